This is an optimization exercise on Yosys and OpenROAD, whose aim is small area, not a production implementation.
The RTL was checked by simulation tests, not by an equivalence proof against the original design.
The runs stand in the order in which they began. Some may have run side by side, so a run need not build on the results above it, and the first need not be the original design.
Not every run is shown, and edits may drop behaviour that the tests do not exercise.

**flow/design.v**
```verilog
`default_nettype none
package rv_lite_pkg;
  parameter int XLEN = 32;
  typedef logic [XLEN-1:0] word_t;
  typedef enum logic [6:0] {
    OP      = 7'b0110011,
    OP_IMM  = 7'b0010011,
    LUI     = 7'b0110111,
    AUIPC   = 7'b0010111,
    JAL     = 7'b1101111,
    JALR    = 7'b1100111,
    BRANCH  = 7'b1100011,
    LOAD    = 7'b0000011,
    STORE   = 7'b0100011,
    ILLEGAL = 7'b0000000    
  } opcode_t;
  typedef enum logic [3:0] {
    ALU_ADD   = 4'd0,
    ALU_SUB   = 4'd1,
    ALU_SLL   = 4'd2,
    ALU_SLT   = 4'd3,
    ALU_SLTU  = 4'd4,
    ALU_XOR   = 4'd5,
    ALU_SRL   = 4'd6,
    ALU_SRA   = 4'd7,
    ALU_OR    = 4'd8,
    ALU_AND   = 4'd9,
    ALU_PASSB = 4'd10    
  } alu_op_t;
  typedef enum logic [1:0] {
    MS_BYTE = 2'd0,
    MS_HALF = 2'd1,
    MS_WORD = 2'd2
  } mem_size_t;
  typedef enum logic [1:0] {
    ST_FETCH = 2'd0,
    ST_EXEC  = 2'd1,
    ST_MEM   = 2'd2
  } state_t;
endpackage
`default_nettype wire
`default_nettype none
module rv_lite_ctrl
#(
  parameter logic [31:0] RESET_PC = '0
) (
  input  logic    clk,
  input  logic    xreset,
  output logic    o_imem_valid,
  output rv_lite_pkg::word_t   o_imem_addr,
  input  logic    i_imem_ready,
  input  rv_lite_pkg::word_t   i_imem_rdata,
  output logic    o_dmem_valid,
  output logic    o_dmem_we,
  output rv_lite_pkg::word_t   o_dmem_addr,
  input  logic    i_dmem_ready,
  output rv_lite_pkg::word_t   o_ir,
  input  rv_lite_pkg::opcode_t i_opcode,
  input  rv_lite_pkg::word_t   i_imm,
  input  rv_lite_pkg::word_t   i_rs1_data,
  input  rv_lite_pkg::word_t   i_rs2_data,
  input  rv_lite_pkg::word_t   i_alu_result,
  input  logic    i_branch_taken,
  input  rv_lite_pkg::word_t   i_load_data,
  output rv_lite_pkg::word_t   o_alu_a,
  output rv_lite_pkg::word_t   o_alu_b,
  output logic    o_rd_we,
  output rv_lite_pkg::word_t   o_rd_data
);
  rv_lite_pkg::state_t state;
  logic   run;         
  rv_lite_pkg::word_t  pc;
  rv_lite_pkg::word_t  ir;
  rv_lite_pkg::word_t  pc_plus4;
  rv_lite_pkg::word_t  pc_target;
  rv_lite_pkg::word_t  next_pc;
  logic   imem_hs;
  logic   dmem_hs;
  logic   is_mem;
  logic   is_link;
  assign imem_hs = o_imem_valid && i_imem_ready;
  assign dmem_hs = o_dmem_valid && i_dmem_ready;
  assign is_mem  = (i_opcode == rv_lite_pkg::LOAD) || (i_opcode == rv_lite_pkg::STORE);
  assign is_link = (i_opcode == rv_lite_pkg::JAL) || (i_opcode == rv_lite_pkg::JALR);
  assign o_imem_valid = run && (state == rv_lite_pkg::ST_FETCH);
  assign o_imem_addr  = pc;
  assign o_dmem_valid = (state == rv_lite_pkg::ST_MEM);
  assign o_dmem_we    = o_dmem_valid && (i_opcode == rv_lite_pkg::STORE);
  assign o_dmem_addr  = i_alu_result;    
  assign o_ir         = ir;
  assign o_alu_a = (i_opcode == rv_lite_pkg::AUIPC || i_opcode == rv_lite_pkg::JAL) ? pc : i_rs1_data;
  assign o_alu_b = (i_opcode == rv_lite_pkg::OP || i_opcode == rv_lite_pkg::BRANCH) ? i_rs2_data : i_imm;
  assign pc_plus4  = pc + 32'd4;
  assign pc_target = pc + i_imm;
  always_comb begin
    case (i_opcode)
      rv_lite_pkg::JAL:     next_pc = pc_target;
      rv_lite_pkg::JALR:    next_pc = {i_alu_result[rv_lite_pkg::XLEN-1:1], 1'b0};
      rv_lite_pkg::BRANCH:  next_pc = i_branch_taken ? pc_target : pc_plus4;
      default: next_pc = pc_plus4;    
    endcase
  end
  always_comb begin
    case (state)
      rv_lite_pkg::ST_EXEC: o_rd_we = (i_opcode == rv_lite_pkg::OP)  || (i_opcode == rv_lite_pkg::OP_IMM) ||
                           (i_opcode == rv_lite_pkg::LUI) || (i_opcode == rv_lite_pkg::AUIPC)  ||
                           (i_opcode == rv_lite_pkg::JAL) || (i_opcode == rv_lite_pkg::JALR);
      rv_lite_pkg::ST_MEM:  o_rd_we = dmem_hs && (i_opcode == rv_lite_pkg::LOAD);
      default: o_rd_we = 1'b0;
    endcase
    if (is_link)
      o_rd_data = pc_plus4;
    else if (i_opcode == rv_lite_pkg::LOAD)
      o_rd_data = i_load_data;
    else
      o_rd_data = i_alu_result;
  end
  always_ff @(posedge clk) begin
    if (!xreset) begin
      state <= rv_lite_pkg::ST_FETCH;
      run   <= 1'b0;
      pc    <= RESET_PC;
    end else begin
      run <= 1'b1;
      case (state)
        rv_lite_pkg::ST_FETCH: if (imem_hs) state <= rv_lite_pkg::ST_EXEC;
        rv_lite_pkg::ST_EXEC: begin
          pc    <= next_pc;    
          state <= is_mem ? rv_lite_pkg::ST_MEM : rv_lite_pkg::ST_FETCH;
        end
        rv_lite_pkg::ST_MEM:   if (dmem_hs) state <= rv_lite_pkg::ST_FETCH;
        default:  state <= rv_lite_pkg::ST_FETCH;
      endcase
    end
  end
  always_ff @(posedge clk) begin
    if (imem_hs)
      ir <= i_imem_rdata;
  end
endmodule
`default_nettype wire
`default_nettype none
module rv_lite_decode
(
  input  rv_lite_pkg::word_t     i_ir,
  output rv_lite_pkg::opcode_t   o_opcode,
  output rv_lite_pkg::alu_op_t   o_alu_op,
  output rv_lite_pkg::mem_size_t o_size,
  output logic      o_load_unsigned,
  output logic [4:0] o_rs1_addr,
  output logic [4:0] o_rs2_addr,
  output logic [4:0] o_rd_addr,
  output rv_lite_pkg::word_t     o_imm
);
  logic [2:0] funct3;
  logic       funct7_5;    
  assign funct3   = i_ir[14:12];
  assign funct7_5 = i_ir[30];
  assign o_rs1_addr = i_ir[19:15];
  assign o_rs2_addr = i_ir[24:20];
  assign o_rd_addr  = i_ir[11:7];
  assign o_load_unsigned = funct3[2];    
  assign o_size = (funct3[1:0] == 2'd0) ? rv_lite_pkg::MS_BYTE :
                  (funct3[1:0] == 2'd1) ? rv_lite_pkg::MS_HALF : rv_lite_pkg::MS_WORD;
  always_comb begin
    case (i_ir[6:0])
      rv_lite_pkg::OP, rv_lite_pkg::OP_IMM, rv_lite_pkg::LUI, rv_lite_pkg::AUIPC, rv_lite_pkg::JAL, rv_lite_pkg::JALR, rv_lite_pkg::BRANCH, rv_lite_pkg::LOAD, rv_lite_pkg::STORE:
        o_opcode = rv_lite_pkg::opcode_t'(i_ir[6:0]);
      default:
        o_opcode = rv_lite_pkg::ILLEGAL;
    endcase
  end
  always_comb begin
    case (o_opcode)
      rv_lite_pkg::OP, rv_lite_pkg::OP_IMM: begin
        case (funct3)
          3'd0:    o_alu_op = (o_opcode == rv_lite_pkg::OP && funct7_5) ? rv_lite_pkg::ALU_SUB : rv_lite_pkg::ALU_ADD;
          3'd1:    o_alu_op = rv_lite_pkg::ALU_SLL;
          3'd2:    o_alu_op = rv_lite_pkg::ALU_SLT;
          3'd3:    o_alu_op = rv_lite_pkg::ALU_SLTU;
          3'd4:    o_alu_op = rv_lite_pkg::ALU_XOR;
          3'd5:    o_alu_op = funct7_5 ? rv_lite_pkg::ALU_SRA : rv_lite_pkg::ALU_SRL;
          3'd6:    o_alu_op = rv_lite_pkg::ALU_OR;
          default: o_alu_op = rv_lite_pkg::ALU_AND;
        endcase
      end
      rv_lite_pkg::LUI:     o_alu_op = rv_lite_pkg::ALU_PASSB;
      rv_lite_pkg::BRANCH:  o_alu_op = rv_lite_pkg::ALU_SUB;    
      default: o_alu_op = rv_lite_pkg::ALU_ADD;    
    endcase
  end
  always_comb begin
    case (o_opcode)
      rv_lite_pkg::OP_IMM, rv_lite_pkg::JALR, rv_lite_pkg::LOAD:
        o_imm = {{20{i_ir[31]}}, i_ir[31:20]};
      rv_lite_pkg::STORE:
        o_imm = {{20{i_ir[31]}}, i_ir[31:25], i_ir[11:7]};
      rv_lite_pkg::BRANCH:
        o_imm = {{19{i_ir[31]}}, i_ir[31], i_ir[7], i_ir[30:25], i_ir[11:8], 1'b0};
      rv_lite_pkg::LUI, rv_lite_pkg::AUIPC:
        o_imm = {i_ir[31:12], 12'h000};
      rv_lite_pkg::JAL:
        o_imm = {{11{i_ir[31]}}, i_ir[31], i_ir[19:12], i_ir[20], i_ir[30:21], 1'b0};
      default:
        o_imm = '0;    
    endcase
  end
endmodule
`default_nettype wire
`default_nettype none
module rv_lite_regfile
#(
  parameter int NREGS = 16
) (
  input  logic       clk,
  input  logic [4:0] i_rs1_addr,
  input  logic [4:0] i_rs2_addr,
  output rv_lite_pkg::word_t      o_rs1_data,
  output rv_lite_pkg::word_t      o_rs2_data,
  input  logic       i_we,
  input  logic [4:0] i_rd_addr,
  input  rv_lite_pkg::word_t      i_rd_data
);
  localparam int AW = $clog2(NREGS);
  rv_lite_pkg::word_t regs [NREGS];
  assign o_rs1_data = (i_rs1_addr[AW-1:0] == '0) ? '0 : regs[i_rs1_addr[AW-1:0]];
  assign o_rs2_data = (i_rs2_addr[AW-1:0] == '0) ? '0 : regs[i_rs2_addr[AW-1:0]];
  always_ff @(posedge clk) begin
    if (i_we && (i_rd_addr[AW-1:0] != '0))
      regs[i_rd_addr[AW-1:0]] <= i_rd_data;
  end
endmodule
`default_nettype wire
`default_nettype none
module rv_lite_alu
(
  input  rv_lite_pkg::alu_op_t    i_alu_op,
  input  logic [2:0] i_funct3_branch,
  input  rv_lite_pkg::word_t      i_a,
  input  rv_lite_pkg::word_t      i_b,
  output rv_lite_pkg::word_t      o_result,
  output logic       o_branch_taken
);
  logic [4:0] shamt;
  logic       eq;
  logic       lt;     
  logic       ltu;
  assign shamt = i_b[4:0];
  assign eq    = (i_a == i_b);
  assign lt    = ($signed(i_a) < $signed(i_b));
  assign ltu   = (i_a < i_b);
  always_comb begin
    case (i_alu_op)
      rv_lite_pkg::ALU_ADD:   o_result = i_a + i_b;
      rv_lite_pkg::ALU_SUB:   o_result = i_a - i_b;
      rv_lite_pkg::ALU_SLL:   o_result = i_a << shamt;
      rv_lite_pkg::ALU_SLT:   o_result = {{(rv_lite_pkg::XLEN-1){1'b0}}, lt};
      rv_lite_pkg::ALU_SLTU:  o_result = {{(rv_lite_pkg::XLEN-1){1'b0}}, ltu};
      rv_lite_pkg::ALU_XOR:   o_result = i_a ^ i_b;
      rv_lite_pkg::ALU_SRL:   o_result = i_a >> shamt;
      rv_lite_pkg::ALU_SRA:   o_result = rv_lite_pkg::word_t'($signed(i_a) >>> shamt);
      rv_lite_pkg::ALU_OR:    o_result = i_a | i_b;
      rv_lite_pkg::ALU_AND:   o_result = i_a & i_b;
      rv_lite_pkg::ALU_PASSB: o_result = i_b;
      default:   o_result = '0;
    endcase
  end
  always_comb begin
    case (i_funct3_branch)
      3'd0:    o_branch_taken = eq;      
      3'd1:    o_branch_taken = !eq;     
      3'd4:    o_branch_taken = lt;      
      3'd5:    o_branch_taken = !lt;     
      3'd6:    o_branch_taken = ltu;     
      3'd7:    o_branch_taken = !ltu;    
      default: o_branch_taken = 1'b0;
    endcase
  end
endmodule
`default_nettype wire
`default_nettype none
module rv_lite_lsu
(
  input  logic [1:0] i_addr_lo,
  input  rv_lite_pkg::mem_size_t  i_size,
  input  logic       i_load_unsigned,
  input  rv_lite_pkg::word_t      i_store_data,
  output rv_lite_pkg::word_t      o_dmem_wdata,
  output logic [3:0] o_dmem_strb,
  input  rv_lite_pkg::word_t      i_dmem_rdata,
  output rv_lite_pkg::word_t      o_load_data
);
  logic [7:0]  rd_byte;
  logic [15:0] rd_half;
  always_comb begin
    case (i_size)
      rv_lite_pkg::MS_BYTE: begin
        o_dmem_wdata = {4{i_store_data[7:0]}};
        o_dmem_strb  = 4'b0001 << i_addr_lo;
      end
      rv_lite_pkg::MS_HALF: begin
        o_dmem_wdata = {2{i_store_data[15:0]}};
        o_dmem_strb  = i_addr_lo[1] ? 4'b1100 : 4'b0011;
      end
      default: begin
        o_dmem_wdata = i_store_data;
        o_dmem_strb  = 4'b1111;
      end
    endcase
  end
  always_comb begin
    case (i_addr_lo)
      2'd0:    rd_byte = i_dmem_rdata[7:0];
      2'd1:    rd_byte = i_dmem_rdata[15:8];
      2'd2:    rd_byte = i_dmem_rdata[23:16];
      default: rd_byte = i_dmem_rdata[31:24];
    endcase
  end
  assign rd_half = i_addr_lo[1] ? i_dmem_rdata[31:16] : i_dmem_rdata[15:0];
  always_comb begin
    case (i_size)
      rv_lite_pkg::MS_BYTE: o_load_data = {{24{rd_byte[7] & !i_load_unsigned}}, rd_byte};
      rv_lite_pkg::MS_HALF: o_load_data = {{16{rd_half[15] & !i_load_unsigned}}, rd_half};
      default: o_load_data = i_dmem_rdata;
    endcase
  end
endmodule
`default_nettype wire
`default_nettype none
module rv_lite_core
#(
  parameter int    NREGS    = 16,
  parameter logic [31:0] RESET_PC = '0
) (
  input  logic       clk,
  input  logic       xreset,
  output logic       o_imem_valid,
  output rv_lite_pkg::word_t      o_imem_addr,
  input  logic       i_imem_ready,
  input  rv_lite_pkg::word_t      i_imem_rdata,
  output logic       o_dmem_valid,
  output logic       o_dmem_we,
  output rv_lite_pkg::word_t      o_dmem_addr,
  output rv_lite_pkg::word_t      o_dmem_wdata,
  output logic [3:0] o_dmem_strb,
  input  logic       i_dmem_ready,
  input  rv_lite_pkg::word_t      i_dmem_rdata
);
  rv_lite_pkg::word_t      ir;
  rv_lite_pkg::opcode_t    opcode;
  rv_lite_pkg::alu_op_t    alu_op;
  rv_lite_pkg::mem_size_t  size;
  logic       load_unsigned;
  logic [4:0] rs1_addr;
  logic [4:0] rs2_addr;
  logic [4:0] rd_addr;
  rv_lite_pkg::word_t      imm;
  rv_lite_pkg::word_t      rs1_data;
  rv_lite_pkg::word_t      rs2_data;
  rv_lite_pkg::word_t      alu_a;
  rv_lite_pkg::word_t      alu_b;
  rv_lite_pkg::word_t      alu_result;
  logic       branch_taken;
  rv_lite_pkg::word_t      load_data;
  logic       rd_we;
  rv_lite_pkg::word_t      rd_data;
  logic [3:0] lsu_strb;
  assign o_dmem_strb = lsu_strb & {4{o_dmem_we}};    
  rv_lite_ctrl #(.RESET_PC(RESET_PC)) u_ctrl (
    .clk            (clk),            .xreset        (xreset),
    .o_imem_valid   (o_imem_valid),   .o_imem_addr   (o_imem_addr),
    .i_imem_ready   (i_imem_ready),   .i_imem_rdata  (i_imem_rdata),
    .o_dmem_valid   (o_dmem_valid),   .o_dmem_we     (o_dmem_we),
    .o_dmem_addr    (o_dmem_addr),    .i_dmem_ready  (i_dmem_ready),
    .o_ir           (ir),             .i_opcode      (opcode),
    .i_imm          (imm),            .i_rs1_data    (rs1_data),
    .i_rs2_data     (rs2_data),       .i_alu_result  (alu_result),
    .i_branch_taken (branch_taken),   .i_load_data   (load_data),
    .o_alu_a        (alu_a),          .o_alu_b       (alu_b),
    .o_rd_we        (rd_we),          .o_rd_data     (rd_data)
  );
  rv_lite_decode u_decode (
    .i_ir (ir),             .o_opcode (opcode),       .o_alu_op (alu_op),
    .o_size (size),         .o_load_unsigned (load_unsigned),
    .o_rs1_addr (rs1_addr), .o_rs2_addr (rs2_addr),   .o_rd_addr (rd_addr),
    .o_imm (imm)
  );
  rv_lite_regfile #(.NREGS(NREGS)) u_regfile (
    .clk        (clk),
    .i_rs1_addr (rs1_addr), .i_rs2_addr (rs2_addr),
    .o_rs1_data (rs1_data), .o_rs2_data (rs2_data),
    .i_we       (rd_we),    .i_rd_addr  (rd_addr),  .i_rd_data (rd_data)
  );
  rv_lite_alu u_alu (
    .i_alu_op (alu_op), .i_funct3_branch (ir[14:12]),
    .i_a (alu_a),       .i_b (alu_b),
    .o_result (alu_result), .o_branch_taken (branch_taken)
  );
  rv_lite_lsu u_lsu (
    .i_addr_lo    (alu_result[1:0]), .i_size       (size),
    .i_load_unsigned (load_unsigned), .i_store_data (rs2_data),
    .o_dmem_wdata (o_dmem_wdata),    .o_dmem_strb  (lsu_strb),
    .i_dmem_rdata (i_dmem_rdata),    .o_load_data  (load_data)
  );
endmodule
`default_nettype wire
```
**flow/run.sh**
```bash
#!/bin/bash
# synth_recipe.tcl (not shown) runs the flow's synth.tcl, then flattens the netlist and writes it again
# the make line also repeats each setting of config.mk as NAME=value (left out here)
make -C /OpenROAD-flow-scripts/flow DESIGN_CONFIG=/design/flow/config.mk WORK_HOME=/design/flow/orfs CLKGATE_MAP_FILE= SYNTH_SCRIPT=/design/flow/synth_recipe.tcl finish
```
**flow/config.mk**
```make
export PLATFORM = sky130hd
export DESIGN_NAME = rv_lite_core
export DESIGN_NICKNAME = rv_lite_core
export VERILOG_FILES = /design/flow/design.v
export SDC_FILE = /design/flow/constraint.sdc
export NUM_CORES = 4
export LEC_CHECK = 0
export CAP_MARGIN = 20
export CORE_MARGIN = 2
export CORE_UTILIZATION = 40
export PLACE_DENSITY = 0.6
export SETUP_SLACK_MARGIN = 0.5
export SLEW_MARGIN = 20
```
**flow/constraint.sdc**
```tcl
create_clock -name core_clock -period 10.0 [get_ports {clk}]
set_input_delay 2.0000 -clock core_clock [delete_from_list [all_inputs] [get_ports {clk}]]
set_output_delay 2.0000 -clock core_clock [all_outputs]
set_load 0.01 [all_outputs]
```
==> results of run 1 <==
[cell type report]
type	instances	area, sq um
antenna	2	5.00
clock buffer	79	1720
clock inverter	38	384
fill	8993	53100
inverter	143	537
multi-input combinational	2534	21800
sequential	587	17200
tap	1298	1620
timing repair buffer	366	3330
[sequential cells by signal, indices dropped and copies added (netlist names), named ones only]
signal / count
u_ctrl.run: 1
u_regfile.regs: 512
u_ctrl.ir: 32
u_ctrl.pc: 32
u_ctrl.state: 2
[kinds of logic (layout without fill, tap and decap cells)]
kind of cell / Yosys count / after routing / synth area share (%)
mux: 527 / 527 / 22.1
other cells: 1 / 34 / 0.00935
flops: 587 / 587 / 42.9
simple gates: 830 / 831 / 9.43
fa+ha+maj: 135 / 135 / 4.27
xor+xnor: 70 / 70 / 1.53
compound gates: 939 / 939 / 15.9
buf+inv: 394 / 626 / 3.88
[how the worst max path moves through the flow]
stage,startpoint,to,slack (ps),depth (start not counted)
floorplan,flip-flop,o_dmem_addr[31],1240,26
global placement,u_ctrl.ir[2],o_dmem_addr[20],910,18
detailed placement,u_ctrl.ir[2],o_dmem_addr[29],840,20
CTS,u_ctrl.ir[3],o_dmem_addr[29],500,20
global route,u_ctrl.ir[3],o_dmem_strb[1],540,22
finish,flip-flop,o_dmem_strb[1],630,20
[through the flow]
stage | std cells | setup WS, ps
after floorplan | 3514 | 1240
after global placement | 4908 | 906
after detailed placement | 4909 | 844
after CTS | 5034 | 499
after global routing | 5045 | 539
final | 5047 | 629
[per-layer routing]
metal,global-route usage (%),vias up,routed length (microns)
met3,9.39,511,21900
met5,0,-,39
met1,45.6,17300,69200
li1,-,14100,-
met2,51.0,2571,78200
met4,18.3,6,11700
[cell usage in the layout, fill, tap and decap left out, drive strengths merged, types with 32 or more instances in the layout]
master,instances
xnor2,42
mux2,96
clkbuf,80
nand3,63
a21o,55
nor3,44
a211oi,51
mux4,275
conb,32
buf,195
a21oi,227
dfxtp,43
mux2i,156
nor2,279
a221o,32
nand2,267
o21ai,187
ha,132
a221oi,42
edfxtp,544
inv,146
clkdlybuf4s50,170
o22ai,41
[Yosys cell counts (all sizes together), types with 21 or more instances]
library cell  number  share of area (%)
a211oi            51               0.98
a21boi            28               0.52
a21o              55                1.0
a21oi            227                2.9
a221o             32               0.80
a221oi            42               0.93
a31oi             21               0.37
and3              30               0.47
buf               77               0.91
clkbuf           174                1.6
dfxtp             43                2.1
edfxtp           544                 41
ha               132                4.1
inv              140                1.3
mux2              96                2.7
mux2i            156                3.9
mux4             275                 15
nand2            267                2.5
nand2b            26               0.41
nand3             63               0.79
nor2             279                2.6
nor2b             22               0.34
nor3              44               0.55
o211ai            30               0.56
o21ai            187                2.3
o221ai            25               0.55
o22ai             41               0.64
xnor2             42               0.92
xor2              28               0.61
[critical path: cells and delay by family (launching register included)]
family,cells,cell delay [ps]
buffers and inverters,5,1350
flip-flops,1,480
adder cells (fa/ha/maj),1,610
multiplexers,2,1090
AO/OA/AOI/OAI,6,1790
AND/OR/NAND/NOR,6,1420
[timing repair]
action                     in CTS  in global routing
setup endpoints to repair      14                 19
resized for setup               8                 20
setup buffers                   8                  9
cloned                          0                  1
pin swaps                       0                  2
==> flow_metrics.tcl, run 1 <==
set metrics [dict create \
    worst_slew_pin_slew_ps 1310 \
    finalSetupViolations 0 \
    pin_count 171 \
    cp_cell_sequence "buf_12, buf_4, mux4_2, mux4_2, nand2_1, o21ai_0, ha_1, inv_1, a21oi_1, a21oi_1, or4_1, o211a_1, a32oi_1, o221ai_2, nor2_2, buf_4, nor2_1, nor2_1, nor2_1, clkdlybuf4s50_1" \
    endpoint_kind "output pin" \
    grt_max_degree 68 \
    overflow 0 \
    syn_avg_cell_area_sq_um 11.5 \
    synth.cell_area_sq_um 40100 \
    worstPathArrival_ps 7370 \
    hold_path_depth 3 \
    synthFlopType "edfxtp_1" \
    via_count 34500 \
    fin_area_sq_um 46600 \
    synth_cell_types 97 \
    drc_errors 0 \
    synth-seq-cells 587 \
    min_from "u_ctrl.state[0]" \
    grt_pass1_vias 32100 \
    hp-class "flip-flop to flip-flop" \
    criticalPathCategory "flip-flop to output pin" \
    crit_top_cell "nor2_1" \
    grt_usage_pct 34.3 \
    ys_seq_area_share_pct 42.9 \
    drive_above_1_share_pct 20.3 \
    rsz0062_at_grt "no" \
    final_max_slew_viol_count 0 \
    hold_viol 0 \
    final_nets 3901 \
    die_h_microns 321 \
    port_buffers 170 \
    slowest_stage "or4_1" \
    cts-root-buf "clkbuf_16" \
    worst_hold_slack_ps 645 \
    path_max_fanout 11 \
    clock_latency_ps 640 \
    critPathLaunchType "flip-flop" \
    ys_warn_count 5 \
    period_share_pct 93.7 \
    fmax_ghz 0.107 \
    drtIter0Drc 6479 \
    totalWireLength_microns 181000 \
    first_pass_iters 9 \
    placed_area_sq_um 44200 \
    status "complete, no violations" \
    cts_tree "done" \
    reg2reg_to "u_regfile.regs[0][20]" \
    fin_skew_ps 46.7 \
    whs_endpoint "u_ctrl.state[0]" \
    slowest_delay_ps 630 \
    synth_edf_count 544 \
    maxSlewHeadroom_pct 11.6 \
    htreeDepth 3 \
    rrSetupSlack_ps 2210 \
    grt_pass1_wl_microns 249000 \
    die_area_sq_um 103000 \
    numCtsBuffers 66 \
    postLayoutCoreUtil_pct 46.8 \
    wire_per_inst_microns 35.8 \
    core-area_sq_um 99700 \
    start_util_pct 40.2 \
    routed_via_density 6.84 \
    cts_hold_buffers 0 \
    cts_sinks 587 \
    async_flop_share_pct 0 \
    cap_violations 0 \
    setup-tns-final_ps 0 \
    required_ps 8000 \
    syn_inst 3483 \
    fp.dieW_microns 321 \
    reg2regPathDepth 22 \
    clock_path_buffers 3 \
    dp.final_hpwl_microns 134000 \
    antenna_found_initial 6 \
    gp_congestion 1.10 \
    num_rows 116 \
    layout_min_cycle_time_ps 9370 \
    clkSlewWorstSetupHoldPaths_ps 60 \
    detail-route-antenna-nets 0 \
    area_delta_synth_final_pct 16.3 \
]
Power of run 1 is not shown: the default activity estimate is doubtful for this run.
==> run 2: changes to the inputs <==
==> flow/design.v (replaced) <==
`default_nettype none
package rv_lite_pkg;
  parameter int XLEN = 32;
  typedef logic [XLEN-1:0] word_t;
  typedef enum logic [6:0] {
    OP      = 7'b0110011,
    OP_IMM  = 7'b0010011,
    LUI     = 7'b0110111,
    AUIPC   = 7'b0010111,
    JAL     = 7'b1101111,
    JALR    = 7'b1100111,
    BRANCH  = 7'b1100011,
    LOAD    = 7'b0000011,
    STORE   = 7'b0100011,
    ILLEGAL = 7'b0000000    
  } opcode_t;
  typedef enum logic [3:0] {
    ALU_ADD   = 4'd0,
    ALU_SUB   = 4'd1,
    ALU_SLL   = 4'd2,
    ALU_SLT   = 4'd3,
    ALU_SLTU  = 4'd4,
    ALU_XOR   = 4'd5,
    ALU_SRL   = 4'd6,
    ALU_SRA   = 4'd7,
    ALU_OR    = 4'd8,
    ALU_AND   = 4'd9,
    ALU_PASSB = 4'd10    
  } alu_op_t;
  typedef enum logic [1:0] {
    MS_BYTE = 2'd0,
    MS_HALF = 2'd1,
    MS_WORD = 2'd2
  } mem_size_t;
  typedef enum logic [1:0] {
    ST_FETCH = 2'd0,
    ST_EXEC  = 2'd1,
    ST_MEM   = 2'd2
  } state_t;
endpackage
`default_nettype wire
`default_nettype none
module rv_lite_core
#(
  parameter int    NREGS    = 16,
  parameter logic [31:0] RESET_PC = '0
) (
  input  logic       clk,
  input  logic       xreset,
  output logic       o_imem_valid,
  output logic [31:0] o_imem_addr,
  input  logic       i_imem_ready,
  input  logic [31:0] i_imem_rdata,
  output logic       o_dmem_valid,
  output logic       o_dmem_we,
  output logic [31:0] o_dmem_addr,
  output logic [31:0] o_dmem_wdata,
  output logic [3:0] o_dmem_strb,
  input  logic       i_dmem_ready,
  input  logic [31:0] i_dmem_rdata
);
  localparam logic [3:0] S_PCZ   = 4'd0;    
  localparam logic [3:0] S_FETCH = 4'd1;    
  localparam logic [3:0] S_XW    = 4'd2;    
  localparam logic [3:0] S_EXEC  = 4'd3;    
  localparam logic [3:0] S_EX2   = 4'd4;    
  localparam logic [3:0] S_DREQ  = 4'd5;    
  localparam logic [3:0] S_WBW   = 4'd6;    
  localparam logic [3:0] S_WB    = 4'd7;    
  localparam logic [3:0] S_CPW   = 4'd8;    
  localparam logic [3:0] S_COPY  = 4'd9;    
  localparam logic [3:0] S_SHW   = 4'd10;   
  localparam logic [3:0] S_SHR   = 4'd11;   
  localparam logic [3:0] C_NOP   = 4'd0;
  localparam logic [3:0] C_OP    = 4'd1;
  localparam logic [3:0] C_OPI   = 4'd2;
  localparam logic [3:0] C_LUI   = 4'd3;
  localparam logic [3:0] C_AUIPC = 4'd4;
  localparam logic [3:0] C_JAL   = 4'd5;
  localparam logic [3:0] C_JALR  = 4'd6;
  localparam logic [3:0] C_BR    = 4'd7;
  localparam logic [3:0] C_LD    = 4'd8;
  localparam logic [3:0] C_ST    = 4'd9;
  logic [3:0]  st;
  logic [4:0]  ph;
  logic [31:0] A;
  logic [31:0] W;
  logic [3:0]  cls;
  logic [3:0]  rdf, rs1f, rs2f;
  logic [2:0]  f3;
  logic        f7;
  logic        cy, icy, flag, last;
  logic [4:0]  shamt;
  logic [31:0] rf [16];    
  logic imem_hs, dmem_hs, p31, e0;
  assign imem_hs = o_imem_valid & i_imem_ready;
  assign dmem_hs = o_dmem_valid & i_dmem_ready;
  assign p31     = (ph == 5'd31);
  assign e0      = (ph == 5'd0);
  logic [3:0] cls_in;
  always_comb begin
    case (i_imem_rdata[6:0])
      7'b0110011: cls_in = C_OP;
      7'b0010011: cls_in = C_OPI;
      7'b0110111: cls_in = C_LUI;
      7'b0010111: cls_in = C_AUIPC;
      7'b1101111: cls_in = C_JAL;
      7'b1100111: cls_in = C_JALR;
      7'b1100011: cls_in = C_BR;
      7'b0000011: cls_in = C_LD;
      7'b0100011: cls_in = C_ST;
      default:    cls_in = C_NOP;
    endcase
  end
  logic isOP, isOPI, isLUI, isAUIPC, isJAL, isJALR, isBR, isLD, isST;
  assign isOP    = (cls == C_OP);
  assign isOPI   = (cls == C_OPI);
  assign isLUI   = (cls == C_LUI);
  assign isAUIPC = (cls == C_AUIPC);
  assign isJAL   = (cls == C_JAL);
  assign isJALR  = (cls == C_JALR);
  assign isBR    = (cls == C_BR);
  assign isLD    = (cls == C_LD);
  assign isST    = (cls == C_ST);
  logic is_alu, is_shift, is_slt, right, sra;
  assign is_alu   = isOP | isOPI;
  assign is_shift = is_alu & (f3[1:0] == 2'b01);
  assign is_slt   = is_alu & (f3[2:1] == 2'b01);
  assign right    = f3[2];
  assign sra      = f3[2] & f7;
  logic ex, ex2, wb;
  assign ex  = (st == S_EXEC);
  assign ex2 = (st == S_EX2);
  assign wb  = (st == S_WB);
  logic pcb, rs1b, rs2b;
  assign pcb  = rf[0][0];
  assign rs1b = (rs1f == 4'd0) ? 1'b0 : rf[rs1f][0];
  assign rs2b = (rs2f == 4'd0) ? 1'b0 : rf[rs2f][0];
  logic immb;
  always_comb begin
    if (isLUI | isAUIPC)
      immb = (ph < 5'd12) ? 1'b0 : A[0];
    else if (isJAL)
      immb = e0 ? 1'b0 : (ph < 5'd11) ? A[20] : (ph == 5'd11) ? A[9] :
             (ph < 5'd20) ? A[0] : (ph == 5'd20) ? A[11] : last;
    else if (isBR)
      immb = e0 ? 1'b0 : (ph < 5'd5) ? A[7] : (ph < 5'd11) ? A[20] :
             (ph == 5'd11) ? rdf[0] : (ph == 5'd12) ? A[19] : last;
    else if (isST)
      immb = (ph < 5'd5) ? A[7] : (ph < 5'd12) ? A[20] : last;
    else
      immb = (ph < 5'd12) ? A[20] : last;
  end
  logic a_bit, b_raw, inv, bb, cin, sum, cout, xab, alu;
  assign a_bit = ex2 ? pcb : (isAUIPC | isJAL) ? pcb : isLUI ? 1'b0 : rs1b;
  assign b_raw = ex2 ? ((isBR & flag) ? immb : (ph == 5'd2)) :
                 (isOP | isBR) ? rs2b : immb;
  assign inv   = ex & ((isOP & (f3 == 3'd0) & f7) | is_slt | isBR);
  assign bb    = b_raw ^ inv;
  assign cin   = e0 ? inv : cy;
  assign sum   = a_bit ^ bb ^ cin;
  assign cout  = (a_bit & bb) | (a_bit & cin) | (bb & cin);
  assign xab   = a_bit ^ b_raw;
  always_comb begin
    case (f3)
      3'd4:    alu = xab;
      3'd6:    alu = a_bit | b_raw;
      3'd7:    alu = a_bit & b_raw;
      default: alu = sum;
    endcase
  end
  logic neq, ltu, lt, cond;
  assign neq  = flag | xab;
  assign ltu  = ~cout;
  assign lt   = xab ? a_bit : ltu;
  assign cond = isBR ? ((f3[2] ? (f3[1] ? ltu : lt) : ~neq) ^ f3[0])
                     : (f3[0] ? ltu : lt);
  logic it, inc;
  assign it  = (ph == 5'd2) | icy;
  assign inc = pcb ^ it;
  logic [5:0] xs;
  logic       sh_go, sh_in;
  assign xs    = {1'b0, ph} + {1'b0, shamt ^ {5{right}}} + {5'd0, right};
  assign sh_go = ((st == S_SHW) & (xs[4:0] == 5'd0)) | (st == S_SHR);
  assign sh_in = (xs[5] ^ right) ? (sra & W[31]) : rs1b;
  logic tap, wbit, in_range;
  always_comb begin
    case (f3[1:0])
      2'd0: begin
        case (A[1:0])
          2'd0: tap = W[0];
          2'd1: tap = W[8];
          2'd2: tap = W[16];
          default: tap = W[24];
        endcase
        in_range = (ph < 5'd8);
      end
      2'd1: begin
        tap = A[1] ? W[16] : W[0];
        in_range = (ph < 5'd16);
      end
      default: begin
        tap = W[0];
        in_range = 1'b1;
      end
    endcase
    if (!isLD)
      wbit = W[0];
    else
      wbit = in_range ? tap : (~f3[2] & last);
  end
  logic rd_we, rd_bit, pc_we, pc_new, shA, a_in, shW, w_in;
  always_comb begin
    rd_we  = 1'b0;
    rd_bit = 1'b0;
    pc_we  = 1'b0;
    pc_new = 1'b0;
    shA    = 1'b0;
    a_in   = 1'b0;
    shW    = 1'b0;
    w_in   = 1'b0;
    case (st)
      S_PCZ: begin
        pc_we  = 1'b1;
        pc_new = RESET_PC[ph];
        shA    = 1'b1;
        a_in   = RESET_PC[ph];
      end
      S_EXEC: begin
        rd_we  = (is_alu & ~is_shift & ~is_slt) | isLUI | isAUIPC | isJAL | isJALR;
        rd_bit = (isJAL | isJALR) ? inc : is_alu ? alu : sum;
        pc_we  = ~(isBR | is_slt);
        pc_new = (isJAL | isJALR) ? (sum & ~e0) : inc;
        shA    = ~isBR;
        a_in   = (isLD | isST) ? sum : pc_new;
        shW    = isST;
        w_in   = ((f3[1:0] == 2'd0) & (ph >= 5'd8))  ? W[24] :
                 ((f3[1:0] == 2'd1) & (ph >= 5'd16)) ? W[16] : rs2b;
      end
      S_EX2: begin
        rd_we  = is_slt;
        rd_bit = e0 & flag;
        pc_we  = 1'b1;
        pc_new = sum;
        shA    = 1'b1;
        a_in   = sum;
      end
      S_WB: begin
        rd_we  = 1'b1;
        rd_bit = wbit;
        shW    = 1'b1;
      end
      S_COPY: begin
        shA    = 1'b1;
        a_in   = pcb;
      end
      S_SHW, S_SHR: begin
        shW    = sh_go;
        w_in   = sh_in;
      end
      default: ;
    endcase
  end
  always_ff @(posedge clk) begin
    rf[0] <= {pc_we ? pc_new : rf[0][0], rf[0][31:1]};
    for (int k = 1; k < 16; k++)
      rf[k] <= {(rd_we && rdf == 4'(k)) ? rd_bit : rf[k][0], rf[k][31:1]};
  end
  always_ff @(posedge clk) begin
    if (imem_hs)
      A <= i_imem_rdata;
    else if (shA)
      A <= {a_in, A[31:1]};
  end
  always_ff @(posedge clk) begin
    if (dmem_hs && !o_dmem_we)
      W <= i_dmem_rdata;
    else if (shW)
      W <= {w_in, W[31:1]};
  end
  always_ff @(posedge clk) begin
    if (imem_hs) begin
      cls  <= cls_in;
      rdf  <= i_imem_rdata[10:7];
      rs1f <= i_imem_rdata[18:15];
      rs2f <= i_imem_rdata[23:20];
      f3   <= i_imem_rdata[14:12];
      f7   <= i_imem_rdata[30];
    end
  end
  always_ff @(posedge clk) begin
    cy   <= cout;
    icy  <= ~p31 & pcb & it;
    last <= wb ? wbit : immb;
    if (ex && (is_slt || isBR))
      flag <= p31 ? cond : e0 ? xab : neq;
    if (ex && is_shift && (ph < 5'd5))
      shamt <= {b_raw, shamt[4:1]};
  end
  always_ff @(posedge clk) begin
    if (!xreset) begin
      st <= S_PCZ;
      ph <= 5'd0;
    end else begin
      ph <= ph + 5'd1;
      case (st)
        S_PCZ:   if (p31) st <= S_FETCH;
        S_FETCH: if (imem_hs) st <= p31 ? S_EXEC : S_XW;
        S_XW:    if (p31) st <= S_EXEC;
        S_EXEC:  if (p31) st <= (isBR | is_slt) ? S_EX2 :
                                (isLD | isST)   ? S_DREQ :
                                is_shift        ? S_SHW : S_FETCH;
        S_EX2:   if (p31) st <= S_FETCH;
        S_DREQ:  if (dmem_hs) st <= isLD ? (p31 ? S_WB : S_WBW)
                                         : (p31 ? S_COPY : S_CPW);
        S_WBW:   if (p31) st <= S_WB;
        S_WB:    if (p31) st <= isLD ? S_COPY : S_FETCH;
        S_CPW:   if (p31) st <= S_COPY;
        S_COPY:  if (p31) st <= S_FETCH;
        S_SHW:   if (xs[4:0] == 5'd0) st <= S_SHR;
        S_SHR:   if (xs[4:0] == 5'd31) st <= p31 ? S_WB : S_WBW;
        default: st <= S_PCZ;
      endcase
    end
  end
  assign o_imem_valid = (st == S_FETCH);
  assign o_imem_addr  = A;
  assign o_dmem_valid = (st == S_DREQ);
  assign o_dmem_we    = o_dmem_valid & isST;
  assign o_dmem_addr  = A;
  assign o_dmem_wdata = W;
  always_comb begin
    case (f3[1:0])
      2'd0:    o_dmem_strb = 4'b0001 << A[1:0];
      2'd1:    o_dmem_strb = A[1] ? 4'b1100 : 4'b0011;
      default: o_dmem_strb = 4'b1111;
    endcase
    if (!o_dmem_we)
      o_dmem_strb = 4'b0000;
  end
endmodule
`default_nettype wire
==> run 2 against run 1 <==
Still clean on timing, DRC and antenna. Register-to-register slack better by 3900 ps. Clock skew down 27 ps. Wire length down 83%. Via count down 74%. First-iteration DRC count down 92%. Sequential cell count up 27. Critical path depth down 15.
==> flow_metrics.tcl, run 2 <==
set metrics [dict create \
    die_h_microns 210 \
    layout_commonest_cell "dfxtp_1" \
    syn_avg_cell_area_sq_um 14.9 \
    detail-route-antenna-nets 0 \
    synth_top_area_cell "dfxtp_1" \
    cts_tree "done" \
    hold_viol 0 \
    async_flop_share_pct 0 \
    wire_per_inst_microns 16.5 \
    grt_pass1_vias 8831 \
    maxSlewHeadroom_pct 34.3 \
    largest_reg_flops 512 \
    drtIter0Drc 489 \
    syn_inst 1133 \
    fmax_ghz 0.198 \
    slowest_stage "dfxtp_1" \
    slowest_delay_ps 680 \
    htreeDepth 2 \
    cts-root-buf "clkbuf_16" \
    finalSetupViolations 0 \
    fin_skew_ps 20.1 \
    seq_area_sq_um 13200 \
    totalWireLength_microns 31100 \
    overflow 0 \
    dp.final_hpwl_microns 20200 \
    clkSlewWorstSetupHoldPaths_ps 70 \
    worstPathArrival_ps 3060 \
    cap_violations 0 \
    fillers 3621 \
    synth-seq-cells 614 \
    most-common-layout-cells "524 x dfxtp_1, 170 x clkdlybuf4s50_1, 90 x edfxtp_1" \
    criticalPathCategory "flip-flop to output pin" \
    clock_path_buffers 3 \
    grt_usage_pct 14.3 \
    synth.most_common_cell "dfxtp_1" \
    first_pass_iters 5 \
    grt_pass1_wl_microns 49200 \
    cts_hold_buffers 0 \
    synthTopCellsByCount "524 x dfxtp_1, 90 x edfxtp_1, 77 x mux2_2" \
    post_cts_buffers 0 \
    routed_via_density 4.67 \
    antenna_found_initial 2 \
    start_util_pct 40.4 \
    fin_area_sq_um 20800 \
    ys_top_cells_by_area "dfxtp_1 62%, edfxtp_1 16%, mux2_2 5.1%" \
    synthFlopType "dfxtp_1" \
    cts_resized 0 \
    via_count 8809 \
    critPathLaunchType "flip-flop" \
    area_delta_synth_final_pct 22.9 \
    endpoint_kind "output pin" \
    final_nets 1377 \
    port_buffers 170 \
    synth_cell_types 75 \
    hp-class "flip-flop to flip-flop" \
    layout_min_cycle_time_ps 5060 \
    cts_sinks 614 \
    numCtsBuffers 55 \
    period_share_pct 50.6 \
    core-area_sq_um 41900 \
    worst_slack_ps 4940 \
    drive_above_1_share_pct 14.3 \
    ys_warn_count 2 \
    preCtsSetupSlack_ps 5590 \
    placed_area_sq_um 18900 \
    pin_count 171 \
    required_ps 8000 \
    cp_cell_sequence "inv_1, nor3_1, nand3_1, a21oi_1, clkdlybuf4s50_1" \
    synth.cell_area_sq_um 16900 \
    worst_slew_pin_slew_ps 979 \
    drc_errors 0 \
    setup-tns-final_ps 0 \
    yosysTopAreaCellShare_pct 62.0 \
    multi_input_area_sq_um 3280 \
    synth_edf_count 90 \
    grt_max_degree 55 \
    gp_congestion 0.878 \
    final_max_slew_viol_count 0 \
    worst_hold_slack_ps 319 \
    antenna_cells 0 \
    status "complete, no violations" \
    die_area_sq_um 44000 \
    rsz0062_at_grt "no" \
    num_rows 75 \
    ys_seq_area_share_pct 78.0 \
    path_max_fanout 15 \
    fp.dieW_microns 210 \
    clock_latency_ps 590 \
]
run 2: cell count changes after synthesis, moves of 124 or more:
cell	before	now
dfxtp_1	43	524
edfxtp_1	544	90
mux4_2	275	7
nor2_1	278	47
nand2_1	267	44
a21oi_1	225	33
o21ai_0	184	21
clkbuf_1	174	20
mux2i_1	154	9
ha_1	132	8
run 2: worst max-delay path, delay by kind of cell (launching register included):
| kind | cells | cell delay, ps |
|---|---|---|
| simple gates | 2 | 780 |
| flops | 1 | 680 |
| compound gates | 1 | 200 |
| buf+inv | 2 | 820 |
run 2: layout make-up:
cell class | instances | share of cell area [%]
clock buffers | 75 | 7.49
clock inverters | 28 | 1.27
inverters | 19 | 0.343
multi-input cells | 436 | 15.8
flip-flops and latches | 614 | 63.5
well taps | 539 | 3.24
repair buffers | 174 | 8.43
run 2: cells by family (layout without fill, tap and decap cells):
group / after synthesis / count (layout) / share of synthesized area (%)
XOR/XNOR: 22 / 22 / 1.25
AO/OA/AOI/OAI: 135 / 135 / 5.33
multiplexers: 94 / 94 / 6.74
buffers and inverters: 83 / 296 / 2.78
AND/OR/NAND/NOR: 174 / 174 / 5.09
adder cells (fa/ha/maj): 11 / 11 / 0.828
flip-flops: 614 / 614 / 78.0
run 2: path summary, 6_finish.rpt:
kind | startpoint | end | slack (ps) | cells past startpoint
min | rf[8][31] | rf[8][30] | 320 | 0
max reg2reg | cls[0] | rf[6][31] | 6120 | 10
min reg2reg | rf[8][31] | rf[8][30] | 320 | 0
max | st[2] | o_dmem_strb[1] | 4940 | 5
run 2: stage by stage:
stage	utilization, %	instances
2_1_floorplan	-	1133
3_3_place_gp	45.3	1781
3_5_place_dp	45.3	1781
4_1_cts	49.6	1884
5_1_grt	49.7	1885
6_report	49.7	1885
run 2: per-layer routing:
| layer | track usage, % | up-vias | wire, microns |
|---|---|---|---|
| met1 | 21.2 | 4252 | 15600 |
| met4 | 6.46 | 4 | 991 |
| li1 | - | 4222 | - |
| met2 | 19.7 | 259 | 12600 |
| met5 | 0 | - | 25 |
| met3 | 3.53 | 72 | 1840 |
Power of run 2 is not shown: the default activity estimate is doubtful for this run.
==> run 3: changes to the inputs <==
--- a/flow/config.mk
+++ b/flow/config.mk
@@ -8,6 +8,7 @@
 export CAP_MARGIN = 20
 export CORE_MARGIN = 2
-export CORE_UTILIZATION = 40
-export PLACE_DENSITY = 0.6
+export CORE_UTILIZATION = 60
+export CTS_BUF_LIST = sky130_fd_sc_hd__clkbuf_4
+export PLACE_DENSITY = 0.75
 export SETUP_SLACK_MARGIN = 0.5
 export SLEW_MARGIN = 20
==> run 3 against run 2 <==
Fmax is 1.8% lower. Global-route usage up 7.6 points. Synthesized cell count unchanged. Die area fell by 33%. Clock skew is 42 ps higher. Synthesized area is the same. Setup slack got worse by 95 ps. Worst hold slack worse by 41 ps. Critical path depth unchanged. Utilization grew 24 points. Sequential share of layout area grew 0.91 points. Register-to-register slack about the same. Largest cell class unchanged.
==> flow_metrics.tcl, run 3 <==
set metrics [dict create \
    status "complete, no violations" \
    antenna_found_initial 1 \
    synth.cell_area_sq_um 16900 \
    path_max_fanout 15 \
    finalSetupViolations 0 \
    synth_compound_gate_area_share_pct 5.33 \
    largest_reg_flops 512 \
    synth-adder-area-share_pct 0.828 \
    totalWireLength_microns 32000 \
    crit_start "st[2]" \
    synth_comb_area_leader "multiplexers" \
    grt_pass1_wl_microns 49200 \
    htreeDepth 4 \
    yosysTopAreaCellShare_pct 62.0 \
    critPathBufInv 2 \
    worstPathArrival_ps 3150 \
    gp_congestion 0.902 \
    synth_cell_types 75 \
    final_nets 1462 \
    hp-class "flip-flop to flip-flop" \
    setup-tns-final_ps 0 \
    cts_hold_buffers 0 \
    synth_edf_count 90 \
    die_h_microns 172 \
    grt_max_degree 54 \
    synth.area.mux_share_pct 6.74 \
    crit_family "buffers and inverters" \
    fin_skew_ps 62.4 \
    pin_count 171 \
    clock_latency_ps 770 \
    synthTopCellsByCount "524 x dfxtp_1, 90 x edfxtp_1, 77 x mux2_2" \
    rr_startpoint "f3[1]" \
    slowest_stage "dfxtp_1" \
    post_cts_buffers 0 \
    synth-xor-area-share_pct 1.25 \
    period_share_pct 51.5 \
    port_buffers 170 \
    syn_inst 1133 \
    fp.dieW_microns 172 \
    first_pass_iters 5 \
    routed_via_density 5.06 \
    synthFlopType "dfxtp_1" \
    min_from "rf[0][27]" \
    ys_warn_count 2 \
    synth.most_common_cell "dfxtp_1" \
    start_util_pct 60.9 \
    drc_errors 0 \
    most-common-layout-cells "524 x dfxtp_1, 203 x clkbuf_4, 170 x clkdlybuf4s50_1" \
    final_max_slew_viol_count 0 \
    clkSlewWorstSetupHoldPaths_ps 60 \
    fmax_ghz 0.194 \
    grt_usage_pct 21.9 \
    slowest_delay_ps 640 \
    layout_min_cycle_time_ps 5150 \
    cts-root-buf "clkbuf_4" \
    maxSlewHeadroom_pct 29.8 \
    synth-seq-cells 614 \
    cts_resized 0 \
    syn_avg_cell_area_sq_um 14.9 \
    core-area_sq_um 27800 \
    cts_tree "done" \
    critPathLaunchType "flip-flop" \
    synthSimpleGateAreaFrac_pct 5.09 \
    dp.final_hpwl_microns 20100 \
    worst_slew_pin_slew_ps 1050 \
    ys_seq_area_share_pct 78.0 \
    cts_sinks 614 \
    grt_pass1_vias 9334 \
    async_flop_share_pct 0 \
    via_count 9366 \
    drive_above_1_share_pct 21.5 \
    wire_per_inst_microns 17.3 \
    num_rows 61 \
    ys_top_cells_by_area "dfxtp_1 62%, edfxtp_1 16%, mux2_2 5.1%" \
    die_area_sq_um 29600 \
    endpoint_kind "output pin" \
    cp_cell_sequence "inv_1, nor3_1, nand3_1, a21oi_1, clkdlybuf4s50_1" \
    numCtsBuffers 140 \
    criticalPathCategory "flip-flop to output pin" \
    clock_path_buffers 3 \
    detail-route-antenna-nets 0 \
    hold_viol 0 \
    rsz0062_at_grt "no" \
    required_ps 8000 \
    area_delta_synth_final_pct 21.1 \
    overflow 0 \
    layout_commonest_cell "dfxtp_1" \
    drtIter0Drc 556 \
    synth_top_area_cell "dfxtp_1" \
    cap_violations 0 \
]
[run 3: cell counts after synthesis]
Identical to the previous run, type by type.
[run 3: logic make-up after synthesis]
family	Yosys count
buffers and inverters	83
xor gates and xnor gates	22
adders and majority gates	11
AOI/OAI and AO/OA	135
DFF	614
and+or+nand+nor	174
muxes	94
[run 3: worst paths after layout]
kind	end	slack, ps	cells after the start
worst min register to register	rf[0][26]	280	0
worst max register to register	rf[13][31]	6130	10
worst min-delay path	rf[0][26]	280	0
worst max-delay path	o_dmem_strb[1]	4850	5
[run 3: layout make-up]
type	count	area (sq um)
inverter	19	71.3
clock inverter	27	225
multi-input combinational	436	3270
sequential	614	13200
clock buffer	203	1520
antenna	1	2.50
fill	1781	7290
timing repair buffer	174	1730
tap	378	473
[run 3: stage by stage]
stage | setup slack, ps | instance area, sq um | std cells | hold WS (ps) | util (%)
detailed placement | 5630 | 18700 | 1621 | 312 | 67.5
global route | 4560 | 20500 | 1852 | 275 | 73.8
CTS | 4760 | 20500 | 1851 | 279 | 73.8
global placement | 5700 | 18700 | 1621 | 310 | 67.5
floorplan | 5660 | 16900 | 1133 | 310 | -
finish | 4850 | 20500 | 1852 | 278 | 73.8
[run 3: layer usage]
metal | vias to the layer above | wire length (microns) | global-route usage (%)
li1 | 4466 | - | -
met3 | 56 | 2220 | 6.61
met2 | 352 | 14200 | 31.7
met5 | - | 0 | 0
met1 | 4492 | 14800 | 30.6
met4 | 0 | 761 | 10.2
Power of run 3 is not shown: the default activity estimate is doubtful for this run.
==> run 4: changes to the inputs <==
--- a/flow/design.v
+++ b/flow/design.v
@@ -91,5 +91,4 @@
   logic        f7;
   logic        cy, icy, flag, last;
-  logic [4:0]  shamt;
   logic [31:0] rf [16];    
   logic imem_hs, dmem_hs, p31, e0;
@@ -179,6 +178,8 @@
   assign it  = (ph == 5'd2) | icy;
   assign inc = pcb ^ it;
+  logic [4:0] shamt;
   logic [5:0] xs;
   logic       sh_go, sh_in;
+  assign shamt = A[4:0];    
   assign xs    = {1'b0, ph} + {1'b0, shamt ^ {5{right}}} + {5'd0, right};
   assign sh_go = ((st == S_SHW) & (xs[4:0] == 5'd0)) | (st == S_SHR);
@@ -233,5 +234,5 @@
         pc_new = (isJAL | isJALR) ? (sum & ~e0) : inc;
         shA    = ~isBR;
-        a_in   = (isLD | isST) ? sum : pc_new;
+        a_in   = (isLD | isST) ? sum : is_shift ? b_raw : pc_new;
         shW    = isST;
         w_in   = ((f3[1:0] == 2'd0) & (ph >= 5'd8))  ? W[24] :
@@ -250,4 +251,6 @@
         rd_bit = wbit;
         shW    = 1'b1;
+        shA    = ~isLD;    
+        a_in   = pcb;
       end
       S_COPY: begin
@@ -269,7 +272,9 @@
   always_ff @(posedge clk) begin
     if (imem_hs)
-      A <= i_imem_rdata;
+      A[31:7] <= i_imem_rdata[31:7];
     else if (shA)
-      A <= {a_in, A[31:1]};
+      A[31:7] <= {a_in, A[31:8]};
+    if (shA)
+      A[6:0] <= A[7:1];
   end
   always_ff @(posedge clk) begin
@@ -295,6 +300,4 @@
     if (ex && (is_slt || isBR))
       flag <= p31 ? cond : e0 ? xab : neq;
-    if (ex && is_shift && (ph < 5'd5))
-      shamt <= {b_raw, shamt[4:1]};
   end
   always_ff @(posedge clk) begin
==> flow/flow/run.sh (new file) <==
#!/bin/bash
# The standard layout, with smaller port buffers and a clock tree of small buffers
set -euo pipefail
export BUFFER_PORTS_ARGS="-buffer_cell sky130_fd_sc_hd__buf_1"
export CTS_ARGS="-sink_clustering_enable -repair_clock_nets -dont_use_dummy_load -buf_list sky130_fd_sc_hd__clkbuf_8 -sink_clustering_size 16 -sink_clustering_max_diameter 50"
bash standard.sh > standard.log 2>&1
==> flow/standard.sh (new file) <==
#!/bin/bash
# synth_recipe.tcl (not shown) runs the flow's synth.tcl, then flattens the netlist and writes it again
# the make line also repeats each setting of config.mk as NAME=value (left out here)
make -C /OpenROAD-flow-scripts/flow DESIGN_CONFIG=/design/flow/config.mk WORK_HOME=/design/flow/orfs CLKGATE_MAP_FILE= SYNTH_SCRIPT=/design/flow/synth_recipe.tcl "${@:-finish}"
--- a/flow/config.mk
+++ b/flow/config.mk
@@ -10,4 +10,6 @@
 export CORE_UTILIZATION = 60
 export CTS_BUF_LIST = sky130_fd_sc_hd__clkbuf_4
+export CTS_CLUSTER_DIAMETER = 100
+export CTS_CLUSTER_SIZE = 20
 export PLACE_DENSITY = 0.75
 export SETUP_SLACK_MARGIN = 0.5
removed: flow/run.sh
==> run 4 against run 3 <==
Still clean. Clock-buffer cell count is 155 lower. Critical path depth stayed put. Die area decreased by 2.1%. Worst hold slack worse by 35 ps. Sequential cell count decreased by 5. Sequential share of layout area rose by 8.1 points. Cell area is 12% lower. Register-to-register slack worse by 290 ps. Non-clock buffer count rose by 1. Cell count decreased by 11%. Global-route usage shrank 2.9 points. Critical path type unchanged.
==> flow_metrics.tcl, run 4 <==
set metrics [dict create \
    status "complete, no violations" \
    hold_viol 0 \
    cap_violations 0 \
    overflow 0 \
    hp-class "flip-flop to flip-flop" \
    cts_resized 0 \
    ys_warn_count 2 \
    clock_latency_ps 570 \
    synthFlopType "dfxtp_1" \
    synth_cell_types 67 \
    synth-adder-area-share_pct 0.998 \
    maxSlewHeadroom_pct 28.1 \
    largest_reg_flops 512 \
    yosysTopAreaCellShare_pct 63.4 \
    grt_pass1_wl_microns 42800 \
    die_area_sq_um 28900 \
    synth_comb_area_leader "simple AND/OR/NAND/NOR gates" \
    finalSetupViolations 0 \
    final_max_slew_viol_count 0 \
    htreeDepth 2 \
    drc_errors 0 \
    reg2regPathDepth 14 \
    start_util_pct 61.3 \
    grt_usage_pct 19.0 \
    routed_via_density 5.13 \
    path_max_fanout 18 \
    wire_per_inst_microns 16.9 \
    worst_slack_ps 5840 \
    synth.area.mux_share_pct 5.06 \
    fmax_ghz 0.240 \
    clock_path_buffers 3 \
    fp.dieW_microns 170 \
    first_pass_iters 5 \
    drive_above_1_share_pct 9.40 \
    preCtsSetupSlack_ps 5920 \
    synth.most_common_cell "dfxtp_1" \
    syn_avg_cell_area_sq_um 14.4 \
    synth_compound_gate_area_share_pct 4.19 \
    final_nets 1390 \
    most-common-layout-cells "524 x dfxtp_1, 170 x buf_1, 104 x nand2_1" \
    synth-seq-cells 609 \
    totalWireLength_microns 27900 \
    antenna_found_initial 0 \
    dp.final_hpwl_microns 18700 \
    required_ps 8000 \
    detail-route-antenna-nets 0 \
    layout_commonest_cell "dfxtp_1" \
    die_h_microns 170 \
    numCtsBuffers 48 \
    cts_sinks 609 \
    worstPathArrival_ps 2160 \
    via_count 8470 \
    synth_edf_count 85 \
    ys_seq_area_share_pct 78.8 \
    grt_pass1_vias 8137 \
    endpoint_kind "output pin" \
    synthSimpleGateAreaFrac_pct 7.46 \
    grt_max_degree 42 \
    synthTopCellsByCount "524 x dfxtp_1, 104 x nand2_1, 85 x edfxtp_1" \
    clkSlewWorstSetupHoldPaths_ps 80 \
    cts_hold_buffers 0 \
    rsz0062_at_grt "no" \
    synth-xor-area-share_pct 0.846 \
    worst_slew_pin_slew_ps 1080 \
    gp_congestion 0.851 \
    critPathLaunchType "flip-flop" \
    async_flop_share_pct 0 \
    setup-tns-final_ps 0 \
    layout_min_cycle_time_ps 4160 \
    fin_skew_ps 86.4 \
    port_buffers 170 \
    cts_tree "done" \
    period_share_pct 41.6 \
    syn_inst 1146 \
    synth.cell_area_sq_um 16600 \
    seq_area_sq_um 13000 \
    fillers 1942 \
    hold_path_depth 0 \
    core-area_sq_um 27000 \
    area_delta_synth_final_pct 8.68 \
    pin_count 171 \
    num_rows 60 \
    ys_top_cells_by_area "dfxtp_1 63%, edfxtp_1 15%, mux2_2 3.4%" \
    criticalPathCategory "flip-flop to output pin" \
    multi_input_area_sq_um 3110 \
    drtIter0Drc 532 \
    synth_top_area_cell "dfxtp_1" \
    post_cts_buffers 0 \
    cts-root-buf "clkbuf_8" \
]
run 4: cell type report:
class	instances	area share, %
Sequential cell	609	72.5
Tap cell	341	2.37
Inverter	21	0.438
Antenna cell	1	0.0139
Multi-Input combinational cell	455	17.3
Clock buffer	48	3.67
Timing Repair Buffer	175	3.75
run 4: logic make-up (layout without fill, tap and decap cells):
logic type	count (synthesis)	after routing
other	0	1
and+or+nand+nor	252	252
adders and majority gates	12	12
DFF	609	609
muxes	70	70
xor gates and xnor gates	16	16
AOI/OAI and AO/OA	105	105
buffers and inverters	82	244
run 4: stage by stage:
step	hold slack, ps	area (sq um)	utilization [%]	cells
CTS	239	18000	66.6	1649
floorplan	310	16600	-	1146
finish	243	18000	66.6	1650
global route	236	18000	66.6	1649
global placement	310	17300	64.1	1601
detailed placement	312	17300	64.1	1601
run 4: worst paths after layout:
path	startpoint	slack, ps	endpoint
setup / recovery	st[0]	5840	o_dmem_strb[1]
hold / removal	rf[0][23]	240	rf[0][22]
setup reg to reg	ph[0]	5840	rf[1][31]
hold reg to reg	rf[0][23]	240	rf[0][22]
run 4: routing by layer:
layer / up-vias / share of wire (%) / GRT usage, %
met2: 245 / 44 / 28.8
li1: 4140 / - / -
met1: 4027 / 48 / 27.9
met3: 58 / 5.7 / 3.88
met4: 0 / 2.3 / 5.95
met5: - / 0 / 0
run 4: worst max-delay path, stage by stage, from the launching register on:
cell and delay (ps):
dfxtp_1 720, nand2b_1 180, nor2_1 210, nand2_1 180, a21oi_1 190, buf_1 180
Power of run 4 is not shown: the default activity estimate is doubtful for this run.
==> run 5: changes to the inputs <==
==> flow/flow/run.sh (replaced) <==
#!/bin/bash
# The standard layout, with smaller port buffers and a clock tree of small buffers
set -euo pipefail
export BUFFER_PORTS_ARGS="-buffer_cell sky130_fd_sc_hd__buf_1"
export CTS_ARGS="-sink_clustering_enable -repair_clock_nets -dont_use_dummy_load -buf_list sky130_fd_sc_hd__clkbuf_8 -sink_clustering_size 20 -sink_clustering_max_diameter 60"
bash standard.sh > standard.log 2>&1
==> flow/config.mk (replaced) <==
export PLATFORM = sky130hd
export DESIGN_NAME = rv_lite_core
export DESIGN_NICKNAME = rv_lite_core
export VERILOG_FILES = /design/flow/design.v
export SDC_FILE = /design/flow/constraint.sdc
export NUM_CORES = 4
export LEC_CHECK = 0
export CAP_MARGIN = 20
export CORE_MARGIN = 2
export CORE_UTILIZATION = 75
export PLACE_DENSITY = 0.85
export SETUP_SLACK_MARGIN = 0.5
export SLEW_MARGIN = 20
==> run 5 against run 4 <==
Non-clock buffer count unchanged. Utilization is 15 points higher. Sequential share of layout area is 0.88 points higher. Still clean on timing, DRC and antenna. Sequential cell count is the same. Critical endpoint is now rf[10][31]. Wire length increased by 10%. Critical path depth increased by 9. Fmax fell by 2.1%. First-iteration DRC count rose by 37%. Clock skew up 23 ps.
==> flow_metrics.tcl, run 5 <==
set metrics [dict create \
    status "complete, no violations" \
    layout_commonest_cell "dfxtp_1" \
    ys_warn_count 2 \
    async_flop_share_pct 0 \
    largest_reg_flops 512 \
    required_ps 10500 \
    pin_count 171 \
    cts_hold_buffers 0 \
    grt_pass1_wl_microns 47300 \
    hold_viol 0 \
    detail-route-antenna-nets 0 \
    synth_cell_types 67 \
    cts-root-buf "clkbuf_8" \
    synth_comb_area_leader "simple AND/OR/NAND/NOR gates" \
    setup-tns-final_ps 0 \
    synth-xor-area-share_pct 0.846 \
    antenna_cells 0 \
    syn_avg_cell_area_sq_um 14.4 \
    fin_area_sq_um 17800 \
    numCtsBuffers 38 \
    final_max_slew_viol_count 0 \
    synth.most_common_cell "dfxtp_1" \
    fin_skew_ps 109 \
    cts_sinks 609 \
    fp.dieW_microns 153 \
    cp_cell_sequence "inv_1, ha_1, nor4b_4, nor3_2, and3_4, or3_1, o31a_1, nor3_2, xor2_1, fa_1, mux2i_1, mux2i_1, o21ai_2, mux2_2" \
    ys_seq_area_share_pct 78.8 \
    drc_errors 0 \
    routed_via_density 5.55 \
    via_count 8764 \
    totalWireLength_microns 30800 \
    placed_area_sq_um 17300 \
    grt_max_degree 34 \
    endpoint_kind "flip-flop" \
    die_h_microns 153 \
    rsz0062_at_grt "no" \
    antenna_found_initial 0 \
    path_max_fanout 15 \
    clkSlewWorstSetupHoldPaths_ps 120 \
    synth_compound_gate_area_share_pct 4.19 \
    post_cts_buffers 0 \
    slowest_stage "fa_1" \
    clock_path_buffers 3 \
    htreeDepth 2 \
    grt_usage_pct 26.2 \
    synthTopCellsByCount "524 x dfxtp_1, 104 x nand2_1, 85 x edfxtp_1" \
    overflow 0 \
    slowest_delay_ps 530 \
    core-area_sq_um 21800 \
    synth.cell_area_sq_um 16600 \
    synth-adder-area-share_pct 0.998 \
    syn_inst 1146 \
    die_area_sq_um 23300 \
    cts_resized 0 \
    fmax_ghz 0.235 \
    layout_min_cycle_time_ps 4260 \
    drive_above_1_share_pct 8.71 \
    start_util_pct 76.1 \
    drtIter0Drc 727 \
    hp-class "flip-flop to flip-flop" \
    dp.final_hpwl_microns 20700 \
    port_buffers 170 \
    num_rows 54 \
    worst_slack_ps 5740 \
    preCtsSetupSlack_ps 5620 \
    worst_slew_pin_slew_ps 1030 \
    cap_violations 0 \
    synth_edf_count 85 \
    gp_congestion 0.902 \
    cts_tree "done" \
    synth.area.mux_share_pct 5.06 \
    synth-seq-cells 609 \
    finalSetupViolations 0 \
    final_nets 1380 \
    yosysTopAreaCellShare_pct 63.4 \
    critPathLaunchType "flip-flop" \
    first_pass_iters 5 \
    grt_pass1_vias 8680 \
    area_delta_synth_final_pct 7.37 \
    worst_hold_slack_ps 251 \
    worstPathArrival_ps 4760 \
    synthSimpleGateAreaFrac_pct 7.46 \
    maxSlewHeadroom_pct 31.5 \
    synthFlopType "dfxtp_1" \
    clock_latency_ps 570 \
    criticalPathCategory "flip-flop to flip-flop" \
    synth_top_area_cell "dfxtp_1" \
    most-common-layout-cells "524 x dfxtp_1, 170 x buf_1, 104 x nand2_1" \
    wire_per_inst_microns 19.5 \
    period_share_pct 42.6 \
    ys_top_cells_by_area "dfxtp_1 63%, edfxtp_1 15%, mux2_2 3.4%" \
]
run 5: cell count changes in the layout (fill, tap and decap cells not counted):
cell | previous run | this run
clkbuf_8 | 48 | 38
diode_2 | 1 | 0
run 5: worst max-delay path: cells and delay by family (launching register included):
kind,cells,cell delay (ps)
buf+inv,1,140
flops,1,430
simple gates,5,1300
mux,3,560
xor+xnor,1,220
compound gates,2,860
fa+ha+maj,2,730
run 5: kinds of logic after synthesis:
family | count (synthesis)
AO/OA/AOI/OAI | 105
AND/OR/NAND/NOR | 252
XOR/XNOR | 16
buffers and inverters | 82
multiplexers | 70
flip-flops | 609
adder cells (fa/ha/maj) | 12
run 5: final cells by class:
cell class / instances / area (sq um)
fillers: 1104 / 3980
clock buffers: 38 / 523
multi-input cells: 455 / 3110
inverters: 21 / 78.8
flip-flops and latches: 609 / 13000
well taps: 280 / 350
repair buffers: 175 / 676
run 5: stage by stage:
step | instances | util, %
finish | 1578 | 81.7
global route | 1578 | 81.7
CTS | 1578 | 81.7
detailed placement | 1540 | 79.3
global placement | 1540 | 79.3
floorplan | 1146 | -
run 5: path summary, 6_finish.rpt:
kind                  from          to  slack, ps  cells past startpoint
setup / recovery     ph[0]  rf[10][31]       5740                     14
hold / removal    rf[3][1]    rf[3][0]        250                      0
setup reg to reg     ph[0]  rf[10][31]       5740                     14
hold reg to reg   rf[3][1]    rf[3][0]        250                      0
run 5: per-layer routing:
layer | vias to the layer above | share of wire, % | global-route usage (%)
li1 | 4119 | - | -
met1 | 4170 | 42 | 36.7
met2 | 397 | 48 | 41.9
met3 | 78 | 7.4 | 5.20
met4 | 0 | 3.0 | 8.86
met5 | - | 0 | 0
Power of run 5 is not shown: the default activity estimate is doubtful for this run.
==> run 6: changes to the inputs <==
==> flow/flow/run.sh (replaced) <==
#!/bin/bash
# The standard layout, with smaller port buffers and a clock tree of small buffers
set -euo pipefail
export BUFFER_PORTS_ARGS="-buffer_cell sky130_fd_sc_hd__buf_1"
export CTS_ARGS="-sink_clustering_enable -repair_clock_nets -dont_use_dummy_load -buf_list sky130_fd_sc_hd__clkbuf_4 -sink_clustering_size 10 -sink_clustering_max_diameter 40"
bash standard.sh > standard.log 2>&1
--- a/flow/config.mk
+++ b/flow/config.mk
@@ -8,6 +8,9 @@
 export CAP_MARGIN = 20
 export CORE_MARGIN = 2
-export CORE_UTILIZATION = 75
-export PLACE_DENSITY = 0.85
+export CORE_UTILIZATION = 60
+export CTS_BUF_LIST = sky130_fd_sc_hd__clkbuf_4
+export CTS_CLUSTER_DIAMETER = 100
+export CTS_CLUSTER_SIZE = 20
+export PLACE_DENSITY = 0.75
 export SETUP_SLACK_MARGIN = 0.5
 export SLEW_MARGIN = 20
==> run 6 against run 5 <==
Cell count is 6.4% higher. Cell area up 0.70%. Register-to-register slack gained 70 ps. Critical path depth decreased by 9. Sequential share of layout area is 0.51 points lower. Critical endpoint is now o_dmem_strb[1].
==> flow_metrics.tcl, run 6 <==
set metrics [dict create \
    drc_errors 0 \
    wire_per_inst_microns 16.8 \
    worst_slew_pin_slew_ps 1090 \
    cts_sinks 609 \
    worstPathArrival_ps 2330 \
    numCtsBuffers 75 \
    clkSlewWorstSetupHoldPaths_ps 90 \
    final_max_slew_viol_count 0 \
    hold_viol 0 \
    dp.final_hpwl_microns 18700 \
    synth.cell_area_sq_um 16600 \
    layout_min_cycle_time_ps 4330 \
    largest_reg_flops 512 \
    synthFlopType "dfxtp_1" \
    drive_above_1_share_pct 11.2 \
    clock_latency_ps 690 \
    fp.dieW_microns 170 \
    syn_avg_cell_area_sq_um 14.4 \
    syn_inst 1146 \
    status "complete, no violations" \
    fmax_ghz 0.231 \
    criticalPathCategory "flip-flop to output pin" \
    synth_edf_count 85 \
    maxSlewHeadroom_pct 27.6 \
    reg2regPathDepth 12 \
    hp-class "flip-flop to flip-flop" \
    post_cts_buffers 0 \
    ys_seq_area_share_pct 78.8 \
    cts_tree "done" \
    num_rows 60 \
    crit_family "flip-flops" \
    via_count 8621 \
    first_pass_iters 5 \
    crit_cells 5 \
    synth_top_area_cell "dfxtp_1" \
    required_ps 8000 \
    die_h_microns 170 \
    cts_hold_buffers 0 \
    synth.most_common_cell "dfxtp_1" \
    layout_commonest_cell "dfxtp_1" \
    ys_top_cells_by_area "dfxtp_1 63%, edfxtp_1 15%, mux2_2 3.4%" \
    endpoint_kind "output pin" \
    grt_pass1_wl_microns 43600 \
    totalWireLength_microns 28200 \
    fin_skew_ps 95.7 \
    grt_max_degree 42 \
    ys_warn_count 2 \
    yosysTopAreaCellShare_pct 63.4 \
    antenna_found_initial 1 \
    clock_path_buffers 3 \
    cap_violations 0 \
    synth-seq-cells 609 \
    synth_cell_types 67 \
    port_buffers 170 \
    rsz0062_at_grt "no" \
    cp_cell_sequence "nand2b_1, nor2_1, nand2_1, a21oi_1, buf_1" \
    async_flop_share_pct 0 \
    cts-root-buf "clkbuf_4" \
    overflow 0 \
    slowest_delay_ps 730 \
    cts_resized 0 \
    critPathLaunchType "flip-flop" \
    pin_count 171 \
    period_share_pct 43.3 \
    hold_path_depth 0 \
    setup-tns-final_ps 0 \
    htreeDepth 3 \
    most-common-layout-cells "524 x dfxtp_1, 170 x buf_1, 104 x nand2_1" \
    synthTopCellsByCount "524 x dfxtp_1, 104 x nand2_1, 85 x edfxtp_1" \
    path_max_fanout 18 \
    start_util_pct 61.3 \
    gp_congestion 0.851 \
    final_nets 1417 \
    core-area_sq_um 27000 \
    finalSetupViolations 0 \
    slowest_stage "dfxtp_1" \
    routed_via_density 5.13 \
    area_delta_synth_final_pct 8.12 \
    drtIter0Drc 563 \
    grt_pass1_vias 8358 \
    detail-route-antenna-nets 0 \
    critPathBufInv 1 \
    die_area_sq_um 28900 \
    grt_usage_pct 19.6 \
]
==> run 6: cell families after synthesis <==
family,Yosys count,synth area share [%]
flops,609,78.8
buf+inv,82,2.68
compound gates,105,4.19
simple gates,252,7.46
fa+ha+maj,12,0.998
mux,70,5.06
xor+xnor,16,0.846
==> run 6: cell type report <==
type	count	area (sq um)
fill	1959	9130
inverter	21	78.8
multi-input combinational	455	3110
antenna	3	7.51
sequential	609	13000
tap	341	427
timing repair buffer	175	676
clock buffer	75	563
==> run 6: worst reg2reg max path, cell delays in order (launching register included) <==
cell	delay, ps
dfxtp_1	590
ha_1	320
or4bb_1	550
o21ai_0	180
a211oi_1	90
o31a_1	320
nor3_2	270
xor2_1	230
fa_1	540
mux2i_1	180
mux2i_1	100
o21ai_2	470
mux2_2	270
==> run 6: worst paths after layout <==
kind	startpoint	end	slack (ps)
hold / removal	rf[0][23]	rf[0][22]	280
setup / recovery	st[0]	o_dmem_strb[1]	5670
hold reg to reg	rf[0][23]	rf[0][22]	280
setup reg to reg	ph[1]	rf[12][31]	5810
==> run 6: layer usage <==
layer | global-route usage [%] | part of all wire, %
met1 | 27.9 | 48
met2 | 29.1 | 43
met3 | 4.49 | 6.0
met4 | 8.36 | 3.2
met5 | 0 | 0
==> run 6: through the flow <==
step	util (%)	hold slack, ps	area [sq um]	setup WS (ps)	instances
after floorplan	-	310	16600	5760	1146
after global placement	64.1	310	17300	5950	1601
after detailed placement	64.1	312	17300	5920	1601
after CTS	66.2	277	17900	5620	1676
after global routing	66.2	288	17900	5410	1678
final	66.2	276	17900	5670	1679
Power of run 6 is not shown: the default activity estimate is doubtful for this run.
==> run 7: changes to the inputs <==
--- a/flow/design.v
+++ b/flow/design.v
@@ -70,6 +70,6 @@
   localparam logic [3:0] S_CPW   = 4'd8;    
   localparam logic [3:0] S_COPY  = 4'd9;    
-  localparam logic [3:0] S_SHW   = 4'd10;   
-  localparam logic [3:0] S_SHR   = 4'd11;   
+  localparam logic [3:0] S_SH1   = 4'd10;   
+  localparam logic [3:0] S_SH2   = 4'd11;   
   localparam logic [3:0] C_NOP   = 4'd0;
   localparam logic [3:0] C_OP    = 4'd1;
@@ -179,10 +179,7 @@
   assign inc = pcb ^ it;
   logic [4:0] shamt;
-  logic [5:0] xs;
-  logic       sh_go, sh_in;
+  logic       sh_en;
   assign shamt = A[4:0];    
-  assign xs    = {1'b0, ph} + {1'b0, shamt ^ {5{right}}} + {5'd0, right};
-  assign sh_go = ((st == S_SHW) & (xs[4:0] == 5'd0)) | (st == S_SHR);
-  assign sh_in = (xs[5] ^ right) ? (sra & W[31]) : rs1b;
+  assign sh_en = (((ph ^ {5{~right}}) < shamt)) ^ ~right;
   logic tap, wbit, in_range;
   always_comb begin
@@ -258,7 +255,11 @@
         a_in   = pcb;
       end
-      S_SHW, S_SHR: begin
-        shW    = sh_go;
-        w_in   = sh_in;
+      S_SH1: begin
+        shW    = 1'b1;
+        w_in   = (right | sh_en) & rs1b;
+      end
+      S_SH2: begin
+        shW    = sh_en;
+        w_in   = right ? (sra & W[31]) : W[0];
       end
       default: ;
@@ -313,5 +314,5 @@
         S_EXEC:  if (p31) st <= (isBR | is_slt) ? S_EX2 :
                                 (isLD | isST)   ? S_DREQ :
-                                is_shift        ? S_SHW : S_FETCH;
+                                is_shift        ? S_SH1 : S_FETCH;
         S_EX2:   if (p31) st <= S_FETCH;
         S_DREQ:  if (dmem_hs) st <= isLD ? (p31 ? S_WB : S_WBW)
@@ -321,6 +322,6 @@
         S_CPW:   if (p31) st <= S_COPY;
         S_COPY:  if (p31) st <= S_FETCH;
-        S_SHW:   if (xs[4:0] == 5'd0) st <= S_SHR;
-        S_SHR:   if (xs[4:0] == 5'd31) st <= p31 ? S_WB : S_WBW;
+        S_SH1:   if (p31) st <= S_SH2;
+        S_SH2:   if (p31) st <= S_WB;
         default: st <= S_PCZ;
       endcase
==> flow/flow/run.sh (replaced) <==
#!/bin/bash
# The standard layout, with smaller port buffers and a clock tree of small buffers
set -euo pipefail
export BUFFER_PORTS_ARGS="-buffer_cell sky130_fd_sc_hd__buf_1"
export CTS_ARGS="-sink_clustering_enable -repair_clock_nets -dont_use_dummy_load -buf_list sky130_fd_sc_hd__clkbuf_8 -sink_clustering_size 16 -sink_clustering_max_diameter 50"
bash standard.sh > standard.log 2>&1
==> flow/config.mk (replaced) <==
export PLATFORM = sky130hd
export DESIGN_NAME = rv_lite_core
export DESIGN_NICKNAME = rv_lite_core
export VERILOG_FILES = /design/flow/design.v
export SDC_FILE = /design/flow/constraint.sdc
export NUM_CORES = 4
export LEC_CHECK = 0
export ABC_AREA = 1
export CAP_MARGIN = 20
export CORE_MARGIN = 2
export CORE_UTILIZATION = 70
export PLACE_DENSITY = 0.8
export SETUP_SLACK_MARGIN = 0.5
export SLEW_MARGIN = 20
==> run 7 against run 6 <==
Non-clock buffer count down 1. Global-route usage is 5.5 points higher. Utilization rose by 10 points. Wire length grew 9.2%. Critical path type unchanged. Largest cell class unchanged.
==> flow_metrics.tcl, run 7 <==
set metrics [dict create \
    status "complete, no violations" \
    fmax_ghz 0.231 \
    ys_seq_area_share_pct 79.3 \
    synthSimpleGateAreaFrac_pct 11.1 \
    finalSetupViolations 0 \
    rsz0062_at_grt "no" \
    criticalPathCategory "flip-flop to output pin" \
    first_pass_iters 5 \
    synth.area.mux_share_pct 0.198 \
    final_nets 1568 \
    rr_startpoint "ph[0]" \
    detail-route-antenna-nets 0 \
    hold_viol 0 \
    totalWireLength_microns 30700 \
    synth_top_area_cell "dfxtp_1" \
    routed_via_density 5.05 \
    core-area_sq_um 23300 \
    num_rows 56 \
    ys_warn_count 2 \
    crit_start "cls[1]" \
    drtIter0Drc 684 \
    die_h_microns 157 \
    via_count 9121 \
    stdcell_count 1805 \
    die_area_sq_um 24700 \
    grt_pass1_wl_microns 47200 \
    gp_congestion 0.900 \
    clock_path_buffers 3 \
    ys_top_cells_by_area "dfxtp_1 64%, edfxtp_1 16%, nand2_1 6.7%" \
    synth_comb_area_leader "simple AND/OR/NAND/NOR gates" \
    final_max_slew_viol_count 0 \
    clkSlewWorstSetupHoldPaths_ps 100 \
    antenna_found_initial 0 \
    setup-tns-final_ps 0 \
    grt_max_degree 36 \
    maxSlewHeadroom_pct 31.5 \
    antenna_cells 0 \
    start_util_pct 70.7 \
    post_cts_buffers 0 \
    worst_slew_pin_slew_ps 1030 \
    syn_inst 1314 \
    largest_reg_flops 512 \
    synth.cell_area_sq_um 16400 \
    synthFlopType "dfxtp_1" \
    layout_commonest_cell "dfxtp_1" \
    hp-class "flip-flop to flip-flop" \
    synth-adder-area-share_pct 0.958 \
    synth_compound_gate_area_share_pct 3.77 \
    synthTopCellsByCount "524 x dfxtp_1, 292 x nand2_1, 89 x inv_1" \
    worst_slack_ps 5680 \
    wire_per_inst_microns 17.0 \
    period_share_pct 43.2 \
    synth_edf_count 85 \
    synth-xor-area-share_pct 0.373 \
    layout_min_cycle_time_ps 4320 \
    htreeDepth 2 \
    overflow 0 \
    area_delta_synth_final_pct 8.39 \
    endpoint_kind "output pin" \
    cts_resized 0 \
    grt_pass1_vias 8896 \
    synth-seq-cells 609 \
    syn_avg_cell_area_sq_um 12.5 \
    dp.final_hpwl_microns 20700 \
    fp.dieW_microns 157 \
    path_max_fanout 5 \
    drc_errors 0 \
    preCtsSetupSlack_ps 5550 \
    cts_tree "done" \
    cts_sinks 609 \
    min_from "rf[11][31]" \
    critPathLaunchType "flip-flop" \
    cap_violations 0 \
    async_flop_share_pct 0 \
    worstPathArrival_ps 2320 \
    synth.most_common_cell "dfxtp_1" \
    synth_cell_types 49 \
    grt_usage_pct 25.0 \
    clock_latency_ps 590 \
    yosysTopAreaCellShare_pct 63.8 \
    fin_skew_ps 106 \
    most-common-layout-cells "524 x dfxtp_1, 292 x nand2_1, 170 x buf_1" \
    drive_above_1_share_pct 5.79 \
    dp.cells 1758 \
    cts-root-buf "clkbuf_8" \
    numCtsBuffers 47 \
    pin_count 171 \
    port_buffers 170 \
    required_ps 8000 \
    cts_hold_buffers 0 \
]
==> run 7: changes by cell type in the layout (fill, tap and decap cells not counted), sizes merged, moves of 14 or more <==
cell and change:
nand2 +193, inv +74, mux2 -50, nand3 +33, nor2 +29, clkbuf -28, o21ai +20, nand2b -14
==> run 7: path summary, 6_finish.rpt <==
check | slack [ps] | to | depth (start not counted)
worst min-delay path | 270 | rf[11][30] | 0
worst max-delay path | 5680 | o_dmem_strb[1] | 8
worst min register to register | 270 | rf[11][30] | 0
worst max register to register | 6210 | rf[12][31] | 21
==> run 7: metal layers <==
metal	global-route usage (%)	wire, microns	vias to the layer above
met5	0	0	-
met4	8.53	841	0
met3	3.69	1610	64
met2	42.5	15000	335
met1	33.3	13200	4260
li1	-	-	4462
==> run 7: cells by family after synthesis <==
group | count (synthesis)
XOR/XNOR | 7
AND/OR/NAND/NOR | 440
AO/OA/AOI/OAI | 100
flip-flops | 609
adder cells (fa/ha/maj) | 12
multiplexers | 2
buffers and inverters | 144
==> run 7: final cells by class <==
class	count	area, sq um
Clock buffer	47	647
Fill cell	1405	5430
Tap cell	319	399
Sequential cell	609	13000
Timing Repair Buffer	174	668
Inverter	95	357
Multi-Input combinational cell	561	2720
==> run 7: worst max-delay path, cell delays in order (launching register included) <==
cell and delay, ps:
edfxtp_1 450, inv_1 80, nand2_1 90, nor2_2 330, inv_1 140, nor2_1 240
o21ai_0 170, a21oi_1 140, buf_1 170
==> run 7: stage by stage <==
| step | utilization, % | instance area [sq um] | hold slack, ps |
|---|---|---|---|
| floorplan | - | 16400 | 310 |
| global placement | 73.9 | 17200 | 310 |
| detailed placement | 73.9 | 17200 | 312 |
| CTS | 76.6 | 17800 | 268 |
| global route | 76.6 | 17800 | 274 |
| finish | 76.6 | 17800 | 272 |
Power of run 7 is not shown: the default activity estimate is doubtful for this run.
==> run 8: changes to the inputs <==
==> flow/flow/run.sh (replaced) <==
#!/bin/bash
# The standard layout, with smaller port buffers and a clock tree of small buffers
set -euo pipefail
export BUFFER_PORTS_ARGS="-buffer_cell sky130_fd_sc_hd__buf_1"
export CTS_ARGS="-sink_clustering_enable -repair_clock_nets -dont_use_dummy_load -buf_list sky130_fd_sc_hd__clkbuf_4 -sink_clustering_size 10 -sink_clustering_max_diameter 40"
bash standard.sh > standard.log 2>&1
==> run 8 against run 7 <==
Clock skew is 42 ps lower. Critical path depth stayed put. Setup slack worse by 130 ps. Register-to-register slack better by 60 ps. Clock-buffer cell count is 26 higher. First-iteration DRC count is 3.5% higher. Fmax is 2.9% lower. Cell area is 0.54% lower. Global-route usage is 0.14 points lower. Critical path type unchanged. Highest routed layer unchanged.
==> flow_metrics.tcl, run 8 <==
set metrics [dict create \
    status "complete, no violations" \
    synth_top_area_cell "dfxtp_1" \
    period_share_pct 44.6 \
    worst_slew_pin_slew_ps 1040 \
    dp.cells 1758 \
    fillers 1466 \
    whs_endpoint "rf[2][30]" \
    endpoint_kind "output pin" \
    synth-seq-cells 609 \
    clock_latency_ps 690 \
    antenna_found_initial 1 \
    core-area_sq_um 23300 \
    rrSetupSlack_ps 6270 \
    htreeDepth 3 \
    via_count 9260 \
    dp.final_hpwl_microns 20700 \
    fin_skew_ps 64.5 \
    async_flop_share_pct 0 \
    ys_seq_area_share_pct 79.3 \
    post_cts_buffers 0 \
    syn_inst 1314 \
    cts_hold_buffers 0 \
    totalWireLength_microns 30200 \
    overflow 0 \
    reg2regPathDepth 21 \
    hold_path_depth 0 \
    cts_tree "done" \
    stdcell_count 1832 \
    grt_max_degree 36 \
    clkSlewWorstSetupHoldPaths_ps 100 \
    die_h_microns 157 \
    grt_pass1_vias 9041 \
    synth.most_common_cell "dfxtp_1" \
    synth_cell_types 49 \
    worst_hold_slack_ps 275 \
    routed_via_density 5.05 \
    pin_count 171 \
    grt_usage_pct 24.9 \
    numCtsBuffers 73 \
    wire_per_inst_microns 16.5 \
    path_max_fanout 5 \
    drc_errors 0 \
    die_area_sq_um 24700 \
    cts_resized 0 \
    most-common-layout-cells "524 x dfxtp_1, 292 x nand2_1, 170 x buf_1" \
    first_pass_iters 5 \
    rr_startpoint "ph[0]" \
    synth_edf_count 85 \
    synth.cell_area_sq_um 16400 \
    layout_commonest_cell "dfxtp_1" \
    maxSlewHeadroom_pct 30.5 \
    fmax_ghz 0.224 \
    finalSetupViolations 0 \
    detail-route-antenna-nets 0 \
    drtIter0Drc 708 \
    cts-root-buf "clkbuf_4" \
    start_util_pct 70.7 \
    final_nets 1594 \
    ys_top_cells_by_area "dfxtp_1 64%, edfxtp_1 16%, nand2_1 6.7%" \
    rsz0062_at_grt "no" \
    largest_reg_flops 512 \
    cap_violations 0 \
    postLayoutCoreUtil_pct 76.2 \
    cts_sinks 609 \
    yosysTopAreaCellShare_pct 63.8 \
    grt_pass1_wl_microns 46600 \
    setup-tns-final_ps 0 \
    num_rows 56 \
    syn_avg_cell_area_sq_um 12.5 \
    hp-class "flip-flop to flip-flop" \
    criticalPathCategory "flip-flop to output pin" \
    ys_warn_count 2 \
    fp.dieW_microns 157 \
    gp_congestion 0.900 \
    hold_viol 0 \
    required_ps 8000 \
    synthTopCellsByCount "524 x dfxtp_1, 292 x nand2_1, 89 x inv_1" \
    drive_above_1_share_pct 7.41 \
    area_delta_synth_final_pct 7.80 \
    port_buffers 170 \
    layout_min_cycle_time_ps 4460 \
    reg2reg_to "rf[15][31]" \
    worstPathArrival_ps 2460 \
    final_max_slew_viol_count 0 \
    min_from "rf[2][31]" \
    critPathLaunchType "flip-flop" \
    clock_path_buffers 3 \
    synthFlopType "dfxtp_1" \
]
-- run 8: cell counts after synthesis --
No cell type changed its count.
-- run 8: worst max-delay path by stage --
stage | start | endpoint | slack (ps) | cells after the start
after floorplan | i_dmem_ready | W[0] | 5820 | 5
final | cls[1] | o_dmem_strb[1] | 5540 | 8
after global placement | i_dmem_ready | W[12] | 5580 | 6
after detailed placement | i_dmem_ready | W[12] | 5550 | 6
after global routing | cls[2] | o_dmem_strb[1] | 5350 | 8
after CTS | cls[1] | o_dmem_strb[1] | 5490 | 8
-- run 8: worst max-delay path, cell delays in order (launching register included) --
cell	delay, ps
edfxtp_1	450
inv_1	80
nand2_1	90
nor2_2	330
inv_1	140
nor2_1	250
o21ai_0	170
a21oi_1	140
buf_1	170
-- run 8: layer usage --
metal  track usage, %  up-vias  wire [microns]  part of all wire, %
li1                 -     4553               -                    -
met1             32.3     4263           12800                   43
met2             40.8      351           14400                   48
met3             4.76       93            1710                  5.7
met4             11.8        0            1190                  3.9
met5                0        -               0                    0
-- run 8: final cells by class --
type                       instances  area [sq um]  area share, %
sequential                       609         13000           73.5
multi-input combinational        561          2720           15.3
timing repair buffer             174           668           3.77
clock buffer                      73           548           3.09
tap                              319           399           2.25
inverter                          95           357           2.01
antenna                            1          2.50         0.0141
-- run 8: cells by family (layout without fill, tap and decap cells) --
| kind of cell | after synthesis | after routing | share of synthesized area (%) |
|---|---|---|---|
| mux | 2 | 2 | 0.198 |
| other cells | 0 | 1 | 0 |
| fa+ha+maj | 12 | 12 | 0.958 |
| xor+xnor | 7 | 7 | 0.373 |
| flops | 609 | 609 | 79.3 |
| simple gates | 440 | 440 | 11.1 |
| buf+inv | 144 | 342 | 4.31 |
| compound gates | 100 | 100 | 3.77 |
-- run 8: through the flow --
step	area, sq um	worst slack [ps]
CTS	17700	5490
global placement	17200	5580
floorplan	16400	5820
finish	17700	5540
detailed placement	17200	5550
global route	17700	5350
Power of run 8 is not shown: the default activity estimate is doubtful for this run.
==> run 9: changes to the inputs <==
--- a/flow/design.v
+++ b/flow/design.v
@@ -183,21 +183,23 @@
   assign sh_en = (((ph ^ {5{~right}}) < shamt)) ^ ~right;
   logic tap, wbit, in_range;
+  logic [1:0] lane;
+  assign lane = W[1:0];
   always_comb begin
     case (f3[1:0])
       2'd0: begin
-        case (A[1:0])
-          2'd0: tap = W[0];
-          2'd1: tap = W[8];
-          2'd2: tap = W[16];
-          default: tap = W[24];
+        case (lane)
+          2'd0: tap = A[0];
+          2'd1: tap = A[8];
+          2'd2: tap = A[16];
+          default: tap = A[24];
         endcase
         in_range = (ph < 5'd8);
       end
       2'd1: begin
-        tap = A[1] ? W[16] : W[0];
+        tap = lane[1] ? A[16] : A[0];
         in_range = (ph < 5'd16);
       end
       default: begin
-        tap = W[0];
+        tap = A[0];
         in_range = 1'b1;
       end
@@ -232,6 +234,7 @@
         shA    = ~isBR;
         a_in   = (isLD | isST) ? sum : is_shift ? b_raw : pc_new;
-        shW    = isST;
-        w_in   = ((f3[1:0] == 2'd0) & (ph >= 5'd8))  ? W[24] :
+        shW    = isST | isLD;
+        w_in   = isLD ? sum :
+                 ((f3[1:0] == 2'd0) & (ph >= 5'd8))  ? W[24] :
                  ((f3[1:0] == 2'd1) & (ph >= 5'd16)) ? W[16] : rs2b;
       end
@@ -247,6 +250,6 @@
         rd_we  = 1'b1;
         rd_bit = wbit;
-        shW    = 1'b1;
-        shA    = ~isLD;    
+        shW    = ~isLD;
+        shA    = 1'b1;     
         a_in   = pcb;
       end
@@ -274,13 +277,15 @@
     if (imem_hs)
       A[31:7] <= i_imem_rdata[31:7];
+    else if (dmem_hs && !o_dmem_we)
+      A[31:7] <= i_dmem_rdata[31:7];
     else if (shA)
       A[31:7] <= {a_in, A[31:8]};
-    if (shA)
+    if (dmem_hs && !o_dmem_we)
+      A[6:0] <= i_dmem_rdata[6:0];
+    else if (shA)
       A[6:0] <= A[7:1];
   end
   always_ff @(posedge clk) begin
-    if (dmem_hs && !o_dmem_we)
-      W <= i_dmem_rdata;
-    else if (shW)
+    if (shW)
       W <= {w_in, W[31:1]};
   end
@@ -319,5 +324,5 @@
                                          : (p31 ? S_COPY : S_CPW);
         S_WBW:   if (p31) st <= S_WB;
-        S_WB:    if (p31) st <= isLD ? S_COPY : S_FETCH;
+        S_WB:    if (p31) st <= S_FETCH;
         S_CPW:   if (p31) st <= S_COPY;
         S_COPY:  if (p31) st <= S_FETCH;
==> flow/flow/run.sh (replaced) <==
#!/bin/bash
# The standard layout, with smaller port buffers and a clock tree of small buffers
set -euo pipefail
export BUFFER_PORTS_ARGS="-buffer_cell sky130_fd_sc_hd__buf_1"
export CTS_ARGS="-sink_clustering_enable -repair_clock_nets -dont_use_dummy_load -buf_list sky130_fd_sc_hd__clkbuf_4 -sink_clustering_size 9 -sink_clustering_max_diameter 35"
bash standard.sh > standard.log 2>&1
==> run 9 against run 8 <==
Setup slack gained 120 ps. Global-route usage grew 3.1 points. Critical endpoint is now o_dmem_strb[0]. Sequential share of layout area grew 0.85 points. Cell area shrank 1.1%. Cell count shrank 4.7%. Synthesized area shrank 1.4%. Still clean. Highest routed layer unchanged. Non-clock buffer count shrank 1. Utilization grew 0.97 points. Worst hold slack lost 13 ps. Synthesized cell count shrank 4.7%.
==> flow_metrics.tcl, run 9 <==
set metrics [dict create \
    layout_commonest_cell "dfxtp_1" \
    drc_errors 0 \
    antenna_found_initial 1 \
    routed-wl-met2_microns 16000 \
    layout_min_cycle_time_ps 4340 \
    final_nets 1541 \
    grt_pass1_wl_microns 51800 \
    endpoint_kind "output pin" \
    status "complete, no violations" \
    wl_met3_microns 2340 \
    routed_via_density 5.32 \
    cts_hold_buffers 0 \
    maxSlewHeadroom_pct 57.0 \
    crit_top_cell "nor2_1" \
    detail-route-antenna-nets 0 \
    syn_inst 1252 \
    hold_viol 0 \
    synth.cell_area_sq_um 16200 \
    critPathLaunchType "flip-flop" \
    synth_top_area_cell "dfxtp_1" \
    required_ps 8000 \
    yosysTopAreaCellShare_pct 64.7 \
    num_rows 55 \
    first_pass_iters 5 \
    slowest_delay_ps 460 \
    clock_path_buffers 3 \
    fmax_ghz 0.231 \
    setup-tns-final_ps 0 \
    top_layer "met4" \
    slowest_stage "dfxtp_1" \
    ys_top_cells_by_area "dfxtp_1 65%, edfxtp_1 16%, nand2_1 3.4%" \
    start_util_pct 71.4 \
    core-area_sq_um 22700 \
    wire_per_inst_microns 19.0 \
    largest_reg_flops 512 \
    htreeDepth 3 \
    fp.dieW_microns 156 \
    grt_usage_pct 28.0 \
    pin_count 171 \
    gp_congestion 0.936 \
    placed_area_sq_um 16900 \
    hp-class "flip-flop to flip-flop" \
    cts_tree "done" \
    totalWireLength_microns 33100 \
    postLayoutCoreUtil_pct 77.2 \
    most-common-layout-cells "524 x dfxtp_1, 170 x buf_1, 149 x nand2_1" \
    grt_max_degree 47 \
    grt_pass1_vias 9676 \
    drtIter0Drc 580 \
    syn_avg_cell_area_sq_um 13.0 \
    numCtsBuffers 81 \
    final_max_slew_viol_count 0 \
    clock_latency_ps 700 \
    die_area_sq_um 24400 \
    cts_sinks 609 \
    via_count 9282 \
    cap_violations 0 \
    die_h_microns 156 \
    critPathBufInv 3 \
    overflow 0 \
    area_delta_synth_final_pct 8.10 \
    period_share_pct 43.4 \
    async_flop_share_pct 0 \
    worst_slew_pin_slew_ps 644 \
    path_max_fanout 6 \
    ys_seq_area_share_pct 80.4 \
    synth_edf_count 85 \
    synth_cell_types 45 \
    port_buffers 170 \
    fin_area_sq_um 17500 \
    worstPathArrival_ps 2340 \
    wl_met1_microns 13900 \
    fin_skew_ps 115 \
    synthTopCellsByCount "524 x dfxtp_1, 149 x nand2_1, 99 x nor2_1" \
    post_cts_buffers 0 \
    finalSetupViolations 0 \
    crit_family "simple AND/OR/NAND/NOR gates" \
    criticalPathCategory "flip-flop to output pin" \
    ys_warn_count 2 \
    cts-root-buf "clkbuf_4" \
    clkSlewWorstSetupHoldPaths_ps 90 \
    synth.most_common_cell "dfxtp_1" \
    rsz0062_at_grt "no" \
    dp.final_hpwl_microns 21900 \
    cp_cell_sequence "inv_2, nor2_2, nand2_1, nor2_1, inv_1, nor2_1, buf_1" \
    synthFlopType "dfxtp_1" \
    drive_above_1_share_pct 8.29 \
    synth-seq-cells 609 \
    cts_resized 0 \
]
[run 9: cell count changes in the layout (fill, tap and decap cells not counted), sizes merged, moves of 5 or more]
cell	before	now
nand2	297	153
o211ai	1	9
a21oi	39	95
inv	94	100
nand3	48	43
clkbuf	73	81
nor2	76	103
[run 9: cell type report]
| class | instances | area (sq um) |
|---|---|---|
| antenna | 1 | 2.50 |
| clock buffer | 81 | 608 |
| fill | 1337 | 5180 |
| inverter | 100 | 375 |
| multi-input combinational | 496 | 2490 |
| sequential | 609 | 13000 |
| tap | 285 | 357 |
| timing repair buffer | 173 | 661 |
[run 9: routing by layer]
layer	GRT usage (%)	up-vias
li1	-	4423
met1	35.9	4349
met2	46.9	441
met3	6.15	69
met4	10.9	0
met5	0	-
[run 9: cell families after synthesis]
family          after synthesis  synth area share (%)
flops                       609                  80.4
simple gates                318                  8.25
compound gates              160                  5.70
buf+inv                     147                  4.28
fa+ha+maj                    12                 0.972
xor+xnor                      6                 0.370
[run 9: through the flow]
step | hold WS (ps) | worst slack (ps) | instances
6_report | 262 | 5660 | 1745
5_1_grt | 232 | 5530 | 1745
4_1_cts | 241 | 5660 | 1744
3_5_place_dp | 312 | 5540 | 1663
3_3_place_gp | 310 | 5660 | 1663
2_1_floorplan | 310 | 6350 | 1252
[run 9: path summary, 6_finish.rpt]
kind / start / to / slack (ps) / cells past startpoint
setup / recovery: st[2] / o_dmem_strb[0] / 5660 / 7
hold / removal: rf[10][28] / rf[10][27] / 260 / 0
setup reg to reg: ph[0] / rf[11][31] / 6060 / 20
hold reg to reg: rf[10][28] / rf[10][27] / 260 / 0
[run 9: worst reg2reg max path: stages, from the launching register on]
cell and delay, ps:
dfxtp_1 480, inv_1 100, ha_1 220, nand3_1 210, inv_1 160, nor3_1 190
nand2_1 80, nand2_1 50, nand2_1 50, nand2_1 130, nand3_1 110, nand2_1 110
nand2_2 100, xor2_1 200, fa_1 480, inv_1 120, a21oi_1 90, o21ai_2 120
nand2_2 80, a31oi_4 510, o21ai_0 180
Power of run 9 is not shown: the default activity estimate is doubtful for this run.
==> run 10: changes to the inputs <==
==> flow/flow/run.sh (replaced) <==
#!/bin/bash
# The standard layout, with smaller port buffers and a clock tree of small buffers
set -euo pipefail
export BUFFER_PORTS_ARGS="-buffer_cell sky130_fd_sc_hd__buf_1"
export CTS_ARGS="-sink_clustering_enable -repair_clock_nets -dont_use_dummy_load -buf_list sky130_fd_sc_hd__clkbuf_16 -sink_clustering_size 30 -sink_clustering_max_diameter 60"
bash standard.sh > standard.log 2>&1
==> run 10 against run 9 <==
Still clean. Setup slack better by 120 ps. Non-clock buffer count unchanged. Worst hold slack about the same. Fmax up 2.9%. Via count down 1.5%. Clock-buffer cell count down 51. Cell count down 3.0%. Sequential cell count unchanged. Synthesized area unchanged. Die area unchanged. Register-to-register slack better by 60 ps. Cell area up 0.80%. Critical path type unchanged. Critical endpoint unchanged. Highest routed layer unchanged.
==> flow_metrics.tcl, run 10 <==
set metrics [dict create \
    cts-root-buf "clkbuf_16" \
    final_nets 1490 \
    grt_usage_pct 28.5 \
    ys_top_cells_by_area "dfxtp_1 65%, edfxtp_1 16%, nand2_1 3.4%" \
    num_rows 55 \
    rsz0062_at_grt "no" \
    first_pass_iters 5 \
    required_ps 8000 \
    fp.dieW_microns 156 \
    crit_family "simple AND/OR/NAND/NOR gates" \
    hold_viol 0 \
    critPathBufInv 3 \
    criticalPathCategory "flip-flop to output pin" \
    overflow 0 \
    cts_resized 0 \
    synthFlopType "dfxtp_1" \
    grt_pass1_wl_microns 52300 \
    clock_path_buffers 3 \
    antenna_found_initial 0 \
    numCtsBuffers 30 \
    maxSlewHeadroom_pct 57.2 \
    synth_edf_count 85 \
    fillers 1280 \
    synth_cell_types 45 \
    final_max_slew_viol_count 0 \
    die_h_microns 156 \
    layout_commonest_cell "dfxtp_1" \
    gp_congestion 0.936 \
    worst_slew_pin_slew_ps 642 \
    synth-seq-cells 609 \
    cp_cell_sequence "inv_2, nor2_1, nand2_1, nor2_1, inv_1, nor2_1, buf_1" \
    antenna_cells 0 \
    finalSetupViolations 0 \
    post_cts_buffers 0 \
    critPathLaunchType "flip-flop" \
    endpoint_kind "output pin" \
    wire_per_inst_microns 20.2 \
    synth.most_common_cell "dfxtp_1" \
    layout_min_cycle_time_ps 4220 \
    cts_tree "done" \
    grt_pass1_vias 9272 \
    drive_above_1_share_pct 4.97 \
    drc_errors 0 \
    fin_skew_ps 74.2 \
    setup-tns-final_ps 0 \
    hp-class "flip-flop to flip-flop" \
    via_count 9144 \
    slowest_stage "dfxtp_1" \
    path_max_fanout 6 \
    crit_top_cell "nor2_1" \
    clock_latency_ps 590 \
    cts_sinks 609 \
    drtIter0Drc 753 \
    synth.cell_area_sq_um 16200 \
    clkSlewWorstSetupHoldPaths_ps 100 \
    pin_count 171 \
    yosysTopAreaCellShare_pct 64.7 \
    routed_via_density 5.40 \
    ys_warn_count 2 \
    core-area_sq_um 22700 \
    syn_inst 1252 \
    detail-route-antenna-nets 0 \
    period_share_pct 42.2 \
    status "complete, no violations" \
    syn_avg_cell_area_sq_um 13.0 \
    synthTopCellsByCount "524 x dfxtp_1, 149 x nand2_1, 99 x nor2_1" \
    most-common-layout-cells "524 x dfxtp_1, 170 x buf_1, 149 x nand2_1" \
    worstPathArrival_ps 2220 \
    synth_top_area_cell "dfxtp_1" \
    slowest_delay_ps 430 \
    totalWireLength_microns 34100 \
    rrSetupSlack_ps 6120 \
    dp.final_hpwl_microns 21900 \
    start_util_pct 71.4 \
    fmax_ghz 0.237 \
    async_flop_share_pct 0 \
    grt_max_degree 47 \
    ys_seq_area_share_pct 80.4 \
    area_delta_synth_final_pct 8.96 \
    die_area_sq_um 24400 \
    largest_reg_flops 512 \
    htreeDepth 1 \
    cap_violations 0 \
    cts_hold_buffers 0 \
    port_buffers 170 \
]
## run 10: logic make-up (layout without fill, tap and decap cells)
| group | after synthesis | after routing | synth area share [%] |
|---|---|---|---|
| simple gates | 318 | 318 | 8.25 |
| flops | 609 | 609 | 80.4 |
| buf+inv | 147 | 303 | 4.28 |
| compound gates | 160 | 160 | 5.70 |
| fa+ha+maj | 12 | 12 | 0.972 |
| xor+xnor | 6 | 6 | 0.370 |
## run 10: area by class of cell
cell class                      count  area, sq um  area share, %
Sequential cell                   609        13000           73.8
Multi-Input combinational cell    496         2490           14.1
Clock buffer                       30          751           4.25
Timing Repair Buffer              173          661           3.74
Inverter                          100          375           2.12
Tap cell                          285          357           2.02
## run 10: final timing paths
check	startpoint	to	cells after the start
hold reg to reg	rf[11][30]	rf[11][29]	0
setup / recovery	st[0]	o_dmem_strb[0]	7
hold / removal	rf[11][30]	rf[11][29]	0
setup reg to reg	ph[0]	rf[11][31]	20
## run 10: per-layer routing
metal	up-vias	global-route usage, %	wire [microns]
met3	61	3.88	2170
met5	-	0	0
met4	0	8.13	926
li1	4299	-	-
met1	4360	37.9	14300
met2	424	49.5	16800
## run 10: worst register-to-register path: cells and delay by family, from the launching register on
family,cells,cell delay [ps]
AND/OR/NAND/NOR,10,1100
XOR/XNOR,1,200
buffers and inverters,3,390
adder cells (fa/ha/maj),2,690
flip-flops,1,480
AO/OA/AOI/OAI,4,870
## run 10: per-stage QoR
stage / utilization, % / instance area (sq um) / hold slack, ps / cells / worst slack (ps)
6_report: 77.8 / 17700 / 262 / 1693 / 5780
5_1_grt: 77.8 / 17700 / 251 / 1693 / 5680
4_1_cts: 77.8 / 17700 / 259 / 1693 / 5830
3_5_place_dp: 74.5 / 16900 / 312 / 1663 / 5540
3_3_place_gp: 74.5 / 16900 / 310 / 1663 / 5660
2_1_floorplan: - / 16200 / 310 / 1252 / 6350
Power of run 10 is not shown: the default activity estimate is doubtful for this run.
==> run 11: changes to the inputs <==
==> flow/flow/run.sh (replaced) <==
#!/bin/bash
# The standard layout, with smaller port buffers and a clock tree of small buffers
set -euo pipefail
export BUFFER_PORTS_ARGS="-buffer_cell sky130_fd_sc_hd__buf_1"
export CTS_ARGS="-sink_clustering_enable -repair_clock_nets -dont_use_dummy_load -buf_list sky130_fd_sc_hd__clkbuf_4 -sink_clustering_size 9 -sink_clustering_max_diameter 35"
bash standard.sh > standard.log 2>&1
--- a/flow/config.mk
+++ b/flow/config.mk
@@ -9,6 +9,6 @@
 export CAP_MARGIN = 20
 export CORE_MARGIN = 2
-export CORE_UTILIZATION = 70
-export PLACE_DENSITY = 0.8
+export CORE_UTILIZATION = 65
+export PLACE_DENSITY = 0.75
 export SETUP_SLACK_MARGIN = 0.5
 export SLEW_MARGIN = 20
==> run 11 against run 10 <==
Setup slack improved by 2.1 ps. Global-route usage fell by 5.8 points. Sequential cell count did not move. Synthesized cell count did not move. Critical path depth did not move. Fmax barely moved. Worst hold slack improved by 11 ps. Register-to-register slack improved by 50 ps. Clock skew rose by 43 ps. First-iteration DRC count fell by 14%. Critical path type unchanged.
==> flow_metrics.tcl, run 11 <==
set metrics [dict create \
    clock_latency_ps 710 \
    wire_per_inst_microns 16.3 \
    worst_slew_pin_slew_ps 658 \
    final_max_slew_viol_count 0 \
    endpoint_kind "output pin" \
    period_share_pct 42.1 \
    setup-tns-final_ps 0 \
    grt_max_degree 47 \
    port_buffers 170 \
    overflow 0 \
    syn_avg_cell_area_sq_um 13.0 \
    detail-route-antenna-nets 0 \
    layout_min_cycle_time_ps 4210 \
    status "complete, no violations" \
    synthTopCellsByCount "524 x dfxtp_1, 149 x nand2_1, 99 x nor2_1" \
    synth-seq-cells 609 \
    ys_top_cells_by_area "dfxtp_1 65%, edfxtp_1 16%, nand2_1 3.4%" \
    syn_inst 1252 \
    via_count 8963 \
    synthFlopType "dfxtp_1" \
    synth.most_common_cell "dfxtp_1" \
    totalWireLength_microns 29100 \
    synth_cell_types 45 \
    drive_above_1_share_pct 8.42 \
    hold_viol 0 \
    cts_resized 0 \
    finalSetupViolations 0 \
    largest_reg_flops 512 \
    synth_edf_count 85 \
    hp-class "flip-flop to flip-flop" \
    worstPathArrival_ps 2210 \
    grt_pass1_wl_microns 45600 \
    drc_errors 0 \
    cts_hold_buffers 0 \
    area_delta_synth_final_pct 8.49 \
    pin_count 171 \
    synth_top_area_cell "dfxtp_1" \
    start_util_pct 66.5 \
    grt_pass1_vias 8828 \
    async_flop_share_pct 0 \
    fin_skew_ps 117 \
    drtIter0Drc 651 \
    grt_usage_pct 22.7 \
    gp_congestion 0.930 \
    cts_tree "done" \
    preCtsSetupSlack_ps 5530 \
    yosysTopAreaCellShare_pct 64.7 \
    cap_violations 0 \
    cts-root-buf "clkbuf_4" \
    dp.final_hpwl_microns 20300 \
    layout_commonest_cell "dfxtp_1" \
    die_area_sq_um 26200 \
    final_nets 1543 \
    worst_slack_ps 5790 \
    post_cts_buffers 0 \
    postLayoutCoreUtil_pct 72.1 \
    rsz0062_at_grt "no" \
    synth.cell_area_sq_um 16200 \
    die_h_microns 162 \
    numCtsBuffers 83 \
    critPathLaunchType "flip-flop" \
    first_pass_iters 5 \
    ys_seq_area_share_pct 80.4 \
    criticalPathCategory "flip-flop to output pin" \
    htreeDepth 3 \
    antenna_found_initial 1 \
    cts_sinks 609 \
    routed_via_density 5.02 \
    ys_warn_count 2 \
    path_max_fanout 6 \
    maxSlewHeadroom_pct 56.1 \
    num_rows 57 \
    clock_path_buffers 3 \
    clkSlewWorstSetupHoldPaths_ps 90 \
    core-area_sq_um 24400 \
    most-common-layout-cells "524 x dfxtp_1, 170 x buf_1, 149 x nand2_1" \
    fmax_ghz 0.237 \
    required_ps 8000 \
    fp.dieW_microns 162 \
]
## run 11: final timing paths
kind,from,end,slack (ps),depth (start not counted)
max,st[2],o_dmem_strb[2],5790,7
min reg2reg,rf[15][31],rf[15][30],270,0
max reg2reg,ph[0],rf[13][31],6170,20
min,rf[15][31],rf[15][30],270,0
## run 11: final cells by class
class	count	area [sq um]
Sequential cell	609	13000
Fill cell	1699	6800
Multi-Input combinational cell	496	2490
Timing Repair Buffer	173	661
Clock buffer	83	623
Tap cell	324	405
Inverter	100	375
Antenna cell	1	2.50
## run 11: kinds of logic after synthesis
group	count (synthesis)	share of synthesized area (%)
buffers and inverters	147	4.28
adders and majority gates	12	0.972
AOI/OAI and AO/OA	160	5.70
DFF	609	80.4
and+or+nand+nor	318	8.25
xor gates and xnor gates	6	0.370
## run 11: routing by layer
layer	share of wire [%]	global-route usage [%]	up-vias
met4	2.7	9.01	0
met3	6.9	4.75	59
met2	45	36.0	378
li1	-	-	4422
met1	45	30.9	4104
met5	0	0	-
## run 11: stage by stage
stage	instance area [sq um]	hold slack [ps]	cells
after floorplan	16200	310	1252
after global placement	17000	310	1702
after detailed placement	17000	312	1702
after CTS	17600	261	1785
after global routing	17600	243	1786
final	17600	273	1786
## run 11: critical path, stage by stage, from the launching register on
cell and delay (ps):
dfxtp_1 450, inv_2 100, nor2_2 130, nand2_1 200, nor2_1 290, inv_1 130, nor2_1 100, buf_1 170
Power of run 11 is not shown: the default activity estimate is doubtful for this run.

-- re-timing with driven ports --
The flow's constraints put no driver on any port. The routed layouts listed below were extracted and timed again, unchanged, in two steps. Step 1 sets driving cells, clkbuf_16 on the clock port and buf_2 on the other inputs (assumed; they add their load-dependent delay and slew). Step 2, shift: input delay + t, output delay - t, t = (earliest + latest rising clock arrival at the registers) / 2. This alone moves slack from input paths to output paths. Slacks: no drivers / after step 1 / after step 2; pairs: no drivers / after step 1.
| run | t (ns) | setup WS [ns] | hold WS [ns] | worst setup path at the end | worst slew at a driven data input, ns |
|---|---|---|---|---|---|
| run 1 | 0.686 | 0.629 / 0.564 / 1.251 | 0.645 / 0.645 / 0.645 | register to output | 0.04 |
| run 2 | 0.633 | 4.944 / 4.889 / 5.522 | 0.319 / 0.319 / 0.319 | register to output | 0.11 |
| run 3 | 0.784 | 4.850 / 4.798 / 5.583 | 0.278 / 0.278 / 0.278 | register to output | 0.07 |
| run 4 | 0.570 | 5.836 / 5.791 / 5.844 | 0.243 / 0.243 / 0.243 | register to register | 0.07 |
| run 5 | 0.568 | 5.745 / 5.745 / 5.534 | 0.251 / 0.251 / 0.251 | input to register | 0.08 |
| run 6 | 0.681 | 5.666 / 5.621 / 5.811 | 0.276 / 0.276 / 0.276 | register to register | 0.07 |
| run 7 | 0.585 | 5.676 / 5.628 / 5.554 | 0.272 / 0.272 / 0.272 | input to register | 0.06 |
| run 8 | 0.705 | 5.544 / 5.498 / 5.555 | 0.275 / 0.275 / 0.275 | input to register | 0.07 |
| run 9 | 0.689 | 5.662 / 5.616 / 5.929 | 0.262 / 0.262 / 0.262 | input to register | 0.05 |
| run 10 | 0.606 | 5.784 / 5.733 / 5.951 | 0.262 / 0.262 / 0.262 | input to register | 0.05 |
| run 11 | 0.689 | 5.786 / 5.744 / 5.933 | 0.273 / 0.273 / 0.273 | input to register | 0.06 |
After both steps every run listed still meets setup and hold. For run 5, which loses most, drivers alone change the setup slack by 0.000 ns; drivers and shift together by -0.211 ns.
